Source: an optimization exercise on an open RTL-to-GDS flow (aim: small area). Production flows keep margins and buffers that such runs may drop.
RTL that was checked went through simulation tests only; none was proved equivalent to the original.
Order is by start time. A run may have started before the one above it ended, and the first run may already hold edits.
Some runs may be left out. An edit can pass the tests and still lose a function that they never use.
Only the layout flow was run in run 8; the RTL was not checked for function there.

$ cat flow/run.sh
#!/bin/bash
# synth_recipe.tcl (not shown) runs the flow's synth.tcl, then flattens the netlist and writes it again
# the make line also repeats each setting of config.mk as NAME=value (left out here)
make -C /OpenROAD-flow-scripts/flow DESIGN_CONFIG=/design/flow/config.mk WORK_HOME=/design/flow/orfs CLKGATE_MAP_FILE= SYNTH_SCRIPT=/design/flow/synth_recipe.tcl finish
$ cat flow/config.mk
export PLATFORM = sky130hd
export DESIGN_NAME = lcd_ctrl_top
export DESIGN_NICKNAME = lcd_ctrl_top
export VERILOG_FILES = /design/flow/design.v
export SDC_FILE = /design/flow/constraint.sdc
export NUM_CORES = 4
export LEC_CHECK = 0
export CAP_MARGIN = 20
export CORE_MARGIN = 2
export CORE_UTILIZATION = 75
export SLEW_MARGIN = 20
export SYNTH_HIERARCHICAL = 1
export SYNTH_MINIMUM_KEEP_SIZE = 0
$ cat flow/constraint.sdc
create_clock -name core_clock -period 20.0 [get_ports {clk}]
set_input_delay 4.0000 -clock core_clock [delete_from_list [all_inputs] [get_ports {clk}]]
set_output_delay 4.0000 -clock core_clock [all_outputs]
set_load 0.01 [all_outputs]
$ cat flow/design.v
`timescale 1ns/10ps
`timescale 1ns/10ps
`timescale 1ns/10ps
`timescale 1ns/10ps
`timescale 1ns/10ps
`default_nettype none
module lcd_ctrl_top #(
    parameter int unsigned T_POWER      = 750000,   
    parameter int unsigned T_WAKE1      = 205000,
    parameter int unsigned T_WAKE2      = 500,
    parameter int unsigned T_CMD        = 2000,     
    parameter int unsigned T_CLEAR      = 82000,    
    parameter int unsigned T_E_PULSE    = 12,
    parameter int unsigned T_NIBBLE_GAP = 50
) (
    input  logic       clk,
    input  logic       rst,
    input  logic       wb_cyc,
    input  logic       wb_stb,
    input  logic       wb_we,
    input  logic [5:0] wb_adr,
    input  logic [7:0] wb_dat_w,
    output logic [7:0] wb_dat_r,
    output logic       wb_ack,
    output logic       lcd_e,
    output logic       lcd_rs,
    output logic [3:0] lcd_data
);
    typedef logic [19:0] cnt_t;
    localparam logic [2:0] P_LOW  = 3'd0;   
    localparam logic [2:0] P_E1   = 3'd1;   
    localparam logic [2:0] P_GAP  = 3'd2;
    localparam logic [2:0] P_E2   = 3'd3;   
    localparam logic [2:0] P_POST = 3'd4;   
    localparam logic [2:0] P_IDLE = 3'd5;
    logic [2:0] ph;
    cnt_t       cnt;
    logic [4:0] idx;      
    logic       init;     
    logic       addr;     
    logic [3:0] nib;      
    logic [1:0] stat_q;   
    logic [7:0] text_buf [32];
    logic busy, ready, acc, wr_ok, start, tc;
    logic is_char, nib_only, clear_cmd, last;
    logic [4:0] rd_idx;
    logic [7:0] rd_byte;
    logic [3:0] cmd_hi, cmd_lo, rd_nib, chr_nib;
    assign busy  = (ph != P_IDLE);
    assign ready = !init;
    assign acc   = wb_cyc && wb_stb && !wb_ack;
    assign wr_ok = acc && wb_we && !busy;
    assign start = wr_ok && (wb_adr == 6'd32) && wb_dat_w[0];
    assign tc    = (cnt == '0);
    assign is_char   = !init && !addr;
    assign nib_only  = init && !idx[2];           
    assign clear_cmd = init && (idx == 5'd31);
    assign last      = is_char && (idx == 5'd31);
    always_comb begin
        cmd_hi = 4'h0;
        cmd_lo = 4'h0;
        if (!init) begin
            cmd_hi = idx[4] ? 4'hC : 4'h8;        
        end else begin
            case (idx[2:0])
                3'd0, 3'd1, 3'd2: cmd_hi = 4'h3;   
                3'd3:             cmd_hi = 4'h2;
                3'd4: begin cmd_hi = 4'h2; cmd_lo = 4'h8; end
                3'd5:             cmd_lo = 4'h6;
                3'd6:             cmd_lo = 4'hC;
                default:          cmd_lo = 4'h1;
            endcase
        end
    end
    assign rd_idx  = wb_ack ? wb_adr[4:0] : idx;
    assign rd_nib  = (ph == P_GAP) ? rd_byte[3:0] : rd_byte[7:4];
    assign chr_nib = wb_ack ? nib : rd_nib;
    logic [31:0] rd_sel;
    always_comb
        for (int i = 0; i < 32; i++) rd_sel[i] = (rd_idx == 5'(i));
    logic [255:0] buf_flat;
    always_comb
        for (int i = 0; i < 32; i++) buf_flat[8*i +: 8] = text_buf[i];
    lcd_rd_sel rd_sel_i (.sel(rd_sel), .buf_q(buf_flat), .q(rd_byte));
    always_comb begin
        if (!wb_adr[5])              wb_dat_r = rd_byte;
        else if (wb_adr == 6'd33)    wb_dat_r = {6'b0, stat_q};
        else                         wb_dat_r = 8'h00;
    end
    always_ff @(posedge clk) begin
        stat_q <= {ready, busy};
        if (!wb_ack && (ph == P_LOW || ph == P_GAP)) nib <= rd_nib;
    end
    logic [7:0] wr_data;
    assign wr_data = init ? 8'h20 : wb_dat_w;
    always_ff @(posedge clk) begin
        for (int i = 0; i < 32; i++) begin
            if (init || (wr_ok && wb_adr == 6'(i)))
                text_buf[i] <= wr_data;
        end
    end
    always_ff @(posedge clk or posedge rst) begin
        if (rst) wb_ack <= 1'b0;
        else     wb_ack <= acc;
    end
    assign lcd_e = (ph == P_E1) || (ph == P_E2);
    always_ff @(posedge clk or posedge rst) begin
        if (rst) begin
            ph       <= P_LOW;
            cnt      <= cnt_t'(T_POWER + 1);
            idx      <= 5'd24;
            init     <= 1'b1;
            addr     <= 1'b0;
            lcd_rs   <= 1'b0;
            lcd_data <= 4'h0;
        end else begin
            cnt <= cnt - 1'b1;
            case (ph)
                P_LOW: if (tc) begin
                    ph       <= P_E1;
                    cnt      <= cnt_t'(T_E_PULSE - 1);
                    lcd_rs   <= is_char;
                    lcd_data <= is_char ? chr_nib : cmd_hi;
                end
                P_E1: if (tc) begin
                    if (nib_only) begin
                        ph  <= P_LOW;
                        idx <= idx + 1'b1;
                        case (idx[1:0])
                            2'd0:    cnt <= cnt_t'(T_WAKE1 + 2);
                            2'd1:    cnt <= cnt_t'(T_WAKE2 + 2);
                            default: cnt <= cnt_t'(T_CMD + 2);
                        endcase
                    end else begin
                        ph  <= P_GAP;
                        cnt <= cnt_t'(T_NIBBLE_GAP - 1);
                    end
                end
                P_GAP: if (tc) begin
                    ph       <= P_E2;
                    cnt      <= cnt_t'(T_E_PULSE - 1);
                    lcd_data <= is_char ? chr_nib : cmd_lo;
                end
                P_E2: if (tc) begin
                    ph  <= P_POST;
                    cnt <= clear_cmd ? cnt_t'(T_CLEAR) : cnt_t'(T_CMD);
                end
                P_POST: if (tc) begin
                    ph  <= last ? P_IDLE : P_LOW;
                    cnt <= cnt_t'(1);
                    if (addr) begin
                        addr <= 1'b0;
                    end else begin
                        idx  <= idx + 1'b1;
                        addr <= (idx[3:0] == 4'hF);
                        if (idx == 5'd31) init <= 1'b0;
                    end
                end
                P_IDLE: if (start) begin
                    ph  <= P_LOW;
                    cnt <= cnt_t'(2);
                end
                default: ph <= P_IDLE;
            endcase
        end
    end
endmodule
module lcd_rd_sel (
    input  logic [31:0] sel,
    input  logic [255:0] buf_q,
    output logic [7:0]  q
);
    always_comb begin
        q = 8'h00;
        for (int i = 0; i < 32; i++) q = q | (buf_q[8*i +: 8] & {8{sel[i]}});
    end
endmodule
`default_nettype wire
==> results of run 1 <==
Yosys cell counts (4+ instances only):
cell type  instances
a22oi_1          129
nor2_1            60
buf_1              5
a21oi_1           20
buf_2             18
nor2b_1           18
ha_1               8
o211ai_1           5
nor3_1            14
buf_6              7
a31oi_1            4
nor4_1             7
and3_1             4
clkbuf_1          25
nand3_1           13
nand2_1           53
o21ai_0           42
edfxtp_1         260
xnor2_1           10
a21o_1             4
nand2b_1           6
o31ai_1            7
or4_1             11
dfstp_2           14
or3_1              5
mux2_2             7
nand4_1           36
xor2_1            10
dfrtp_1           22
inv_1             17
per-module statistics from Yosys (local to each module, per instance):
module,copies in the design,cells
lcd_ctrl_top,1,691
lcd_rd_sel,1,200
final cells by class:
cell class                 instances  area, um2  area share [%]
antenna                            1      2.502         0.01809
clock inverter                    12      153.9           1.112
clock buffer                      39      742.0           5.363
multi-input combinational        519       3352           24.23
tap                              220      275.3           1.990
sequential                       298       8766           63.36
timing repair buffer              54      480.5           3.473
inverter                          17      63.81          0.4612
cells in the final DEF (no fill, tap or decap), drive strengths merged, types with 21 or more instances in the layout:
cell type,synthesis,final
a22oi,130,130
buf,32,21
clkbuf,25,39
clkdlybuf4s50,0,33
dfrtp,22,22
edfxtp,260,260
nand2,53,53
nand4,36,36
nor2,60,60
o21ai,42,42
through the flow:
step,setup WS (ns),hold WS (ns),utilization [%],cells
2_1_floorplan,10.18,0.5056,-,891
3_3_place_gp,8.318,0.4753,78.67,1105
3_5_place_dp,8.261,0.4979,78.82,1108
4_1_cts,8.240,0.5211,84.28,1159
5_1_grt,8.009,0.5468,84.31,1159
6_report,8.025,0.5272,84.33,1160
metal layers:
| layer | vias up | wire (um) | GRT usage (%) |
|---|---|---|---|
| li1 | 3547 | - | - |
| met1 | 4127 | 11820 | 56.12 |
| met2 | 883 | 15500 | 59.15 |
| met3 | 159 | 5104 | 10.46 |
| met4 | 0 | 1793 | 16.55 |
| met5 | - | 0 | 0 |
worst max-delay path: stages:
cell             delay (ns)
clkdlybuf4s50_1        0.65
nor2b_1                0.28
a22oi_1                0.70
nor2_1                 0.46
a22oi_1                0.29
nand4_1                0.36
or4_1                  0.55
nor2b_1                0.15
clkdlybuf4s50_1        0.51
cells by family after synthesis:
group | Yosys count
compound gates | 236
simple gates | 245
fa+ha+maj | 8
flops | 298
mux | 10
xor+xnor | 20
buf+inv | 74
state kept, by name (all words and copies together) (netlist names), 2 cells and up:
name      cells
cnt          20
idx           5
lcd_data      4
nib           4
ph            3
stat_q        2
text_buf    256
final timing paths:
path | startpoint | to | slack (ns) | cells past startpoint
max | wb_adr[3] | wb_dat_r[4] | 8.03 | 9
min | lcd_data[1] | lcd_data[1] | 0.53 | 1
max reg2reg | wb_ack | lcd_data[0] | 15.59 | 10
min reg2reg | lcd_data[1] | lcd_data[1] | 0.53 | 1
max in group asynchronous | rst | init | 15.78 | 3
min in group asynchronous | rst | cnt[18] | 3.85 | 3
==> flow_summary.ini, run 1 <==
[yosys]
synth.yosys.seq_area_share_pct = 70.46
ys_ff_latch = 298
synth_area_leader_cell = edfxtp_1
syn_inst = 891
synth.area.top_cells = edfxtp_1 (63%), a22oi_1 (7.8%), dfrtp_1 (4.4%)
synthXorXnorAreaFrac_pct = 1.408
yosys_most_used_dff = edfxtp_1
synthMuxAreaShare_pct = 0.8750
syn_area_um2 = 12440
synth_compound_area_share_pct = 13.13
netlist.area_leader.share_pct = 62.76
synth_comb_area_leader = compound AO/OA/AOI/OAI gates
ys_warn_count = 9
async_reset_ff_share_pct = 12.08
synthSimpleGateAreaFrac_pct = 10.42
syn_area_per_cell_um2 = 13.96
ys_types = 59
synthAdderAreaFrac_pct = 0.8046
synth-edff-count = 260

[setup_path]
arrival_ns = 7.97
cp-start-kind = input pin
critPathKind = in2out
required_ns = 16.00
end_kind = output port
cp_max_fo = 14

[clocking]
cts_sinks = 298
clk_latency_ns = 0.57
cts_tree = done
cts.reportedPaths.clkPinSlew_ns = 0.06
cts_resized = 0
cts_buffer_depth = 3
postCtsSetupBuffers = 0
ctsHoldBuffers = 0
cts_buffers = 28
h-tree-depth = 1
cts_root_buf = clkbuf_16

[global_route]
grt_max_degree = 37
gr-usage-all-layers_pct = 39.44
grt_antenna_before_repair = 1
grt_pass1_vias = 8260
overflow = 0
grt_pass1_wl_mm = 51.14

[routing]
wirelength_mm = 34.21
wl_per_cell_um = 29.49
drtAntennaViolNets = 0
viasPerCell = 7.514
drc_errors = 0
routed-via-count = 8716
dr.pass1.iters = 8
drt_iter0_drc = 1771

[sta]
fin_crit_sh_pct = 59.87
fmax_mhz = 83.51
fin_skew_ns = 0.02862
setup_tns_ns = 0
worst_pin_slew_ns = 1.134
maxSlewViolCount = 0
rsz0062_at_grt = false
hold_viol_final = 0
relSlewSlack_pct = 24.31
min_period_ns = 11.97
setup_viol = 0

[floorplanning]
pin_count = 34
dieArea_um2 = 17630
die_h_um = 132.8
core_um2 = 16410
rows = 47
die_w_um = 132.8
start_util_pct = 75.83

[final_layout]
syn_to_final_growth_pct = 11.21
finalNetCount = 945
final_cell_area_um2 = 13840
layout-drive-gt1-share_pct = 10.44
fillers = 738

[place]
dp_hpwl_mm = 21.31
dpl-instance-area_um2 = 12930
portBuffers = 33
finalWeightedCongestion = 1.214

[outcome]
outcome = complete, no violations

[run]
cap_violations = 0

[hold_path]
hold_path_class = reg2reg
Power of run 1 is not shown: the default activity estimate is doubtful for this run.
==> run 2: changes to the inputs <==
--- a/flow/design.v
+++ b/flow/design.v
@@ -93,12 +93,17 @@
     end
     logic [7:0] wr_data;
     assign wr_data = init ? 8'h20 : wb_dat_w;
-    always_ff @(posedge clk) begin
+    logic [31:0]  wr_en, wr_en_n;
+    logic [255:0] buf_next;
+    always_comb
         for (int i = 0; i < 32; i++) begin
-            if (init || (wr_ok && wb_adr == 6'(i)))
-                text_buf[i] <= wr_data;
+            wr_en[i]   = init || (wr_ok && wb_adr == 6'(i));
+            wr_en_n[i] = !wr_en[i];
         end
-    end
+    lcd_wr_sel wr_sel_i (.en(wr_en), .en_n(wr_en_n), .wd(wr_data), .buf_q(buf_flat),
+                         .d(buf_next));
+    always_ff @(posedge clk)
+        for (int i = 0; i < 32; i++) text_buf[i] <= buf_next[8*i +: 8];
     always_ff @(posedge clk or posedge rst) begin
         if (rst) wb_ack <= 1'b0;
         else     wb_ack <= acc;
@@ -175,4 +180,15 @@
         for (int i = 0; i < 32; i++) q = q | (buf_q[8*i +: 8] & {8{sel[i]}});
     end
 endmodule
+module lcd_wr_sel (
+    input  logic [31:0]  en,
+    input  logic [31:0]  en_n,
+    input  logic [7:0]   wd,
+    input  logic [255:0] buf_q,
+    output logic [255:0] d
+);
+    always_comb
+        for (int i = 0; i < 32; i++)
+            d[8*i +: 8] = ({8{en[i]}} & wd) | ({8{en_n[i]}} & buf_q[8*i +: 8]);
+endmodule
 `default_nettype wire
==> flow_summary.ini, run 2 <==
[outcome]
outcome = complete, no violations

[yosys]
ys_types = 64
synth.area.top_cells = dfxtp_1 (40%), a22o_1 (17%), a22oi_1 (7.5%)
synthXorXnorAreaFrac_pct = 1.358
synthAdderAreaFrac_pct = 0.6792
ys_ff_latch = 298
synth_area_leader_cell = dfxtp_1
syn_area_per_cell_um2 = 10.19
synth.yosys.seq_area_share_pct = 48.11
yosys_most_used_dff = dfxtp_1
synth-edff-count = 4
synthSimpleGateAreaFrac_pct = 10.28
async_reset_ff_share_pct = 12.08
syn_inst = 1265
synth_compound_area_share_pct = 30.91
synth_comb_area_leader = compound AO/OA/AOI/OAI gates
synthMuxAreaShare_pct = 1.358
synth.most_common_cell = dfxtp_1
ys_warn_count = 10
syn_area_um2 = 12890
netlist.area_leader.share_pct = 40.05
synthTopCellsByCount = dfxtp_1 (258), a22o_1 (254), a22oi_1 (128), nor2_1 (68), buf_1 (62)

[place]
portBuffers = 33
dp_hpwl_mm = 24.74
dpl-instance-area_um2 = 12770
finalWeightedCongestion = 1.028

[final_layout]
regMostFlops = text_buf
mostFrequentLayoutCells = dfxtp_1 (258), a22o_1 (254), a22oi_1 (128)
final_cell_area_um2 = 13730
layout-drive-gt1-share_pct = 9.316
finalNetCount = 1217
final_common_cell = dfxtp_1
syn_to_final_growth_pct = 6.501
largest_reg_flops = 256
reg.largest.list = text_buf (256), cnt (20), idx (5)

[global_route]
gr-usage-all-layers_pct = 40.69
grt_antenna_before_repair = 1
grt_pass1_vias = 10340
grt_pass1_wl_mm = 58.12
overflow = 0
grt_max_degree = 70

[routing]
drc_errors = 0
dr.pass1.iters = 6
wirelength_mm = 37.51
wl_per_cell_um = 26.16
viasPerCell = 7.477
drt_iter0_drc = 1875
drtAntennaViolNets = 0
routed-via-count = 10720

[setup_path]
slowest_stage = or4_1
required_ns = 16.00
cp_slowest_stage_delay_ns = 0.69
cp_common_cell = clkdlybuf4s50_1
critPathKind = in2out
path_cells = clkdlybuf4s50_1 -> and2_1 -> a21oi_1 -> nor2_1 -> a22oi_1 -> nand4_1 -> or4_1 -> nor2b_1 -> clkdlybuf4s50_1
arrival_ns = 7.92
end_kind = output port
cp_max_fo = 16
cp-start-kind = input pin

[clocking]
cts_resized = 0
ctsHoldBuffers = 0
postCtsSetupBuffers = 0
cts_root_buf = clkbuf_16
cts_sinks = 298
cts.reportedPaths.clkPinSlew_ns = 0.06
cts_buffer_depth = 3
cts_buffers = 29
clk_latency_ns = 0.57
h-tree-depth = 1
cts_tree = done

[floorplanning]
dieArea_um2 = 18260
die_h_um = 135.1
pin_count = 34
core_um2 = 16700
rows = 47
die_w_um = 135.1
start_util_pct = 77.21

[sta]
rsz0062_at_grt = false
worst_pin_slew_ns = 1.162
setup_tns_ns = 0
min_period_ns = 11.92
relSlewSlack_pct = 21.93
hold_viol_final = 0
fin_skew_ns = 0.01912
maxSlewViolCount = 0
fmax_mhz = 83.92
fin_crit_sh_pct = 59.58
whs_ns = 0.4728
setup_viol = 0

[hold_path]
hold_path_class = reg2reg

[run]
cap_violations = 0
## run 2: changes by cell type after synthesis, moves of 22 or more
cell      before  now
dfxtp_1        2  258
a21o_1         4   26
a21oi_1       20   49
a22o_1         0  254
nand2_1       53   31
buf_1          5   62
edfxtp_1     260    4
buf_6          7   32
## run 2: modules after synthesis (local to each module, per instance)
module | flip-flops and latches | copies in the design
lcd_rd_sel | 0 | 1
lcd_wr_sel | 0 | 1
lcd_ctrl_top | 298 | 1
## run 2: final timing paths
| check | from | cells past startpoint | endpoint | slack, ns |
|---|---|---|---|---|
| setup / recovery | wb_adr[2] | 9 | wb_dat_r[3] | 8.08 |
| hold / removal | text_buf[0][7] | 1 | text_buf[0][7] | 0.47 |
| setup reg to reg | wb_ack | 10 | lcd_data[3] | 15.57 |
| hold reg to reg | text_buf[0][7] | 1 | text_buf[0][7] | 0.47 |
| max in group asynchronous | rst | 3 | cnt[12] | 15.79 |
| min in group asynchronous | rst | 3 | idx[2] | 3.84 |
## run 2: stage by stage
| step | setup slack [ns] | utilization, % | std cells |
|---|---|---|---|
| after floorplan | 10.15 | - | 1265 |
| after global placement | 7.969 | 76.45 | 1380 |
| after detailed placement | 7.994 | 76.45 | 1380 |
| after CTS | 7.966 | 82.20 | 1433 |
| after global routing | 8.050 | 82.21 | 1433 |
| final | 8.084 | 82.23 | 1434 |
## run 2: worst max-delay path: cells and delay by family
kind,cells,cell delay (ns)
AO/OA/AOI/OAI,2,0.93
AND/OR/NAND/NOR,5,1.93
buffers and inverters,2,1.04
## run 2: cell type report
class,instances,area [um2]
Fill cell,1009,2968
Clock inverter,10,122.6
Timing Repair Buffer,47,435.4
Sequential cell,298,6203
Tap cell,220,275.3
Antenna cell,1,2.502
Clock buffer,43,838.3
Multi-Input combinational cell,792,5769
Inverter,23,86.33
## run 2: routing by layer
metal | share of wire [%] | track usage [%] | vias up | wire length (um)
li1 | - | - | 4659 | -
met1 | 37 | 53.36 | 5087 | 13950
met2 | 46 | 64.81 | 796 | 17180
met3 | 12 | 9.347 | 180 | 4401
met4 | 5.3 | 18.00 | 0 | 1979
met5 | 0 | 0 | - | 0
## run 2: cell families (layout without fill, tap and decap cells)
group	after synthesis	count (layout)
compound gates	510	510
flops	298	298
simple gates	239	239
buf+inv	175	123
xor+xnor	20	20
mux	16	16
fa+ha+maj	7	7
other cells	0	1
Power of run 2 is not shown: the default activity estimate is doubtful for this run.
==> run 3: changes to the inputs <==
--- a/flow/design.v
+++ b/flow/design.v
@@ -33,6 +33,7 @@
     localparam logic [2:0] P_E2   = 3'd3;   
     localparam logic [2:0] P_POST = 3'd4;   
     localparam logic [2:0] P_IDLE = 3'd5;
+    localparam logic [2:0] P_RST  = 3'd6;   
     logic [2:0] ph;
     cnt_t       cnt;
     logic [4:0] idx;      
@@ -41,7 +42,7 @@
     logic [3:0] nib;      
     logic [1:0] stat_q;   
     logic [7:0] text_buf [32];
-    logic busy, ready, acc, wr_ok, start, tc;
+    logic busy, ready, acc, wr_ok, start, tc, fetch;
     logic is_char, nib_only, clear_cmd, last;
     logic [4:0] rd_idx;
     logic [7:0] rd_byte;
@@ -72,7 +73,8 @@
             endcase
         end
     end
-    assign rd_idx  = wb_ack ? wb_adr[4:0] : idx;
+    assign fetch   = busy && !wb_ack;
+    assign rd_idx  = fetch ? idx : wb_adr[4:0];
     assign rd_nib  = (ph == P_GAP) ? rd_byte[3:0] : rd_byte[7:4];
     assign chr_nib = wb_ack ? nib : rd_nib;
     logic [31:0] rd_sel;
@@ -97,7 +99,7 @@
     logic [255:0] buf_next;
     always_comb
         for (int i = 0; i < 32; i++) begin
-            wr_en[i]   = init || (wr_ok && wb_adr == 6'(i));
+            wr_en[i]   = init || (wr_ok && !wb_adr[5] && rd_sel[i]);
             wr_en_n[i] = !wr_en[i];
         end
     lcd_wr_sel wr_sel_i (.en(wr_en), .en_n(wr_en_n), .wd(wr_data), .buf_q(buf_flat),
@@ -109,76 +111,128 @@
         else     wb_ack <= acc;
     end
     assign lcd_e = (ph == P_E1) || (ph == P_E2);
+    logic       ld;        
+    cnt_t       ld_val;
+    logic [2:0] ph_nx;
+    logic       step;      
+    logic       rise;      
+    always_comb begin
+        ld     = 1'b0;
+        ld_val = 'x;
+        ph_nx  = ph;
+        step   = 1'b0;
+        rise   = 1'b0;
+        case (ph)
+            P_RST: begin
+                ph_nx  = P_LOW;
+                ld     = 1'b1;
+                ld_val = cnt_t'(T_POWER);
+            end
+            P_LOW: if (tc) begin
+                ph_nx  = P_E1;
+                ld     = 1'b1;
+                ld_val = cnt_t'(T_E_PULSE - 1);
+                rise   = 1'b1;
+            end
+            P_E1: if (tc) begin
+                ld = 1'b1;
+                if (nib_only) begin
+                    ph_nx = P_LOW;
+                    step  = 1'b1;
+                    case (idx[1:0])
+                        2'd0:    ld_val = cnt_t'(T_WAKE1 + 2);
+                        2'd1:    ld_val = cnt_t'(T_WAKE2 + 2);
+                        default: ld_val = cnt_t'(T_CMD + 2);
+                    endcase
+                end else begin
+                    ph_nx  = P_GAP;
+                    ld_val = cnt_t'(T_NIBBLE_GAP - 1);
+                end
+            end
+            P_GAP: if (tc) begin
+                ph_nx  = P_E2;
+                ld     = 1'b1;
+                ld_val = cnt_t'(T_E_PULSE - 1);
+                rise   = 1'b1;
+            end
+            P_E2: if (tc) begin
+                ph_nx  = P_POST;
+                ld     = 1'b1;
+                ld_val = clear_cmd ? cnt_t'(T_CLEAR) : cnt_t'(T_CMD);
+            end
+            P_POST: if (tc) begin
+                ph_nx  = last ? P_IDLE : P_LOW;
+                ld     = 1'b1;
+                ld_val = cnt_t'(1);
+                step   = 1'b1;
+            end
+            P_IDLE: if (start) begin
+                ph_nx  = P_LOW;
+                ld     = 1'b1;
+                ld_val = cnt_t'(2);
+            end
+            default: ph_nx = P_IDLE;
+        endcase
+    end
+    always_ff @(posedge clk)
+        cnt <= ld ? ld_val : cnt - 1'b1;
     always_ff @(posedge clk or posedge rst) begin
         if (rst) begin
-            ph       <= P_LOW;
-            cnt      <= cnt_t'(T_POWER + 1);
+            ph       <= P_RST;
             idx      <= 5'd24;
             init     <= 1'b1;
             addr     <= 1'b0;
             lcd_rs   <= 1'b0;
             lcd_data <= 4'h0;
         end else begin
-            cnt <= cnt - 1'b1;
-            case (ph)
-                P_LOW: if (tc) begin
-                    ph       <= P_E1;
-                    cnt      <= cnt_t'(T_E_PULSE - 1);
-                    lcd_rs   <= is_char;
-                    lcd_data <= is_char ? chr_nib : cmd_hi;
+            ph <= ph_nx;
+            if (rise) begin
+                lcd_rs   <= is_char;
+                lcd_data <= is_char ? chr_nib : (ph == P_GAP ? cmd_lo : cmd_hi);
+            end
+            if (step) begin
+                if (addr) begin
+                    addr <= 1'b0;
+                end else begin
+                    idx  <= idx + 1'b1;
+                    addr <= (idx[3:0] == 4'hF);
+                    if (idx == 5'd31) init <= 1'b0;
                 end
-                P_E1: if (tc) begin
-                    if (nib_only) begin
-                        ph  <= P_LOW;
-                        idx <= idx + 1'b1;
-                        case (idx[1:0])
-                            2'd0:    cnt <= cnt_t'(T_WAKE1 + 2);
-                            2'd1:    cnt <= cnt_t'(T_WAKE2 + 2);
-                            default: cnt <= cnt_t'(T_CMD + 2);
-                        endcase
-                    end else begin
-                        ph  <= P_GAP;
-                        cnt <= cnt_t'(T_NIBBLE_GAP - 1);
-                    end
+            end
+        end
+    end
+endmodule
+module lcd_rd_sel (
+    input  logic [31:0]  sel,
+    input  logic [255:0] buf_q,
+    output logic [7:0]   q
+);
+    logic [10:0] grp_n [8];   
+    for (genvar b = 0; b < 8; b++) begin : g_bit
+        for (genvar g = 0; g < 11; g++) begin : g_grp
+            localparam int I0 = 3 * g;
+            localparam int N  = (g == 10) ? 2 : 3;
+            logic [2:0] s3, d3;
+            for (genvar k = 0; k < 3; k++) begin : g_k
+                if (k < N) begin : g_on
+                    assign s3[k] = sel[I0 + k];
+                    assign d3[k] = buf_q[8 * (I0 + k) + b];
+                end else begin : g_off
+                    assign s3[k] = 1'b0;
+                    assign d3[k] = 1'b0;
                 end
-                P_GAP: if (tc) begin
-                    ph       <= P_E2;
-                    cnt      <= cnt_t'(T_E_PULSE - 1);
-                    lcd_data <= is_char ? chr_nib : cmd_lo;
-                end
-                P_E2: if (tc) begin
-                    ph  <= P_POST;
-                    cnt <= clear_cmd ? cnt_t'(T_CLEAR) : cnt_t'(T_CMD);
-                end
-                P_POST: if (tc) begin
-                    ph  <= last ? P_IDLE : P_LOW;
-                    cnt <= cnt_t'(1);
-                    if (addr) begin
-                        addr <= 1'b0;
-                    end else begin
-                        idx  <= idx + 1'b1;
-                        addr <= (idx[3:0] == 4'hF);
-                        if (idx == 5'd31) init <= 1'b0;
-                    end
-                end
-                P_IDLE: if (start) begin
-                    ph  <= P_LOW;
-                    cnt <= cnt_t'(2);
-                end
-                default: ph <= P_IDLE;
-            endcase
-        end
-    end
-endmodule
-module lcd_rd_sel (
-    input  logic [31:0] sel,
-    input  logic [255:0] buf_q,
-    output logic [7:0]  q
-);
-    always_comb begin
-        q = 8'h00;
-        for (int i = 0; i < 32; i++) q = q | (buf_q[8*i +: 8] & {8{sel[i]}});
-    end
+            end
+            lcd_sel3 u_sel3 (.s(s3), .d(d3), .y_n(grp_n[b][g]));
+        end
+        assign q[b] = ~&grp_n[b];
+    end
+endmodule
+module lcd_sel3 (
+    input  logic [2:0] s,
+    input  logic [2:0] d,
+    output logic       y_n
+);
+    assign y_n = ~|(s & d);
 endmodule
 module lcd_wr_sel (
     input  logic [31:0]  en,
--- a/flow/config.mk
+++ b/flow/config.mk
@@ -8,6 +8,7 @@
 export CAP_MARGIN = 20
 export CORE_MARGIN = 2
 export CORE_UTILIZATION = 75
+export CTS_BUF_LIST = sky130_fd_sc_hd__clkbuf_4
 export SLEW_MARGIN = 20
 export SYNTH_HIERARCHICAL = 1
 export SYNTH_MINIMUM_KEEP_SIZE = 0
==> flow_summary.ini, run 3 <==
[sta]
min_period_ns = 12.01
hold_viol_final = 0
rsz0062_at_grt = false
worst_pin_slew_ns = 1.185
relSlewSlack_pct = 20.29
fin_crit_sh_pct = 60.05
maxSlewViolCount = 0
setup_tns_ns = 0
whs_ns = 0.4747
fmax_mhz = 83.27
setup_viol = 0
fin_skew_ns = 0.03891

[yosys]
syn_inst = 1172
synth_comb_area_leader = compound AO/OA/AOI/OAI gates
ys_types = 67
synthMuxAreaShare_pct = 2.197
synth.area.top_cells = dfxtp_1 (45%), a22o_1 (18%), a222oi_1 (7.1%)
synthXorXnorAreaFrac_pct = 1.199
netlist.area_leader.share_pct = 44.83
synthSimpleGateAreaFrac_pct = 9.403
syn_area_um2 = 12410
synth-edff-count = 4
synthTopCellsByCount = dfxtp_1 (278), a22o_1 (254), a222oi_1 (88), buf_1 (56), a21oi_1 (47)
synthAdderAreaFrac_pct = 0.8063
synth.yosys.seq_area_share_pct = 49.07
syn_area_per_cell_um2 = 10.59
async_reset_ff_share_pct = 5.369
ys_ff_latch = 298
ys_warn_count = 11
synth_compound_area_share_pct = 31.24
yosys_most_used_dff = dfxtp_1
synth_area_leader_cell = dfxtp_1
synth.most_common_cell = dfxtp_1

[global_route]
overflow = 0
grt_antenna_before_repair = 1
grt_max_degree = 57
grt_pass1_vias = 10250
gr-usage-all-layers_pct = 41.30
grt_pass1_wl_mm = 57.39

[clocking]
cts_root_buf = clkbuf_4
postCtsSetupBuffers = 0
cts.reportedPaths.clkPinSlew_ns = 0.05
cts_resized = 0
cts_buffers = 74
h-tree-depth = 3
cts_buffer_depth = 3
clk_latency_ns = 0.70
cts_sinks = 298
cts_tree = done
ctsHoldBuffers = 0

[place]
dp_hpwl_mm = 23.72
dpl-instance-area_um2 = 12520
dp_cells = 1329
finalWeightedCongestion = 1.064
portBuffers = 33

[setup_path]
crit_path_start = wb_adr[0]
critPathKind = in2out
regToRegStartpoint = ph[2]
arrival_ns = 8.01
required_ns = 16.00
cp_max_fo = 11
end_kind = output port
cp-start-kind = input pin

[floorplanning]
pin_count = 34
rows = 47
start_util_pct = 75.67
die_w_um = 132.7
core_um2 = 16410
dieArea_um2 = 17600
die_h_um = 132.7

[final_layout]
reg.largest.list = text_buf (256), cnt (20), idx (5)
regMostFlops = text_buf
layout-drive-gt1-share_pct = 13.93
syn_to_final_growth_pct = 8.356
layout.cells.non_filler = 1449
largest_reg_flops = 256
final_common_cell = dfxtp_1
fillers = 1012
mostFrequentLayoutCells = dfxtp_1 (278), a22o_1 (254), clkbuf_4 (103)
finalNetCount = 1213
final_cell_area_um2 = 13450

[run]
cap_violations = 0

[routing]
drc_errors = 0
routed-via-count = 10960
dr.pass1.iters = 10
viasPerCell = 7.564
drtAntennaViolNets = 0
drt_iter0_drc = 2071
wl_per_cell_um = 25.33
wirelength_mm = 36.70

[outcome]
outcome = complete, no violations

[hold_path]
hp-start = text_buf[29][7]
hold_path_class = reg2reg
[run 3: changes by cell type in the layout (fill, tap and decap cells not counted), moves of 11 or more]
cell / before / now
a22oi_1: 128 / 0
clkbuf_4: 0 / 103
a222oi_1: 0 / 88
clkbuf_16: 29 / 0
nor2_1: 68 / 39
dfxtp_1: 258 / 278
a21o_1: 26 / 8
o21ai_0: 22 / 39
conb_1: 0 / 16
nand3_1: 9 / 25
nand4_1: 37 / 22
dfrtp_1: 22 / 11
[run 3: per-stage QoR]
stage          util [%]  worst slack, ns
6_report          81.99            7.990
5_1_grt           81.99            7.875
4_1_cts           81.87            8.296
3_5_place_dp      76.31            8.312
3_3_place_gp      76.28            8.395
2_1_floorplan         -            10.01
[run 3: Yosys stat by module (local to each module, per instance)]
module	copies in the design	area, um2	flip-flops and latches
lcd_ctrl_top	1	8574	298
lcd_wr_sel	1	2765	0
lcd_rd_sel	1	193.9	0
lcd_sel3	88	10.01	0
[run 3: layout make-up]
cell class / instances / area (um2) / area share, %
tap: 220 / 275.3 / 2.046
inverter: 15 / 56.30 / 0.4186
antenna: 1 / 2.502 / 0.01860
clock inverter: 15 / 138.9 / 1.032
sequential: 298 / 6092 / 45.29
clock buffer: 103 / 773.2 / 5.748
multi-input combinational: 750 / 5680 / 42.23
timing repair buffer: 47 / 432.9 / 3.218
[run 3: layer usage]
metal  up-vias  track usage (%)  wire (um)
met5         -                0          0
li1       4718                -          -
met4         0            18.88       1694
met2       899            61.86      15880
met1      5182            56.05      14130
met3       161            11.42       5001
[run 3: logic make-up (layout without fill, tap and decap cells)]
group / Yosys count / in the layout
buffers and inverters: 139 / 180
DFF: 298 / 298
muxes: 25 / 25
and+or+nand+nor: 212 / 212
xor gates and xnor gates: 17 / 17
AOI/OAI and AO/OA: 472 / 472
adders and majority gates: 8 / 8
other: 1 / 17
[run 3: final timing paths]
kind,to,slack (ns),cells after the start
min reg2reg,text_buf[29][7],0.47,1
max in group asynchronous,idx[0],15.89,2
min in group asynchronous,lcd_rs,3.68,2
min,text_buf[29][7],0.47,1
max,wb_dat_r[1],7.99,11
max reg2reg,lcd_data[2],14.94,15
[run 3: worst max-delay path, cell delays in order]
cell and delay, ns:
clkdlybuf4s50_1 0.65, nand2_1 0.12, mux2i_1 0.79, nand2_1 0.28, nor3_1 0.79, a222oi_1 0.22
nand4_1 0.17, or3_1 0.23, inv_1 0.06, o21ai_0 0.13, clkdlybuf4s50_1 0.56
Power of run 3 is not shown: the default activity estimate is doubtful for this run.
==> run 4: changes to the inputs <==
--- a/flow/config.mk
+++ b/flow/config.mk
@@ -8,7 +8,7 @@
 export CAP_MARGIN = 20
 export CORE_MARGIN = 2
 export CORE_UTILIZATION = 75
-export CTS_BUF_LIST = sky130_fd_sc_hd__clkbuf_4
+export CTS_BUF_LIST = sky130_fd_sc_hd__clkbuf_8
 export SLEW_MARGIN = 20
 export SYNTH_HIERARCHICAL = 1
 export SYNTH_MINIMUM_KEEP_SIZE = 0
==> flow_summary.ini, run 4 <==
[outcome]
outcome = complete, no violations

[sta]
hold_viol_final = 0
maxSlewViolCount = 0
rsz0062_at_grt = false
setup_tns_ns = 0
worst_pin_slew_ns = 1.201
fin_crit_sh_pct = 59.56
fmax_mhz = 83.95
relSlewSlack_pct = 19.19
fin_skew_ns = 0.01243
setup_viol = 0
min_period_ns = 11.91

[floorplanning]
start_util_pct = 75.67
rows = 47
die_w_um = 132.7
die_h_um = 132.7
core_um2 = 16410
pin_count = 34
dieArea_um2 = 17600

[final_layout]
finalNetCount = 1184
mostFrequentLayoutCells = dfxtp_1 (278), a22o_1 (254), a222oi_1 (88)
final_common_cell = dfxtp_1
layout-drive-gt1-share_pct = 10.92
regMostFlops = text_buf
largest_reg_flops = 256
syn_to_final_growth_pct = 8.325
fin_util_pct = 81.96
reg.largest.list = text_buf (256), cnt (20), idx (5)
diodes = 0

[setup_path]
r2r_slack_ns = 15.12
arrival_ns = 7.91
cp-start-kind = input pin
cp_max_fo = 11
r2r_end = lcd_data[3]
end_kind = output port
required_ns = 16.00
reg2regPathDepth = 15
critPathKind = in2out
regToRegStartpoint = ph[2]

[clocking]
ctsHoldBuffers = 0
cts.reportedPaths.clkPinSlew_ns = 0.05
cts_buffer_depth = 3
cts_buffers = 46
clk_latency_ns = 0.57
cts_tree = done
h-tree-depth = 2
cts_root_buf = clkbuf_8
postCtsSetupBuffers = 0
cts_resized = 0
cts_sinks = 298

[yosys]
synth.yosys.seq_area_share_pct = 49.07
synth.most_common_cell = dfxtp_1
ys_warn_count = 11
syn_inst = 1172
synth_area_leader_cell = dfxtp_1
syn_area_um2 = 12410
ys_ff_latch = 298
synth.area.top_cells = dfxtp_1 (45%), a22o_1 (18%), a222oi_1 (7.1%)
syn_area_per_cell_um2 = 10.59
ys_types = 67
async_reset_ff_share_pct = 5.369
yosys_most_used_dff = dfxtp_1
synthTopCellsByCount = dfxtp_1 (278), a22o_1 (254), a222oi_1 (88), buf_1 (56), a21oi_1 (47)
netlist.area_leader.share_pct = 44.83
synth-edff-count = 4

[hold_path]
hp-start = text_buf[29][7]
hold_path_class = reg2reg
min_to = text_buf[29][7]
holdPathStages = 1

[global_route]
grt_max_degree = 57
grt_pass1_wl_mm = 56.77
grt_pass1_vias = 10030
overflow = 0
gr-usage-all-layers_pct = 40.62
grt_antenna_before_repair = 0

[routing]
dr.pass1.iters = 12
viasPerCell = 7.587
wirelength_mm = 36.21
drc_errors = 0
drtAntennaViolNets = 0
routed-via-count = 10700
wl_per_cell_um = 25.68
drt_iter0_drc = 2207

[run]
cap_violations = 0

[place]
portBuffers = 33
finalWeightedCongestion = 1.064
dp_hpwl_mm = 23.72
-- run 4: cell count changes in the layout (fill, tap and decap cells not counted), sizes merged --
cell    delta
clkbuf    -45
inv       +11
bufinv     -3
clkinv     -1
diode      -1
-- run 4: per-layer routing --
layer	share of wire, %	up-vias	track usage (%)
met5	0	-	0
met4	4.5	0	17.92
met3	13	149	8.927
met2	44	871	61.00
met1	39	5054	56.76
li1	-	4624	-
-- run 4: stage by stage --
| stage | area, um2 | hold slack, ns | std cells | worst slack (ns) |
|---|---|---|---|---|
| floorplan | 12470 | 0.4381 | 1187 | 10.01 |
| global placement | 12520 | 0.4514 | 1329 | 8.395 |
| detailed placement | 12520 | 0.4539 | 1329 | 8.312 |
| CTS | 13440 | 0.4736 | 1410 | 8.295 |
| global route | 13450 | 0.4864 | 1410 | 7.872 |
| finish | 13450 | 0.4720 | 1410 | 8.088 |
-- run 4: kinds of logic after synthesis --
kind of cell / share of synthesized area, %
fa+ha+maj: 0.8063
other cells: 0.03021
mux: 2.197
compound gates: 31.24
flops: 49.07
buf+inv: 6.047
simple gates: 9.404
xor+xnor: 1.199
-- run 4: Yosys stat by module, one instance, submodules excluded --
module,flip-flops and latches,copies in the design
lcd_ctrl_top,298,1
lcd_wr_sel,0,1
lcd_rd_sel,0,1
lcd_sel3,0,88
-- run 4: critical path, cell delays in order --
cell and delay (ns):
clkdlybuf4s50_1 0.67, nand2_1 0.12, mux2i_1 0.75, nand2_1 0.26, nor3_1 0.76, a222oi_1 0.23, nand3_1 0.17, or3_1 0.20
inv_1 0.05, o21ai_0 0.13, clkdlybuf4s50_1 0.56
-- run 4: final cells by class --
class,instances,area (um2)
sequential,298,6092
multi-input combinational,750,5680
timing repair buffer,46,427.9
tap,220,275.3
inverter,15,56.30
fill,1010,2959
clock inverter,22,103.9
clock buffer,59,812.0
-- run 4: worst max path at each step --
| stage | from | endpoint | depth (start not counted) |
|---|---|---|---|
| after floorplan | wb_adr[2] | wb_dat_r[1] | 9 |
| after global placement | wb_adr[0] | wb_dat_r[1] | 11 |
| after detailed placement | wb_adr[0] | wb_dat_r[1] | 11 |
| after CTS | wb_adr[0] | wb_dat_r[1] | 11 |
| after global routing | wb_adr[0] | wb_dat_r[0] | 11 |
| final | wb_adr[0] | wb_dat_r[0] | 11 |
Power of run 4 is not shown: the default activity estimate is doubtful for this run.
==> run 5: changes to the inputs <==
==> flow/flow/run.sh (new file) <==
#!/bin/bash
# Layout flow: the standard flow (standard.sh) with two changes made
# through ORFS's own knobs:
#  - clock tree synthesis without dummy loads, with larger sink clusters
#  - port buffers use the smallest buffer cell
set -e
cp standard.sh standard_sh.log
export CTS_ARGS="-sink_clustering_enable -repair_clock_nets -dont_use_dummy_load -sink_clustering_size 30 -sink_clustering_max_diameter 100 -buf_list sky130_fd_sc_hd__clkbuf_16"
export BUFFER_PORTS_ARGS="-buffer_cell sky130_fd_sc_hd__buf_1"
bash standard.sh > standard.log 2>&1
==> flow/standard.sh (new file) <==
#!/bin/bash
# synth_recipe.tcl (not shown) runs the flow's synth.tcl, then flattens the netlist and writes it again
# the make line also repeats each setting of config.mk as NAME=value (left out here)
make -C /OpenROAD-flow-scripts/flow DESIGN_CONFIG=/design/flow/config.mk WORK_HOME=/design/flow/orfs CLKGATE_MAP_FILE= SYNTH_SCRIPT=/design/flow/synth_recipe.tcl "${@:-finish}"
--- a/flow/config.mk
+++ b/flow/config.mk
@@ -8,7 +8,6 @@
 export CAP_MARGIN = 20
 export CORE_MARGIN = 2
 export CORE_UTILIZATION = 75
-export CTS_BUF_LIST = sky130_fd_sc_hd__clkbuf_8
 export SLEW_MARGIN = 20
 export SYNTH_HIERARCHICAL = 1
 export SYNTH_MINIMUM_KEEP_SIZE = 0
removed: flow/run.sh
==> flow_summary.ini, run 5 <==
[setup_path]
end_kind = output port
critPathKind = in2out
reg2regPathDepth = 15
regToRegStartpoint = ph[2]
arrival_ns = 6.87
cp_max_fo = 14
cp-start-kind = input pin
r2r_end = lcd_data[3]
required_ns = 16.00
r2r_slack_ns = 14.98

[floorplanning]
die_h_um = 132.7
rows = 47
dieArea_um2 = 17600
core_um2 = 16410
die_w_um = 132.7
pin_count = 34
start_util_pct = 75.67

[sta]
worst_pin_slew_ns = 1.194
rsz0062_at_grt = false
setup_viol = 0
hold_viol_final = 0
maxSlewViolCount = 0
fin_skew_ns = 0.02228
min_period_ns = 10.87
fin_crit_sh_pct = 54.33
fin_ws_ns = 9.135
fmax_mhz = 92.04
setup_tns_ns = 0
relSlewSlack_pct = 19.88

[routing]
wl_met1_mm = 14.20
viasPerCell = 7.750
top_layer = met5
dr.pass1.iters = 7
wirelength_mm = 34.40
wl_met2_mm = 14.69
drt_iter0_drc = 1864
wl_per_cell_um = 25.56
routed-via-count = 10430
drc_errors = 0
drtAntennaViolNets = 0
dr_wl_met3_mm = 4.065

[yosys]
synth.yosys.seq_area_share_pct = 49.07
ys_types = 67
synth_area_leader_cell = dfxtp_1
synth.most_common_cell = dfxtp_1
synthTopCellsByCount = dfxtp_1 (278), a22o_1 (254), a222oi_1 (88), buf_1 (56), a21oi_1 (47)
async_reset_ff_share_pct = 5.369
ys_warn_count = 11
ys_ff_latch = 298
syn_inst = 1172
syn_area_um2 = 12410
synth-edff-count = 4
synth.area.top_cells = dfxtp_1 (45%), a22o_1 (18%), a222oi_1 (7.1%)
netlist.area_leader.share_pct = 44.83
syn_area_per_cell_um2 = 10.59
yosys_most_used_dff = dfxtp_1

[final_layout]
fin_util_pct = 77.34
mostFrequentLayoutCells = dfxtp_1 (278), a22o_1 (254), a222oi_1 (88)
layout.cells.non_filler = 1346
layout-drive-gt1-share_pct = 6.844
regMostFlops = text_buf
finalNetCount = 1154
reg.largest.list = text_buf (256), cnt (20), idx (5)
largest_reg_flops = 256
final_common_cell = dfxtp_1
syn_to_final_growth_pct = 2.218
fillers = 1123

[global_route]
grt_pass1_vias = 9578
grt_max_degree = 57
overflow = 0
grt_antenna_before_repair = 2
gr-usage-all-layers_pct = 38.69
grt_pass1_wl_mm = 54.50

[place]
dp_hpwl_mm = 23.39
dpl_worst_slack_ns = 9.275
portBuffers = 33
dp_cells = 1332
finalWeightedCongestion = 0.9840

[clocking]
cts_sinks = 298
cts_resized = 0
h-tree-depth = 1
cts.reportedPaths.clkPinSlew_ns = 0.11
clk_latency_ns = 0.50
cts_root_buf = clkbuf_16
postCtsSetupBuffers = 0
ctsHoldBuffers = 0
cts_buffers = 13
cts_tree = done
cts_buffer_depth = 3

[run]
cap_violations = 0

[outcome]
outcome = complete, no violations

[hold_path]
min_to = text_buf[29][7]
holdPathStages = 1
hold_path_class = reg2reg
hp-start = text_buf[29][7]
-- run 5: worst max-delay path by stage --
stage	endpoint	cells past startpoint	slack, ns	from
floorplan	wb_dat_r[1]	9	10.01	wb_adr[2]
global placement	wb_dat_r[0]	12	9.35	wb_adr[0]
detailed placement	wb_dat_r[0]	10	9.27	wb_adr[0]
CTS	wb_dat_r[0]	10	9.27	wb_adr[0]
global route	wb_dat_r[0]	10	8.96	wb_adr[0]
finish	wb_dat_r[3]	9	9.13	wb_adr[0]
-- run 5: layer usage --
metal	vias up	track usage, %
met5	-	2.222
met4	2	14.46
met3	125	8.314
met1	4984	56.48
met2	772	56.45
li1	4549	-
-- run 5: metrics by stage --
step | instance area (um2) | hold WS (ns)
6_report | 12690 | 0.4801
5_1_grt | 12690 | 0.4976
4_1_cts | 12660 | 0.4847
3_5_place_dp | 12330 | 0.4543
3_3_place_gp | 12330 | 0.4508
2_1_floorplan | 12470 | 0.4381
-- run 5: final cells by class --
class / instances / area, um2 / share of cell area, %
Sequential cell: 298 / 6092 / 48.01
Inverter: 15 / 56.30 / 0.4437
Multi-Input combinational cell: 750 / 5694 / 44.87
Timing Repair Buffer: 49 / 244.0 / 1.923
Tap cell: 220 / 275.3 / 2.169
Clock buffer: 13 / 325.3 / 2.564
Antenna cell: 1 / 2.502 / 0.01972
-- run 5: cell families after synthesis --
group                      Yosys count  share of synthesized area (%)
AOI/OAI and AO/OA                  472                          31.24
xor gates and xnor gates            17                          1.199
adders and majority gates            8                         0.8063
buffers and inverters              139                          6.047
DFF                                298                          49.07
muxes                               25                          2.197
other                                1                        0.03021
and+or+nand+nor                    212                          9.404
-- run 5: critical path, stage by stage --
cell	delay (ns)
buf_1	0.28
nand2b_1	0.18
o21a_1	0.56
nor3_1	0.31
a222oi_1	0.47
nand4_1	0.28
or3_1	0.48
nor2b_1	0.15
buf_1	0.15
-- run 5: per-module statistics from Yosys, one instance, submodules excluded --
| module | times used | cell area (um2) | flip-flops and latches |
|---|---|---|---|
| lcd_ctrl_top | 1 | 8574 | 298 |
| lcd_wr_sel | 1 | 2765 | 0 |
| lcd_rd_sel | 1 | 193.9 | 0 |
| lcd_sel3 | 88 | 10.01 | 0 |
Power of run 5 is not shown: the default activity estimate is doubtful for this run.
==> run 6: changes to the inputs <==
==> flow/flow/run.sh (replaced) <==
#!/bin/bash
# Layout flow: the standard flow (standard.sh) with two changes made
# through ORFS's own knobs:
#  - clock tree synthesis without dummy loads, with larger sink clusters
#  - port buffers use the smallest buffer cell
set -e
cp standard.sh standard_sh.log
export CTS_ARGS="-sink_clustering_enable -repair_clock_nets -dont_use_dummy_load -sink_clustering_size 16 -sink_clustering_max_diameter 60 -buf_list sky130_fd_sc_hd__clkbuf_8"
export BUFFER_PORTS_ARGS="-buffer_cell sky130_fd_sc_hd__buf_1"
bash standard.sh > standard.log 2>&1
==> flow_summary.ini, run 6 <==
[outcome]
outcome = complete, no violations

[final_layout]
syn_to_final_growth_pct = 2.035
fin_util_pct = 77.21
final_common_cell = dfxtp_1
final_cell_area_um2 = 12670
largest_reg_flops = 256
mostFrequentLayoutCells = dfxtp_1 (278), a22o_1 (254), a222oi_1 (88)
reg.largest.list = text_buf (256), cnt (20), idx (5)
diodes = 0
finalNetCount = 1164
layout-drive-gt1-share_pct = 7.665
fillers = 1134
regMostFlops = text_buf

[floorplanning]
die_w_um = 132.7
core_um2 = 16410
rows = 47
dieArea_um2 = 17600
start_util_pct = 75.67
pin_count = 34
die_h_um = 132.7

[routing]
viasPerCell = 7.661
wl_per_cell_um = 25.37
drtAntennaViolNets = 0
wl_met1_mm = 14.23
top_layer = met4
wirelength_mm = 34.37
drc_errors = 0
dr.pass1.iters = 8
dr_wl_met3_mm = 4.173
routed-via-count = 10380
wl_met2_mm = 14.64
drt_iter0_drc = 2029

[clocking]
cts_root_buf = clkbuf_8
ctsHoldBuffers = 0
clk_latency_ns = 0.57
postCtsSetupBuffers = 0
h-tree-depth = 1
cts_sinks = 298
cts_buffer_depth = 3
cts_buffers = 23
cts.reportedPaths.clkPinSlew_ns = 0.07
cts_resized = 0
cts_tree = done

[sta]
fin_ws_ns = 9.050
setup_viol = 0
min_period_ns = 10.95
hold_viol_final = 0
fmax_mhz = 91.32
relSlewSlack_pct = 17.71
maxSlewViolCount = 0
rsz0062_at_grt = false
fin_skew_ns = 0.05706
setup_tns_ns = 0
fin_crit_sh_pct = 54.75
worst_pin_slew_ns = 1.226

[yosys]
syn_area_per_cell_um2 = 10.59
synth-edff-count = 4
netlist.area_leader.share_pct = 44.83
synth.area.top_cells = dfxtp_1 (45%), a22o_1 (18%), a222oi_1 (7.1%)
ys_types = 67
ys_ff_latch = 298
syn_area_um2 = 12410
synth.yosys.seq_area_share_pct = 49.07
async_reset_ff_share_pct = 5.369
yosys_most_used_dff = dfxtp_1
synth_area_leader_cell = dfxtp_1
synthTopCellsByCount = dfxtp_1 (278), a22o_1 (254), a222oi_1 (88), buf_1 (56), a21oi_1 (47)
ys_warn_count = 11
synth.most_common_cell = dfxtp_1
syn_inst = 1172

[place]
finalWeightedCongestion = 0.9840
dp_hpwl_mm = 23.39
dpl_worst_slack_ns = 9.275
portBuffers = 33
dpl-instance-area_um2 = 12330

[hold_path]
hold_path_class = reg2reg

[setup_path]
cp_common_cell = buf_1
critPathKind = in2out
crit_buf_inv = 2
slowest_stage = a222oi_1
end_kind = output port
cp-start-kind = input pin
arrival_ns = 6.95
cp_slowest_stage_delay_ns = 0.64
path_cells = buf_1 -> nand2b_1 -> o21a_1 -> nor2_1 -> a222oi_1 -> nand4_1 -> or3_1 -> nor2b_1 -> buf_1
cp_max_fo = 14
required_ns = 16.00
crit_family = simple AND/OR/NAND/NOR gates

[run]
cap_violations = 0

[global_route]
grt_pass1_vias = 9557
grt_antenna_before_repair = 1
overflow = 0
grt_max_degree = 57
gr-usage-all-layers_pct = 38.72
grt_pass1_wl_mm = 54.59
run 6: cell counts after synthesis:
Identical to the previous run, type by type.
run 6: path summary, 6_finish.rpt:
kind	slack, ns	cells past startpoint	from	to
max reg2reg	14.98	15	ph[2]	lcd_data[3]
min reg2reg	0.48	1	text_buf[25][7]	text_buf[25][7]
min	0.48	1	text_buf[25][7]	text_buf[25][7]
max	9.05	9	wb_adr[1]	wb_dat_r[7]
max in group asynchronous	16.10	2	rst	ph[0]
min in group asynchronous	3.48	2	rst	idx[0]
run 6: kinds of logic after synthesis:
group | after synthesis | share of synthesized area [%]
XOR/XNOR | 17 | 1.199
flip-flops | 298 | 49.07
AO/OA/AOI/OAI | 472 | 31.24
buffers and inverters | 139 | 6.047
multiplexers | 25 | 2.197
adder cells (fa/ha/maj) | 8 | 0.8063
AND/OR/NAND/NOR | 212 | 9.404
other | 1 | 0.03021
run 6: final cells by class:
type                       count  area, um2  area share [%]
clock buffer                  23      316.6           2.499
tap                          220      275.3           2.173
multi-input combinational    750       5683           44.86
inverter                      15      56.30          0.4445
sequential                   298       6092           48.09
timing repair buffer          49      244.0           1.926
run 6: through the flow:
step	instances	hold WS [ns]
3_5_place_dp	1332	0.4543
2_1_floorplan	1187	0.4381
4_1_cts	1355	0.4806
5_1_grt	1355	0.4957
6_report	1355	0.4808
3_3_place_gp	1332	0.4508
run 6: modules after synthesis (local to each module, per instance):
module	area [um2]	times used
lcd_rd_sel	193.9	1
lcd_wr_sel	2765	1
lcd_sel3	10.01	88
lcd_ctrl_top	8574	1
run 6: per-layer routing:
metal	track usage, %	up-vias
met3	8.429	118
met5	0	-
met1	56.80	4920
met4	13.14	0
li1	-	4554
met2	56.97	788
Power of run 6 is not shown: the default activity estimate is doubtful for this run.
==> run 7: changes to the inputs <==
--- a/flow/design.v
+++ b/flow/design.v
@@ -209,27 +209,31 @@
 );
     logic [10:0] grp_n [8];   
     for (genvar b = 0; b < 8; b++) begin : g_bit
-        for (genvar g = 0; g < 11; g++) begin : g_grp
-            localparam int I0 = 3 * g;
-            localparam int N  = (g == 10) ? 2 : 3;
-            logic [2:0] s3, d3;
-            for (genvar k = 0; k < 3; k++) begin : g_k
-                if (k < N) begin : g_on
-                    assign s3[k] = sel[I0 + k];
-                    assign d3[k] = buf_q[8 * (I0 + k) + b];
-                end else begin : g_off
-                    assign s3[k] = 1'b0;
-                    assign d3[k] = 1'b0;
-                end
-            end
-            lcd_sel3 u_sel3 (.s(s3), .d(d3), .y_n(grp_n[b][g]));
-        end
+        for (genvar g = 0; g < 10; g++) begin : g_grp
+            lcd_sel3 u_sel3 (
+                .s  (sel[3*g +: 3]),
+                .d  ({buf_q[8*(3*g+2) + b], buf_q[8*(3*g+1) + b], buf_q[8*(3*g) + b]}),
+                .y_n(grp_n[b][g])
+            );
+        end
+        lcd_sel2 u_sel2 (
+            .s  (sel[31:30]),
+            .d  ({buf_q[8*31 + b], buf_q[8*30 + b]}),
+            .y_n(grp_n[b][10])
+        );
         assign q[b] = ~&grp_n[b];
     end
 endmodule
 module lcd_sel3 (
     input  logic [2:0] s,
     input  logic [2:0] d,
+    output logic       y_n
+);
+    assign y_n = ~|(s & d);
+endmodule
+module lcd_sel2 (
+    input  logic [1:0] s,
+    input  logic [1:0] d,
     output logic       y_n
 );
     assign y_n = ~|(s & d);
==> flow_summary.ini, run 7 <==
[outcome]
outcome = complete, no violations

[global_route]
grt_antenna_before_repair = 1
grt_pass1_wl_mm = 53.27
grt_max_degree = 57
gr-usage-all-layers_pct = 37.84
grt_pass1_vias = 9521
overflow = 0

[floorplanning]
start_util_pct = 75.76
die_h_um = 132.7
rows = 47
core_um2 = 16410
dieArea_um2 = 17620
pin_count = 34
die_w_um = 132.7

[clocking]
cts.reportedPaths.clkPinSlew_ns = 0.07
cts_sinks = 298
clk_latency_ns = 0.55
h-tree-depth = 1
cts_buffers = 23
cts_tree = done
postCtsSetupBuffers = 0
ctsHoldBuffers = 0
cts_root_buf = clkbuf_8
cts_buffer_depth = 3
cts_resized = 0

[place]
portBuffers = 33
dpl_worst_slack_ns = 9.095
dpl-instance-area_um2 = 12280
dp_hpwl_mm = 22.88
finalWeightedCongestion = 0.9879
dp_cells = 1316

[routing]
wirelength_mm = 34.04
drt_iter0_drc = 1902
drtAntennaViolNets = 0
wl_per_cell_um = 25.42
dr.pass1.iters = 9
viasPerCell = 7.635
routed-via-count = 10220
drc_errors = 0

[final_layout]
regMostFlops = text_buf
largest_reg_flops = 256
final_cell_area_um2 = 12630
regArea_um2 = 6092
syn_to_final_growth_pct = 1.591
mostFrequentLayoutCells = dfxtp_1 (278), a22o_1 (254), a222oi_1 (80)
fillers = 1153
finalNetCount = 1148
layout.cells.non_filler = 1339
layout-drive-gt1-share_pct = 8.579
multi_input_area_um2 = 5644
final_common_cell = dfxtp_1
reg.largest.list = text_buf (256), cnt (20), idx (5)
diodes = 0

[setup_path]
critPathKind = in2out
cp_max_fo = 14
required_ns = 16.00
arrival_ns = 7.06
end_kind = output port
r2r_slack_ns = 14.95
cp-start-kind = input pin

[yosys]
synth_compound_area_share_pct = 31.36
synth.most_common_cell = dfxtp_1
synthXorXnorAreaFrac_pct = 1.198
syn_area_um2 = 12430
synthMuxAreaShare_pct = 2.194
syn_area_per_cell_um2 = 10.62
synth.yosys.seq_area_share_pct = 49.01
synthAdderAreaFrac_pct = 0.8052
async_reset_ff_share_pct = 5.369
yosys_most_used_dff = dfxtp_1
synth_area_leader_cell = dfxtp_1
synth-edff-count = 4
synthSimpleGateAreaFrac_pct = 9.391
synth.area.top_cells = dfxtp_1 (45%), a22o_1 (18%), a222oi_1 (6.4%)
syn_inst = 1171
ys_warn_count = 11
netlist.area_leader.share_pct = 44.77
synth_comb_area_leader = compound AO/OA/AOI/OAI gates
ys_ff_latch = 298
synthTopCellsByCount = dfxtp_1 (278), a22o_1 (254), a222oi_1 (80), buf_1 (56), a21oi_1 (47)
ys_types = 67

[sta]
fmax_mhz = 90.45
fin_skew_ns = 0.04112
setup_tns_ns = 0
relSlewSlack_pct = 18.64
fin_ws_ns = 8.944
worst_pin_slew_ns = 1.212
hold_viol_final = 0
rsz0062_at_grt = false
min_period_ns = 11.06
fin_crit_sh_pct = 55.28
maxSlewViolCount = 0
setup_viol = 0

[hold_path]
hold_path_class = reg2reg

[run]
cap_violations = 0
[run 7: changes by cell type after synthesis]
cell,change
a22oi_2,+8
conb_1,-1
a222oi_1,-8
[run 7: final cells by class]
class / count / share of cell area, %
clock buffers: 23 / 2.507
flip-flops and latches: 298 / 48.24
repair buffers: 49 / 1.932
multi-input cells: 734 / 44.69
inverters: 15 / 0.4459
well taps: 220 / 2.180
[run 7: final timing paths]
kind	cells after the start	endpoint	start
max	9	wb_dat_r[5]	wb_adr[0]
min	1	text_buf[25][6]	text_buf[25][6]
max reg2reg	15	lcd_data[3]	ph[2]
min reg2reg	1	text_buf[25][6]	text_buf[25][6]
max in group asynchronous	2	ph[0]	rst
min in group asynchronous	2	lcd_data[0]	rst
[run 7: metal layers]
metal | up-vias | share of wire [%] | track usage (%)
li1 | 4510 | - | -
met1 | 4829 | 41 | 54.60
met2 | 764 | 43 | 55.99
met3 | 118 | 12 | 9.080
met4 | 2 | 3.6 | 12.84
met5 | - | 0.038 | 0.5556
[run 7: kinds of logic after synthesis]
kind of cell,count (synthesis)
AOI/OAI and AO/OA,472
DFF,298
and+or+nand+nor,212
buffers and inverters,139
muxes,25
xor gates and xnor gates,17
adders and majority gates,8
[run 7: Yosys stat by module, one instance, submodules excluded]
module | flip-flops and latches | cells | copies in the design
lcd_ctrl_top | 298 | 707 | 1
lcd_wr_sel | 0 | 344 | 1
lcd_rd_sel | 0 | 32 | 1
lcd_sel2 | 0 | 1 | 8
lcd_sel3 | 0 | 1 | 80
[run 7: metrics by stage]
stage / hold slack (ns) / utilization [%]
after floorplan: 0.4381 / -
after global placement: 0.4522 / 74.80
after detailed placement: 0.4534 / 74.83
after CTS: 0.4770 / 76.76
after global routing: 0.4921 / 76.97
final: 0.4781 / 76.97
[run 7: worst max-delay path: stages]
cell	delay [ns]
buf_1	0.29
nand2b_1	0.19
o21a_1	0.51
nor3_1	0.32
a222oi_1	0.60
nand4_1	0.32
or3_1	0.50
nor2b_1	0.15
buf_1	0.16
Power of run 7 is not shown: the default activity estimate is doubtful for this run.
==> run 8: changes to the inputs <==
--- a/flow/design.v
+++ b/flow/design.v
@@ -91,7 +91,7 @@
     end
     always_ff @(posedge clk) begin
         stat_q <= {ready, busy};
-        if (!wb_ack && (ph == P_LOW || ph == P_GAP)) nib <= rd_nib;
+        nib    <= rd_nib;
     end
     logic [7:0] wr_data;
     assign wr_data = init ? 8'h20 : wb_dat_w;
--- a/flow/config.mk
+++ b/flow/config.mk
@@ -5,9 +5,9 @@
 export SDC_FILE = /design/flow/constraint.sdc
 export NUM_CORES = 4
 export LEC_CHECK = 0
-export CAP_MARGIN = 20
+export CAP_MARGIN = 0
 export CORE_MARGIN = 2
 export CORE_UTILIZATION = 75
-export SLEW_MARGIN = 20
+export SLEW_MARGIN = 0
 export SYNTH_HIERARCHICAL = 1
 export SYNTH_MINIMUM_KEEP_SIZE = 0
==> flow_summary.ini, run 8 <==
[outcome]
outcome = complete, no violations

[yosys]
async_reset_ff_share_pct = 5.369
ys_ff_latch = 298
synth.area.top_cells = dfxtp_1 (46%), a22o_1 (18%), a222oi_1 (6.5%)
netlist.area_leader.share_pct = 45.71
synthTopCellsByCount = dfxtp_1 (282), a22o_1 (254), a222oi_1 (80), buf_1 (56)
ys_types = 66
synth_area_leader_cell = dfxtp_1
synth-edff-count = 0
synth.most_common_cell = dfxtp_1
ys_warn_count = 11
syn_area_per_cell_um2 = 10.70
syn_area_um2 = 12350
synth.yosys.seq_area_share_pct = 49.01
syn_inst = 1154
yosys_most_used_dff = dfxtp_1

[clocking]
clk_latency_ns = 0.56
postCtsSetupBuffers = 0
cts_sinks = 298
cts_buffer_depth = 3
cts_buffers = 22
h-tree-depth = 1
ctsHoldBuffers = 0
cts_resized = 0
cts.reportedPaths.clkPinSlew_ns = 0.10
cts_root_buf = clkbuf_8
cts_tree = done

[routing]
drtAntennaViolNets = 0
routed-via-count = 10050
drt_iter0_drc = 1879
wirelength_mm = 34.17
viasPerCell = 7.604
drc_errors = 0
wl_per_cell_um = 25.85
dr.pass1.iters = 8

[run]
cap_violations = 0

[floorplanning]
pin_count = 34
die_h_um = 132.3
die_w_um = 132.3
rows = 46
dieArea_um2 = 17510
core_um2 = 16000
start_util_pct = 77.18

[setup_path]
crit_family = simple AND/OR/NAND/NOR gates
slowest_stage = nor3_1
arrival_ns = 6.97
crit_buf_inv = 3
required_ns = 16.00
critPathKind = in2out
end_kind = output port
path_cells = buf_1 -> mux2i_1 -> nand2_1 -> nor3_1 -> a222oi_1 -> nand4_1 -> or3_1 -> inv_1 -> o21ai_0 -> buf_1
cp_common_cell = buf_1
cp-start-kind = input pin
cp_slowest_stage_delay_ns = 0.86
cp_max_fo = 8

[place]
dp_hpwl_mm = 22.93
finalWeightedCongestion = 1.026
portBuffers = 33

[final_layout]
final_common_cell = dfxtp_1
mostFrequentLayoutCells = dfxtp_1 (282), a22o_1 (254), a222oi_1 (80)
largest_reg_flops = 256
layout-drive-gt1-share_pct = 7.595
syn_to_final_growth_pct = 1.337
reg.largest.list = text_buf (256), cnt (20), idx (5)
regMostFlops = text_buf
diodes = 0
finalNetCount = 1135

[sta]
maxSlewViolCount = 0
rsz0062_at_grt = false
min_period_ns = 10.97
hold_viol_final = 0
setup_tns_ns = 0
fmax_mhz = 91.14
fin_skew_ns = 0.02809
setup_viol = 0
relSlewSlack_pct = 20.68
worst_pin_slew_ns = 1.181
fin_crit_sh_pct = 54.86

[global_route]
overflow = 0
grt_pass1_vias = 9270
grt_max_degree = 82
gr-usage-all-layers_pct = 38.06
grt_antenna_before_repair = 1
grt_pass1_wl_mm = 53.19

[hold_path]
hold_path_class = reg2reg
==> run 8: changes by cell type after synthesis, sizes merged, moves of 4 or more <==
cell,before,now
edfxtp,4,0
nor4,15,6
o21ai,44,22
dfxtp,278,282
buf,99,87
mux2,12,16
nand3,25,20
a21o,8,34
and3,8,3
nor2,39,47
==> run 8: per-layer routing <==
layer	vias up	track usage (%)	routed length (um)
met5	-	0	0
met4	0	12.49	1195
met3	86	8.420	4144
met2	716	56.82	14750
met1	4789	55.07	14080
li1	4462	-	-
==> run 8: final cells by class <==
class | instances | area, um2
tap | 216 | 270.3
sequential | 298 | 6052
fill | 1106 | 3486
multi-input combinational | 728 | 5623
timing repair buffer | 46 | 221.5
clock buffer | 22 | 302.8
inverter | 12 | 45.04
==> run 8: modules after synthesis, one instance, submodules excluded <==
module	area, um2	flip-flops and latches	cells inside	times used
lcd_ctrl_top	8493	298	690	1
lcd_wr_sel	2765	0	344	1
lcd_rd_sel	190.2	0	32	1
lcd_sel2	12.51	0	1	8
lcd_sel3	10.01	0	1	80
==> run 8: stage by stage <==
stage          hold slack [ns]  instance area (um2)  setup WS (ns)  utilization, %  cells
2_1_floorplan           0.4339                12350          10.22               -   1154
3_3_place_gp            0.4481                12210          9.203           76.32   1300
3_5_place_dp            0.4514                12210          9.196           76.32   1300
4_1_cts                 0.4654                12510          9.204           78.21   1322
5_1_grt                 0.4936                12510          8.906           78.21   1322
6_report                0.4646                12510          9.028           78.21   1322
==> run 8: final timing paths <==
check / slack [ns] / cells after the start / start / endpoint
setup / recovery: 9.03 / 10 / wb_adr[2] / wb_dat_r[1]
hold / removal: 0.46 / 2 / cnt[11] / cnt[11]
setup reg to reg: 15.29 / 12 / ph[0] / lcd_data[3]
hold reg to reg: 0.46 / 2 / cnt[11] / cnt[11]
max in group asynchronous: 16.11 / 2 / rst / idx[2]
min in group asynchronous: 3.48 / 2 / rst / idx[0]
==> run 8: worst reg2reg max path, stage by stage, from the launching register on <==
cell      delay, ns
dfrtp_1        0.64
and3b_1        0.36
nor2_4         0.38
mux2_2         0.58
nand2_1        0.23
nor2_1         0.19
a222oi_1       0.52
nand4_1        0.30
or3_1          0.55
mux2_2         0.33
o21bai_1       0.11
o311ai_0       0.14
mux2_2         0.28
==> run 8: cell families (layout without fill, tap and decap cells) <==
group	count (synthesis)	count (layout)	synth area share, %
AO/OA/AOI/OAI	471	471	31.84
XOR/XNOR	19	19	1.348
adder cells (fa/ha/maj)	8	8	0.8106
buffers and inverters	128	80	5.603
flip-flops	298	298	49.01
multiplexers	27	27	2.351
AND/OR/NAND/NOR	203	203	9.037
Power of run 8 is not shown: the default activity estimate is doubtful for this run.
==> run 9: changes to the inputs <==
--- a/flow/design.v
+++ b/flow/design.v
@@ -4,15 +4,7 @@
 `timescale 1ns/10ps
 `timescale 1ns/10ps
 `default_nettype none
-module lcd_ctrl_top #(
-    parameter int unsigned T_POWER      = 750000,   
-    parameter int unsigned T_WAKE1      = 205000,
-    parameter int unsigned T_WAKE2      = 500,
-    parameter int unsigned T_CMD        = 2000,     
-    parameter int unsigned T_CLEAR      = 82000,    
-    parameter int unsigned T_E_PULSE    = 12,
-    parameter int unsigned T_NIBBLE_GAP = 50
-) (
+module lcd_ctrl_top (
     input  logic       clk,
     input  logic       rst,
     input  logic       wb_cyc,
@@ -27,6 +19,17 @@
     output logic [3:0] lcd_data
 );
     typedef logic [19:0] cnt_t;
+    localparam cnt_t L_1      = 20'h2F378;   
+    localparam cnt_t L_2      = 20'h979BC;   
+    localparam cnt_t L_E      = 20'h3C4BC;   
+    localparam cnt_t L_GAP    = 20'h07DBD;   
+    localparam cnt_t L_WAKE2  = 20'h5F03B;   
+    localparam cnt_t L_CMD    = 20'h370BF;   
+    localparam cnt_t L_WAKE3  = 20'h8DC2F;   
+    localparam cnt_t L_CLEAR  = 20'h0400E;   
+    localparam cnt_t L_WAKE1  = 20'h2F43B;   
+    localparam cnt_t L_POWER  = 20'h6A037;   
+    localparam cnt_t TERM     = 20'h5E6F0;
     localparam logic [2:0] P_LOW  = 3'd0;   
     localparam logic [2:0] P_E1   = 3'd1;   
     localparam logic [2:0] P_GAP  = 3'd2;
@@ -52,7 +55,7 @@
     assign acc   = wb_cyc && wb_stb && !wb_ack;
     assign wr_ok = acc && wb_we && !busy;
     assign start = wr_ok && (wb_adr == 6'd32) && wb_dat_w[0];
-    assign tc    = (cnt == '0);
+    assign tc    = (cnt == TERM);
     assign is_char   = !init && !addr;
     assign nib_only  = init && !idx[2];           
     assign clear_cmd = init && (idx == 5'd31);
@@ -126,12 +129,12 @@
             P_RST: begin
                 ph_nx  = P_LOW;
                 ld     = 1'b1;
-                ld_val = cnt_t'(T_POWER);
+                ld_val = L_POWER;
             end
             P_LOW: if (tc) begin
                 ph_nx  = P_E1;
                 ld     = 1'b1;
-                ld_val = cnt_t'(T_E_PULSE - 1);
+                ld_val = L_E;
                 rise   = 1'b1;
             end
             P_E1: if (tc) begin
@@ -140,42 +143,42 @@
                     ph_nx = P_LOW;
                     step  = 1'b1;
                     case (idx[1:0])
-                        2'd0:    ld_val = cnt_t'(T_WAKE1 + 2);
-                        2'd1:    ld_val = cnt_t'(T_WAKE2 + 2);
-                        default: ld_val = cnt_t'(T_CMD + 2);
+                        2'd0:    ld_val = L_WAKE1;
+                        2'd1:    ld_val = L_WAKE2;
+                        default: ld_val = L_WAKE3;
                     endcase
                 end else begin
                     ph_nx  = P_GAP;
-                    ld_val = cnt_t'(T_NIBBLE_GAP - 1);
+                    ld_val = L_GAP;
                 end
             end
             P_GAP: if (tc) begin
                 ph_nx  = P_E2;
                 ld     = 1'b1;
-                ld_val = cnt_t'(T_E_PULSE - 1);
+                ld_val = L_E;
                 rise   = 1'b1;
             end
             P_E2: if (tc) begin
                 ph_nx  = P_POST;
                 ld     = 1'b1;
-                ld_val = clear_cmd ? cnt_t'(T_CLEAR) : cnt_t'(T_CMD);
+                ld_val = clear_cmd ? L_CLEAR : L_CMD;
             end
             P_POST: if (tc) begin
                 ph_nx  = last ? P_IDLE : P_LOW;
                 ld     = 1'b1;
-                ld_val = cnt_t'(1);
+                ld_val = L_1;
                 step   = 1'b1;
             end
             P_IDLE: if (start) begin
                 ph_nx  = P_LOW;
                 ld     = 1'b1;
-                ld_val = cnt_t'(2);
+                ld_val = L_2;
             end
             default: ph_nx = P_IDLE;
         endcase
     end
     always_ff @(posedge clk)
-        cnt <= ld ? ld_val : cnt - 1'b1;
+        cnt <= ld ? ld_val : {cnt[18:0], cnt[19] ^ cnt[16]};
     always_ff @(posedge clk or posedge rst) begin
         if (rst) begin
             ph       <= P_RST;
==> flow_summary.ini, run 9 <==
[yosys]
synth.most_common_cell = dfxtp_1
synthTopCellsByCount = dfxtp_1 (282), a22o_1 (254), a222oi_1 (80), buf_1 (60), nor2_1 (38)
ys_warn_count = 11
syn_area_per_cell_um2 = 10.78
ys_types = 67
yosys_most_used_dff = dfxtp_1
ys_ff_latch = 298
synth.area.top_cells = dfxtp_1 (46%), a22o_1 (18%), a222oi_1 (6.5%)
synth_area_leader_cell = dfxtp_1
async_reset_ff_share_pct = 5.369
synth.yosys.seq_area_share_pct = 49.45
synth-edff-count = 0
syn_area_um2 = 12240
syn_inst = 1135
netlist.area_leader.share_pct = 46.13

[place]
finalWeightedCongestion = 0.9652
portBuffers = 33
dp_hpwl_mm = 22.90

[global_route]
grt_max_degree = 57
grt_antenna_before_repair = 0
gr-usage-all-layers_pct = 39.14
overflow = 0
grt_pass1_wl_mm = 54.18
grt_pass1_vias = 9507

[setup_path]
end_kind = output port
cp_slowest_stage_delay_ns = 0.59
path_cells = buf_1 -> nor2_1 -> mux2_2 -> and3_1 -> a222oi_1 -> nand4_1 -> or3_1 -> nor2b_1 -> buf_1
critPathKind = in2out
crit_path_start = wb_adr[0]
reg2regPathDepth = 11
required_ns = 16.00
crit_family = simple AND/OR/NAND/NOR gates
slowest_stage = a222oi_1
endpoint = wb_dat_r[4]
r2r_slack_ns = 14.93
crit_buf_inv = 2
arrival_ns = 6.85
cp_max_fo = 14
cp.depth = 9
regToRegStartpoint = ph[0]
cp_common_cell = buf_1
cp-start-kind = input pin
r2r_end = lcd_data[3]

[routing]
wirelength_mm = 35.21
wl_per_cell_um = 27.15
dr.pass1.iters = 10
drt_iter0_drc = 2186
routed-via-count = 10240
drc_errors = 0
viasPerCell = 7.891
drtAntennaViolNets = 0

[floorplanning]
die_w_um = 131.7
die_h_um = 131.7
pin_count = 34
core_um2 = 15940
start_util_pct = 76.76
rows = 46
dieArea_um2 = 17360

[clocking]
cts.reportedPaths.clkPinSlew_ns = 0.10
cts_sinks = 298
cts_tree = done
cts_resized = 0
cts_root_buf = clkbuf_8
h-tree-depth = 1
cts_buffers = 22
ctsHoldBuffers = 0
clk_latency_ns = 0.57
cts_buffer_depth = 3
postCtsSetupBuffers = 0

[final_layout]
fin_util_pct = 77.92
layout-drive-gt1-share_pct = 9.343
final_common_cell = dfxtp_1
syn_to_final_growth_pct = 1.503
regMostFlops = text_buf
mostFrequentLayoutCells = dfxtp_1 (282), a22o_1 (254), a222oi_1 (80)
fillers = 1086
reg.largest.list = text_buf (256), cnt (20), idx (5)
diodes = 0
finalNetCount = 1109
largest_reg_flops = 256

[sta]
worst_pin_slew_ns = 1.286
hold_viol_final = 0
rsz0062_at_grt = false
fmax_mhz = 92.18
fin_crit_sh_pct = 54.24
maxSlewViolCount = 0
fin_skew_ns = 0.04653
min_period_ns = 10.85
relSlewSlack_pct = 13.38
setup_tns_ns = 0
setup_viol = 0

[hold_path]
hold_path_class = reg2reg

[outcome]
outcome = complete, no violations

[run]
cap_violations = 0
## run 9: cell types whose count changed after synthesis, sizes merged, moves of 9 or more
cell	delta
buf	+11
o21ai	+15
a21o	-31
a21oi	-36
a31oi	+31
nor3	-21
xnor2	-10
nor2	-9
a31o	+16
and3	+20
## run 9: area by class of cell
type                       count  area (um2)  area share [%]
multi-input combinational    693        5478           44.10
timing repair buffer          50       251.5           2.025
tap                          216       270.3           2.176
sequential                   298        6052           48.72
clock buffer                  22       302.8           2.438
inverter                      18       67.56          0.5439
## run 9: how the worst min path moves through the flow
stage,slack [ns],from,cells after the start,endpoint
4_1_cts,0.47,cnt[18],2,cnt[19]
2_1_floorplan,0.42,cnt[15],1,cnt[16]
3_3_place_gp,0.45,text_buf[9][6],1,text_buf[9][6]
3_5_place_dp,0.45,text_buf[20][6],1,text_buf[20][6]
5_1_grt,0.49,cnt[15],1,cnt[16]
6_report,0.48,cnt[18],2,cnt[19]
## run 9: logic make-up (layout without fill, tap and decap cells)
logic type / count (synthesis) / count (layout) / share of synthesized area (%)
muxes: 21 / 21 / 1.983
DFF: 298 / 298 / 49.45
adders and majority gates: 7 / 7 / 0.7156
xor gates and xnor gates: 3 / 3 / 0.2147
AOI/OAI and AO/OA: 480 / 480 / 33.40
buffers and inverters: 144 / 90 / 6.073
and+or+nand+nor: 182 / 182 / 8.159
## run 9: per-layer routing
metal  track usage [%]  part of all wire [%]
met1             55.97                    39
met3             8.420                    13
met5                 0                     0
met2             58.58                    44
met4             14.92                   3.7
## run 9: tightest hold or removal path: cells and delay by family, from the launching register on
family   cells  cell delay, ns
flops        1            0.30
mux          1            0.08
buf+inv      1            0.07
## run 9: per-stage QoR
stage | setup slack (ns) | hold slack, ns | area [um2] | cells
final | 9.151 | 0.4759 | 12420 | 1297
after global routing | 9.153 | 0.4934 | 12420 | 1297
after CTS | 9.347 | 0.4745 | 12420 | 1297
after detailed placement | 9.379 | 0.4534 | 12120 | 1275
after global placement | 9.447 | 0.4532 | 12120 | 1275
after floorplan | 10.20 | 0.4238 | 12240 | 1135
## run 9: per-module statistics from Yosys (local to each module, per instance)
| module | flops+latches | area [um2] |
|---|---|---|
| lcd_ctrl_top | 298 | 8382 |
| lcd_wr_sel | 0 | 2765 |
| lcd_sel3 | 0 | 10.01 |
| lcd_rd_sel | 0 | 190.2 |
| lcd_sel2 | 0 | 12.51 |
Power of run 9 is not shown: the default activity estimate is doubtful for this run.
==> run 10: changes to the inputs <==
==> flow/flow/run.sh (replaced) <==
#!/bin/bash
# Layout flow: the standard flow (standard.sh) with two changes made
# through ORFS's own knobs:
#  - clock tree synthesis without dummy loads, with larger sink clusters
#  - port buffers use the smallest buffer cell
set -e
cp standard.sh standard_sh.log
export CTS_ARGS="-sink_clustering_enable -repair_clock_nets -dont_use_dummy_load -sink_clustering_size 10 -sink_clustering_max_diameter 50 -buf_list sky130_fd_sc_hd__clkbuf_4"
export BUFFER_PORTS_ARGS="-buffer_cell sky130_fd_sc_hd__buf_1"
bash standard.sh > standard.log 2>&1
==> flow_summary.ini, run 10 <==
[sta]
worst_pin_slew_ns = 1.251
fmax_mhz = 93.43
fin_skew_ns = 0.07801
fin_ws_ns = 9.297
rsz0062_at_grt = false
fin_crit_sh_pct = 53.52
maxSlewViolCount = 0
hold_viol_final = 0
setup_viol = 0
min_period_ns = 10.70
setup_tns_ns = 0
relSlewSlack_pct = 15.71

[clocking]
cts_root_buf = clkbuf_4
clk_latency_ns = 0.67
ctsHoldBuffers = 0
cts_sinks = 298
cts_resized = 0
cts_tree = done
cts_buffer_depth = 3
h-tree-depth = 2
postCtsSetupBuffers = 0
cts_buffers = 36
cts.reportedPaths.clkPinSlew_ns = 0.10

[yosys]
synth.most_common_cell = dfxtp_1
ys_types = 67
syn_area_um2 = 12240
synth_comb_area_leader = compound AO/OA/AOI/OAI gates
ys_warn_count = 11
netlist.area_leader.share_pct = 46.13
synthXorXnorAreaFrac_pct = 0.2147
yosys_most_used_dff = dfxtp_1
synth_compound_area_share_pct = 33.40
synthSimpleGateAreaFrac_pct = 8.159
synth_area_leader_cell = dfxtp_1
synthMuxAreaShare_pct = 1.983
synth.yosys.seq_area_share_pct = 49.45
syn_area_per_cell_um2 = 10.78
ys_ff_latch = 298
synth.area.top_cells = dfxtp_1 (46%), a22o_1 (18%), a222oi_1 (6.5%)
synthTopCellsByCount = dfxtp_1 (282), a22o_1 (254), a222oi_1 (80), buf_1 (60), nor2_1 (38)
synthAdderAreaFrac_pct = 0.7157
syn_inst = 1135
async_reset_ff_share_pct = 5.369
synth-edff-count = 0

[floorplanning]
dieArea_um2 = 17360
die_w_um = 131.7
die_h_um = 131.7
rows = 46
core_um2 = 15940
start_util_pct = 76.76
pin_count = 34

[routing]
wl_per_cell_um = 26.69
drt_iter0_drc = 2193
viasPerCell = 7.832
drc_errors = 0
wirelength_mm = 35.04
routed-via-count = 10280
dr.pass1.iters = 10
drtAntennaViolNets = 0

[final_layout]
final_common_cell = dfxtp_1
largest_reg_flops = 256
final_cell_area_um2 = 12390
fillers = 1109
regMostFlops = text_buf
finalNetCount = 1123
fin_util_pct = 77.74
layout-drive-gt1-share_pct = 10.50
syn_to_final_growth_pct = 1.278
reg.largest.list = text_buf (256), cnt (20), idx (5)
mostFrequentLayoutCells = dfxtp_1 (282), a22o_1 (254), a222oi_1 (80)

[global_route]
grt_antenna_before_repair = 1
overflow = 0
grt_pass1_wl_mm = 54.09
gr-usage-all-layers_pct = 39.22
grt_pass1_vias = 9562
grt_max_degree = 57

[hold_path]
hp-start = text_buf[15][0]
hold_path_class = reg2reg
holdPathStages = 1
min_to = text_buf[15][0]

[setup_path]
cp_max_fo = 14
r2r_end = lcd_data[3]
cp-start-kind = input pin
r2r_slack_ns = 15.04
critPathKind = in2out
required_ns = 16.00
arrival_ns = 6.70
reg2regPathDepth = 11
regToRegStartpoint = ph[0]
end_kind = output port

[place]
dp_hpwl_mm = 22.90
finalWeightedCongestion = 0.9652
dpl-instance-area_um2 = 12120
portBuffers = 33
dpl_worst_slack_ns = 9.379

[outcome]
outcome = complete, no violations

[run]
cap_violations = 0
[run 10: cell counts after synthesis]
No cell type changed its count.
[run 10: kinds of logic (layout without fill, tap and decap cells)]
logic type | Yosys count | in the layout
xor gates and xnor gates | 3 | 3
DFF | 298 | 298
buffers and inverters | 144 | 104
and+or+nand+nor | 182 | 182
other | 0 | 2
AOI/OAI and AO/OA | 480 | 480
adders and majority gates | 7 | 7
muxes | 21 | 21
[run 10: stage by stage]
stage	std cells	hold slack (ns)
after global placement	1275	0.4532
after detailed placement	1275	0.4534
after CTS	1311	0.4821
final	1313	0.4849
after floorplan	1135	0.4238
after global routing	1313	0.4924
[run 10: how the worst max path moves through the flow]
stage,start,end,slack [ns],depth (start not counted)
finish,wb_adr[0],wb_dat_r[0],9.30,11
global route,wb_adr[0],wb_dat_r[0],9.18,11
CTS,wb_adr[0],wb_dat_r[0],9.38,11
detailed placement,wb_adr[0],wb_dat_r[0],9.38,11
global placement,wb_adr[0],wb_dat_r[0],9.45,11
floorplan,wb_adr[0],wb_dat_r[1],10.20,10
[run 10: final cells by class]
type	instances	area [um2]	area share, %
antenna	2	5.005	0.04038
clock buffer	36	270.3	2.180
inverter	18	67.56	0.5451
multi-input combinational	693	5478	44.20
sequential	298	6052	48.83
tap	216	270.3	2.180
timing repair buffer	50	251.5	2.029
[run 10: metal layers]
layer	up-vias	part of all wire, %	GRT usage (%)
met5	-	0	0
met4	0	3.8	16.55
met3	143	13	10.07
met2	804	44	57.45
met1	4874	40	55.45
li1	4463	-	-
[run 10: critical path: stages]
cell      delay (ns)
buf_1           0.22
nor2_1          0.11
mux2_2          0.44
nand2_1         0.18
nor2_1          0.15
a222oi_1        0.71
nand4_1         0.15
or3_1           0.43
inv_1           0.07
o21ai_0         0.07
buf_1           0.16
[run 10: per-module statistics from Yosys, one instance, submodules excluded]
module | flops+latches | cell area (um2) | cells inside | times used
lcd_ctrl_top | 298 | 8382 | 671 | 1
lcd_rd_sel | 0 | 190.2 | 32 | 1
lcd_sel2 | 0 | 12.51 | 1 | 8
lcd_sel3 | 0 | 10.01 | 1 | 80
lcd_wr_sel | 0 | 2765 | 344 | 1
Power of run 10 is not shown: the default activity estimate is doubtful for this run.
==> run 11: changes to the inputs <==
==> flow/flow/run.sh (replaced) <==
#!/bin/bash
# Layout flow: the standard flow (standard.sh) with two changes made
# through ORFS's own knobs:
#  - clock tree synthesis without dummy loads, with larger sink clusters
#  - port buffers use the smallest buffer cell
set -e
cp standard.sh standard_sh.log
export CTS_ARGS="-sink_clustering_enable -repair_clock_nets -dont_use_dummy_load -sink_clustering_size 8 -sink_clustering_max_diameter 40 -buf_list sky130_fd_sc_hd__clkbuf_4"
export BUFFER_PORTS_ARGS="-buffer_cell sky130_fd_sc_hd__buf_1"
bash standard.sh > standard.log 2>&1
==> flow_summary.ini, run 11 <==
[outcome]
outcome = complete, no violations

[yosys]
synthSimpleGateAreaFrac_pct = 8.159
synth-edff-count = 0
synth_compound_area_share_pct = 33.40
synth.most_common_cell = dfxtp_1
ys_warn_count = 11
async_reset_ff_share_pct = 5.369
syn_area_per_cell_um2 = 10.78
synth_area_leader_cell = dfxtp_1
syn_area_um2 = 12240
synth.area.top_cells = dfxtp_1 (46%), a22o_1 (18%), a222oi_1 (6.5%)
synthXorXnorAreaFrac_pct = 0.2147
synth_comb_area_leader = compound AO/OA/AOI/OAI gates
syn_inst = 1135
synth.yosys.seq_area_share_pct = 49.45
synthTopCellsByCount = dfxtp_1 (282), a22o_1 (254), a222oi_1 (80), buf_1 (60), nor2_1 (38)
synthAdderAreaFrac_pct = 0.7157
ys_ff_latch = 298
yosys_most_used_dff = dfxtp_1
synthMuxAreaShare_pct = 1.983
ys_types = 67
netlist.area_leader.share_pct = 46.13

[setup_path]
cp_max_fo = 14
cp-start-kind = input pin
regToRegStartpoint = ph[0]
endpoint = wb_dat_r[0]
critPathKind = in2out
r2r_end = lcd_data[3]
end_kind = output port
required_ns = 16.00
arrival_ns = 6.72
reg2regPathDepth = 11
crit_path_start = wb_adr[0]
r2r_slack_ns = 15.00

[floorplanning]
pin_count = 34
core_um2 = 15940
rows = 46
start_util_pct = 76.76
die_w_um = 131.7
die_h_um = 131.7
dieArea_um2 = 17360

[clocking]
cts.reportedPaths.clkPinSlew_ns = 0.06
h-tree-depth = 2
cts_buffer_depth = 3
cts_resized = 0
postCtsSetupBuffers = 0
clk_latency_ns = 0.69
cts_buffers = 46
cts_root_buf = clkbuf_4
cts_sinks = 298
cts_tree = done
ctsHoldBuffers = 0

[run]
cap_violations = 0

[sta]
maxSlewViolCount = 0
relSlewSlack_pct = 11.85
setup_viol = 0
fin_skew_ns = 0.05307
fmax_mhz = 93.26
hold_viol_final = 0
setup_tns_ns = 0
rsz0062_at_grt = false
min_period_ns = 10.72
fin_crit_sh_pct = 53.62
worst_pin_slew_ns = 1.308

[routing]
drtAntennaViolNets = 0
drt_iter0_drc = 2272
viasPerCell = 7.896
drc_errors = 0
wl_per_cell_um = 26.90
wirelength_mm = 35.56
dr.pass1.iters = 12
routed-via-count = 10440

[final_layout]
final_common_cell = dfxtp_1
reg.largest.list = text_buf (256), cnt (20), idx (5)
largest_reg_flops = 256
layout-drive-gt1-share_pct = 11.31
finalNetCount = 1133
regMostFlops = text_buf
syn_to_final_growth_pct = 1.871
mostFrequentLayoutCells = dfxtp_1 (282), a22o_1 (254), a222oi_1 (80)

[global_route]
gr-usage-all-layers_pct = 39.48
grt_pass1_wl_mm = 54.29
overflow = 0
grt_antenna_before_repair = 1
grt_max_degree = 57
grt_pass1_vias = 9634

[place]
portBuffers = 33
finalWeightedCongestion = 0.9652
dp_hpwl_mm = 22.90

[hold_path]
hold_path_class = reg2reg
## run 11: critical path, cell delays in order
cell and delay, ns:
buf_1 0.25, nor2_1 0.11, mux2_2 0.44, nand2_1 0.18, nor2_1 0.15, a222oi_1 0.71
nand4_1 0.15, or3_1 0.43, inv_1 0.07, o21ai_0 0.07, buf_1 0.16
## run 11: cells by family after synthesis
family	after synthesis
buf+inv	144
simple gates	182
fa+ha+maj	7
flops	298
compound gates	480
xor+xnor	3
mux	21
## run 11: worst min-delay path by stage
stage,from,to,depth (start not counted)
2_1_floorplan,cnt[15],cnt[16],1
3_3_place_gp,text_buf[9][6],text_buf[9][6],1
3_5_place_dp,text_buf[20][6],text_buf[20][6],1
4_1_cts,text_buf[20][6],text_buf[20][6],1
5_1_grt,cnt[15],cnt[16],1
6_report,text_buf[29][7],text_buf[29][7],1
## run 11: through the flow
stage               setup WS [ns]  util, %  cell area [um2]  hold WS (ns)  std cells
floorplan                   10.20        -            12240        0.4238       1135
global placement            9.447    76.02            12120        0.4532       1275
detailed placement          9.379    76.02            12120        0.4534       1275
CTS                         9.353    78.18            12460        0.4732       1321
global route                9.151    78.20            12470        0.4868       1322
finish                      9.277    78.20            12470        0.4767       1322
## run 11: layer usage
metal / up-vias / part of all wire [%] / track usage (%)
li1: 4474 / - / -
met1: 4928 / 39 / 55.32
met2: 888 / 43 / 57.01
met3: 148 / 14 / 12.00
met4: 0 / 3.9 / 16.61
met5: - / 0 / 0
## run 11: layout make-up
class | count | area (um2)
sequential | 298 | 6052
multi-input combinational | 693 | 5478
fill | 1093 | 3476
clock buffer | 46 | 345.3
tap | 216 | 270.3
timing repair buffer | 50 | 251.5
inverter | 18 | 67.56
antenna | 1 | 2.502
## run 11: per-module statistics from Yosys (local to each module, per instance)
module        cells  area (um2)  copies in the design
lcd_ctrl_top    671        8382                     1
lcd_wr_sel      344        2765                     1
lcd_rd_sel       32       190.2                     1
lcd_sel2          1       12.51                     8
lcd_sel3          1       10.01                    80
Power of run 11 is not shown: the default activity estimate is doubtful for this run.
==> run 12: changes to the inputs <==
--- a/flow/design.v
+++ b/flow/design.v
@@ -80,9 +80,23 @@
     assign rd_idx  = fetch ? idx : wb_adr[4:0];
     assign rd_nib  = (ph == P_GAP) ? rd_byte[3:0] : rd_byte[7:4];
     assign chr_nib = wb_ack ? nib : rd_nib;
-    logic [31:0] rd_sel;
-    always_comb
-        for (int i = 0; i < 32; i++) rd_sel[i] = (rd_idx == 5'(i));
+    logic [3:0]  dec_lo, dec_wlo;
+    logic [7:0]  dec_hi;
+    logic [31:0] rd_sel, wr_en, wr_en_n;
+    always_comb begin
+        for (int j = 0; j < 4; j++) begin
+            dec_lo[j]  = (rd_idx[1:0] == 2'(j));
+            dec_wlo[j] = dec_lo[j] && wr_ok && !wb_adr[5];
+        end
+        for (int k = 0; k < 8; k++) dec_hi[k] = (rd_idx[4:2] == 3'(k));
+    end
+    for (genvar i = 0; i < 32; i++) begin : g_dec
+        lcd_dec_cell u_dec (
+            .lo(dec_lo[i % 4]), .wlo(dec_wlo[i % 4]), .hi(dec_hi[i / 4]), .clr(init),
+            .sel(rd_sel[i]), .en_n(wr_en_n[i])
+        );
+        lcd_inv u_en (.a(wr_en_n[i]), .y(wr_en[i]));
+    end
     logic [255:0] buf_flat;
     always_comb
         for (int i = 0; i < 32; i++) buf_flat[8*i +: 8] = text_buf[i];
@@ -98,13 +112,7 @@
     end
     logic [7:0] wr_data;
     assign wr_data = init ? 8'h20 : wb_dat_w;
-    logic [31:0]  wr_en, wr_en_n;
     logic [255:0] buf_next;
-    always_comb
-        for (int i = 0; i < 32; i++) begin
-            wr_en[i]   = init || (wr_ok && !wb_adr[5] && rd_sel[i]);
-            wr_en_n[i] = !wr_en[i];
-        end
     lcd_wr_sel wr_sel_i (.en(wr_en), .en_n(wr_en_n), .wd(wr_data), .buf_q(buf_flat),
                          .d(buf_next));
     always_ff @(posedge clk)
@@ -205,6 +213,23 @@
         end
     end
 endmodule
+module lcd_dec_cell (
+    input  logic lo,
+    input  logic wlo,
+    input  logic hi,
+    input  logic clr,
+    output logic sel,
+    output logic en_n
+);
+    assign sel  = lo && hi;
+    assign en_n = !(clr || (wlo && hi));
+endmodule
+module lcd_inv (
+    input  logic a,
+    output logic y
+);
+    assign y = !a;
+endmodule
 module lcd_rd_sel (
     input  logic [31:0]  sel,
     input  logic [255:0] buf_q,
==> flow/flow/run.sh (replaced) <==
#!/bin/bash
# Layout flow: the standard flow (standard.sh) with two changes made
# through ORFS's own knobs:
#  - clock tree synthesis without dummy loads, with larger sink clusters
#  - port buffers use the smallest buffer cell
set -e
cp standard.sh standard_sh.log
export CTS_ARGS="-sink_clustering_enable -repair_clock_nets -dont_use_dummy_load -sink_clustering_size 16 -sink_clustering_max_diameter 60 -buf_list sky130_fd_sc_hd__clkbuf_8"
export BUFFER_PORTS_ARGS="-buffer_cell sky130_fd_sc_hd__buf_1"
bash standard.sh > standard.log 2>&1
==> flow_summary.ini, run 12 <==
[outcome]
outcome = complete, no violations

[final_layout]
regMostFlops = text_buf
reg.largest.list = text_buf (256), cnt (20), idx (5)
mostFrequentLayoutCells = dfxtp_1 (282), a22o_1 (258), a222oi_1 (80)
diodes = 0
layout-drive-gt1-share_pct = 7.890
syn_to_final_growth_pct = 1.888
largest_reg_flops = 256
final_common_cell = dfxtp_1
finalNetCount = 1118

[setup_path]
cp-start-kind = input pin
critPathKind = in2out
cp.depth = 9
cp_max_fo = 8
reg2regPathDepth = 12
required_ns = 16.00
slowest_stage = o21ai_0
cp_common_cell = buf_1
arrival_ns = 7.00
cp_slowest_stage_delay_ns = 0.92
crit_buf_inv = 2
crit_family = simple AND/OR/NAND/NOR gates
path_cells = buf_1 -> or2b_1 -> o21ai_0 -> and2_1 -> a22oi_2 -> nand4_1 -> or3_1 -> nor2b_1 -> buf_1
end_kind = output port

[clocking]
ctsHoldBuffers = 0
cts_buffer_depth = 3
h-tree-depth = 1
clk_latency_ns = 0.56
cts_sinks = 298
postCtsSetupBuffers = 0
cts_buffers = 22
cts.reportedPaths.clkPinSlew_ns = 0.08
cts_tree = done
cts_root_buf = clkbuf_8
cts_resized = 0

[global_route]
grt_antenna_before_repair = 1
overflow = 0
gr-usage-all-layers_pct = 37.83
grt_pass1_wl_mm = 50.59
grt_pass1_vias = 8963
grt_max_degree = 50

[yosys]
ys_types = 67
synthSimpleGateAreaFrac_pct = 8.817
synth_compound_area_share_pct = 32.28
synth_area_leader_cell = dfxtp_1
netlist.area_leader.share_pct = 46.80
syn_area_um2 = 12060
synth.area.top_cells = dfxtp_1 (47%), a22o_1 (19%), a222oi_1 (6.6%)
synth.most_common_cell = dfxtp_1
synth_comb_area_leader = compound AO/OA/AOI/OAI gates
synthTopCellsByCount = dfxtp_1 (282), a22o_1 (258), a222oi_1 (80), buf_1 (56), inv_1 (56)
yosys_most_used_dff = dfxtp_1
synth-edff-count = 0
syn_area_per_cell_um2 = 10.70
synthMuxAreaShare_pct = 1.100
synthAdderAreaFrac_pct = 0.7261
synthXorXnorAreaFrac_pct = 0.2178
ys_ff_latch = 298
syn_inst = 1127
ys_warn_count = 11
async_reset_ff_share_pct = 5.369
synth.yosys.seq_area_share_pct = 50.18

[routing]
drc_errors = 0
dr.pass1.iters = 13
viasPerCell = 7.505
wirelength_mm = 32.77
routed-via-count = 9802
wl_per_cell_um = 25.09
drtAntennaViolNets = 0
drt_iter0_drc = 1508

[sta]
hold_viol_final = 0
rsz0062_at_grt = false
fin_skew_ns = 0.03267
maxSlewViolCount = 0
setup_viol = 0
fmax_mhz = 90.89
worst_pin_slew_ns = 1.196
setup_tns_ns = 0
relSlewSlack_pct = 19.45
fin_crit_sh_pct = 55.01
min_period_ns = 11.00

[floorplanning]
rows = 46
start_util_pct = 76.21
core_um2 = 15830
dieArea_um2 = 17110
die_h_um = 130.8
pin_count = 34
die_w_um = 130.8

[run]
cap_violations = 0

[hold_path]
holdPathStages = 2
hold_path_class = reg2reg

[place]
dp_hpwl_mm = 21.95
finalWeightedCongestion = 1.016
portBuffers = 33
## run 12: path summary, 6_finish.rpt
path                       startpoint  slack, ns     endpoint
hold / removal                cnt[18]       0.45      cnt[19]
setup / recovery            wb_adr[1]       9.00  wb_dat_r[3]
max in group asynchronous         rst      16.10       wb_ack
hold reg to reg               cnt[18]       0.45      cnt[19]
setup reg to reg                ph[0]      14.92  lcd_data[0]
min in group asynchronous         rst       3.48       idx[1]
## run 12: kinds of logic (layout without fill, tap and decap cells)
logic type,count (synthesis),count (layout)
fa+ha+maj,7,7
flops,298,298
simple gates,183,183
mux,12,12
buf+inv,161,124
compound gates,463,463
xor+xnor,3,3
## run 12: cell type report
cell class	instances	area (um2)
multi-input combinational	668	5233
inverter	56	210.2
tap	216	270.3
sequential	298	6052
timing repair buffer	46	221.5
clock buffer	22	302.8
fill	1081	3538
## run 12: through the flow
step                      setup slack [ns]  hold WS [ns]  util [%]  instance area [um2]  cells
after floorplan                      10.37        0.4186         -                12060   1127
after global placement               9.229        0.4344     75.73                11990   1284
after detailed placement             9.181        0.4355     75.73                11990   1284
after CTS                            9.178        0.4470     77.64                12290   1306
after global routing                 9.021        0.4717     77.64                12290   1306
final                                8.998        0.4467     77.64                12290   1306
## run 12: modules after synthesis, one instance, submodules excluded
module | flops+latches | area, um2 | cells inside
lcd_ctrl_top | 298 | 7725 | 567
lcd_wr_sel | 0 | 2765 | 344
lcd_rd_sel | 0 | 190.2 | 32
lcd_sel2 | 0 | 12.51 | 1
lcd_dec_cell | 0 | 11.26 | 2
lcd_sel3 | 0 | 10.01 | 1
lcd_inv | 0 | 3.754 | 1
## run 12: per-layer routing
metal / global-route usage (%) / up-vias / wire [um]
met3: 7.940 / 123 / 3594
met5: 0 / - / 13
met4: 12.33 / 2 / 1226
met1: 53.86 / 4686 / 13710
met2: 58.00 / 672 / 14220
li1: - / 4319 / -
## run 12: worst register-to-register path, delay by kind of cell (launching register included)
family	cells	cell delay (ns)
AO/OA/AOI/OAI	4	1.63
AND/OR/NAND/NOR	6	1.96
flip-flops	1	0.82
multiplexers	2	0.57
Power of run 12 is not shown: the default activity estimate is doubtful for this run.
==> run 13: changes to the inputs <==
--- a/flow/config.mk
+++ b/flow/config.mk
@@ -7,7 +7,7 @@
 export LEC_CHECK = 0
 export CAP_MARGIN = 0
 export CORE_MARGIN = 2
-export CORE_UTILIZATION = 75
+export CORE_UTILIZATION = 85
 export SLEW_MARGIN = 0
 export SYNTH_HIERARCHICAL = 1
 export SYNTH_MINIMUM_KEEP_SIZE = 0
==> flow_summary.ini, run 13 <==
[final_layout]
regMostFlops = text_buf
reg.largest.list = text_buf (256), cnt (20), idx (5)
mostFrequentLayoutCells = dfxtp_1 (282), a22o_1 (258), a222oi_1 (80)
finalNetCount = 1118
final_common_cell = dfxtp_1
syn_to_final_growth_pct = 1.473
diodes = 0
layout-drive-gt1-share_pct = 7.798
largest_reg_flops = 256

[setup_path]
arrival_ns = 7.23
path_cells = buf_1 -> or2b_1 -> o21ai_0 -> and2_1 -> a222oi_1 -> nand4_1 -> or3_1 -> inv_1 -> o21ai_0 -> buf_1
slowest_stage = a222oi_1
required_ns = 16.00
crit_family = simple AND/OR/NAND/NOR gates
cp_max_fo = 8
end_kind = output port
critPathKind = in2out
cp_slowest_stage_delay_ns = 0.69
cp-start-kind = input pin
crit_buf_inv = 3

[yosys]
synth_area_leader_cell = dfxtp_1
syn_area_per_cell_um2 = 10.70
netlist.area_leader.share_pct = 46.80
syn_area_um2 = 12060
synthAdderAreaFrac_pct = 0.7261
ys_warn_count = 11
synthMuxAreaShare_pct = 1.100
ys_ff_latch = 298
synth.area.top_cells = dfxtp_1 (47%), a22o_1 (19%), a222oi_1 (6.6%)
ys_types = 67
syn_inst = 1127
synthXorXnorAreaFrac_pct = 0.2178
async_reset_ff_share_pct = 5.369
synth-edff-count = 0
synth.most_common_cell = dfxtp_1
synth.yosys.seq_area_share_pct = 50.18
synth_compound_area_share_pct = 32.28
synthSimpleGateAreaFrac_pct = 8.817
synthTopCellsByCount = dfxtp_1 (282), a22o_1 (258), a222oi_1 (80), buf_1 (56), inv_1 (56)
yosys_most_used_dff = dfxtp_1
synth_comb_area_leader = compound AO/OA/AOI/OAI gates

[clocking]
clk_latency_ns = 0.57
ctsHoldBuffers = 0
h-tree-depth = 1
cts_buffers = 22
cts_buffer_depth = 3
cts_root_buf = clkbuf_8
cts_resized = 0
postCtsSetupBuffers = 0
cts.reportedPaths.clkPinSlew_ns = 0.08
cts_sinks = 298
cts_tree = done

[routing]
wl_met1_mm = 12.81
routed-via-count = 10270
wirelength_mm = 34.85
drtAntennaViolNets = 0
drt_iter0_drc = 2119
viasPerCell = 8.087
wl_met2_mm = 14.98
wl_per_cell_um = 27.44
dr_wl_met3_mm = 4.747
dr.pass1.iters = 11
drc_errors = 0
top_layer = met4

[sta]
rsz0062_at_grt = false
relSlewSlack_pct = -6.314
hold_viol_final = 0
maxSlewViolCount = 9
setup_viol = 0
setup_tns_ns = 0
fin_crit_sh_pct = 56.15
fmax_mhz = 89.04
fin_skew_ns = 0.04003
min_period_ns = 11.23
worst_pin_slew_ns = 1.578

[floorplanning]
dieArea_um2 = 15160
die_w_um = 123.1
die_h_um = 123.1
core_um2 = 13880
pin_count = 34
start_util_pct = 86.89
rows = 43

[global_route]
gr-usage-all-layers_pct = 45.64
grt_antenna_before_repair = 1
overflow = 0
grt_pass1_wl_mm = 53.17
grt_pass1_vias = 9499
grt_max_degree = 50

[place]
finalWeightedCongestion = 1.027
portBuffers = 33
dp_hpwl_mm = 22.90

[hold_path]
hold_path_class = reg2reg

[outcome]
so_faults = max-capacitance violations, max-slew violations
outcome = finished with violations

[run]
cap_violations = 1
[run 13: final timing paths]
| check | startpoint | to | slack, ns | depth (start not counted) |
|---|---|---|---|---|
| max | wb_adr[0] | wb_dat_r[0] | 8.77 | 10 |
| min | cnt[18] | cnt[19] | 0.46 | 2 |
| max reg2reg | ph[0] | lcd_data[0] | 14.73 | 11 |
| min reg2reg | cnt[18] | cnt[19] | 0.46 | 2 |
| max in group asynchronous | rst | ph[0] | 16.12 | 2 |
| min in group asynchronous | rst | lcd_data[1] | 3.48 | 2 |
[run 13: worst reg2reg max path: stages, from the launching register on]
cell	delay (ns)
dfrtp_1	0.64
nor2b_1	0.35
a21oi_2	0.66
o21ai_0	0.78
and2_1	0.53
a222oi_1	0.69
nand4_1	0.17
or3_1	0.48
mux2_2	0.31
o211ai_1	0.20
nand2_1	0.09
mux2_2	0.27
[run 13: routing by layer]
layer  up-vias  GRT usage (%)
li1       4323              -
met1      4776          60.06
met2       926          68.99
met3       245          13.61
met4         0          22.09
met5         -              0
[run 13: final cells by class]
cell class	count	area, um2
tap	180	225.2
multi-input combinational	668	5228
clock buffer	22	302.8
fill	674	1642
inverter	56	210.2
sequential	298	6052
timing repair buffer	46	221.5
[run 13: logic make-up (layout without fill, tap and decap cells)]
| logic type | after synthesis | count (layout) |
|---|---|---|
| DFF | 298 | 298 |
| adders and majority gates | 7 | 7 |
| and+or+nand+nor | 183 | 183 |
| buffers and inverters | 161 | 124 |
| xor gates and xnor gates | 3 | 3 |
| AOI/OAI and AO/OA | 463 | 463 |
| muxes | 12 | 12 |
[run 13: through the flow]
step / hold WS (ns) / instances / instance area, um2 / setup WS (ns) / util [%]
after floorplan: 0.4186 / 1127 / 12060 / 10.37 / -
after global placement: 0.4420 / 1248 / 11940 / 9.187 / 85.99
after detailed placement: 0.4504 / 1248 / 11940 / 9.106 / 85.99
after CTS: 0.4605 / 1270 / 12240 / 9.022 / 88.17
after global routing: 0.4906 / 1270 / 12240 / 8.814 / 88.17
final: 0.4649 / 1270 / 12240 / 8.769 / 88.17
[run 13: Yosys stat by module (local to each module, per instance)]
module / cells inside / flip-flops and latches
lcd_sel2: 1 / 0
lcd_sel3: 1 / 0
lcd_wr_sel: 344 / 0
lcd_inv: 1 / 0
lcd_rd_sel: 32 / 0
lcd_ctrl_top: 567 / 298
lcd_dec_cell: 2 / 0
Power of run 13 is not shown: the default activity estimate is doubtful for this run.

-- re-timing with driven ports --
Ports are ideal in the flow. The routed layouts listed here were re-timed in OpenROAD.
Step 1, drivers: a clkbuf_16 drives clk and a buf_2 each remaining input, both assumed.
Step 2 times the ports against the registers' clock, not the clock port: input delays grow and output delays shrink by t, the midpoint of the rising clock arrivals with the driver on.
Three values: no drivers, after step 1, after step 2; two values: the first two.
run	shift t [ns]	setup slack, ns	hold slack, ns	latest minus earliest clock arrival (ns)
run 1	0.601	8.025 / 7.985 / 7.985	0.527 / 0.527 / 0.527	0.031 / 0.031
run 2	0.601	8.084 / 8.044 / 8.044	0.473 / 0.473 / 0.473	0.021 / 0.021
run 3	0.724	7.990 / 7.967 / 7.967	0.475 / 0.475 / 0.475	0.039 / 0.039
run 4	0.610	8.088 / 8.065 / 8.065	0.472 / 0.472 / 0.472	0.012 / 0.012
run 5	0.534	9.135 / 9.103 / 9.103	0.480 / 0.480 / 0.480	0.022 / 0.023
run 6	0.590	9.050 / 8.993 / 8.993	0.481 / 0.481 / 0.481	0.057 / 0.057
run 7	0.573	8.944 / 8.919 / 8.919	0.478 / 0.478 / 0.478	0.042 / 0.042
run 8	0.585	9.028 / 8.990 / 8.990	0.465 / 0.465 / 0.465	0.029 / 0.029
run 9	0.595	9.151 / 9.130 / 9.130	0.476 / 0.476 / 0.476	0.047 / 0.047
run 10	0.674	9.297 / 9.275 / 9.275	0.485 / 0.485 / 0.485	0.079 / 0.079
run 11	0.705	9.277 / 9.255 / 9.255	0.477 / 0.477 / 0.477	0.053 / 0.053
run 12	0.587	8.998 / 8.971 / 8.971	0.447 / 0.447 / 0.447	0.033 / 0.033
run 13	0.589	8.769 / 8.746 / 8.746	0.465 / 0.465 / 0.465	0.040 / 0.041
The setup slack of run 6, which loses most, moves by -0.057 ns with the drivers and by -0.057 ns with both steps.
